Source: an optimization exercise on an open RTL-to-GDS flow (aim: small area). Production flows keep margins and buffers that such runs may drop. Where RTL was checked, it was by simulation tests only, not by an equivalence proof against the original. Runs are listed by start time; runs that overlapped did not see each other's results, and the first one shown may already differ from the original design. Some runs may be left out. An edit can pass the tests and still lose a function that they never use. The RTL of runs 2 and 3 was laid out without a check of its function. Power figures rest on the tool's default switching activity, not on a simulated workload.

[flow/design.v]
package regfile_pkg;
   typedef enum logic {
      IDLE  = 1'b0,
      SWEEP = 1'b1
   } clr_state_t;
   localparam int DEF_DATA_WIDTH = 20;
   localparam int DEF_REG_NUMBER = 5;
   localparam int DEF_NUM_READ   = 3;
endpackage
module regfile_read_port
#(
   parameter int DATA_WIDTH = regfile_pkg::DEF_DATA_WIDTH,
   parameter int REG_NUMBER = regfile_pkg::DEF_REG_NUMBER
)
(
   input  logic [REG_NUMBER-1:0]   i_addr,
   input  logic [2**REG_NUMBER-1:0][DATA_WIDTH-1:0] i_regs,
   input  logic [2**REG_NUMBER-1:0] i_busy,
   input  logic                    i_bypass_en,
   input  logic [1:0]              i_wr_en,
   input  logic [2*REG_NUMBER-1:0] i_wr_addr,
   input  logic [2*DATA_WIDTH-1:0] i_wr_data,
   input  logic                    i_rsv_en,
   input  logic [REG_NUMBER-1:0]   i_rsv_addr,
   output logic [DATA_WIDTH-1:0]   o_data,
   output logic                    o_busy
);
   logic w_hit0;
   logic w_hit1;
   logic w_rsv_hit;
   assign w_hit0    = i_bypass_en && i_wr_en[0] && (i_wr_addr[REG_NUMBER-1:0] == i_addr);
   assign w_hit1    = i_bypass_en && i_wr_en[1] && (i_wr_addr[2*REG_NUMBER-1:REG_NUMBER] == i_addr);
   assign w_rsv_hit = i_rsv_en && (i_rsv_addr == i_addr);
   always_comb begin
      o_data = i_regs[i_addr];
      o_busy = i_busy[i_addr];
      if (i_addr == '0) begin
         o_data = '0;
         o_busy = 1'b0;
      end else if (w_hit1) begin
         o_data = i_wr_data[2*DATA_WIDTH-1:DATA_WIDTH];
         o_busy = w_rsv_hit;
      end else if (w_hit0) begin
         o_data = i_wr_data[DATA_WIDTH-1:0];
         o_busy = w_rsv_hit;
      end
   end
endmodule
module register_file_mp
#(
   parameter int DATA_WIDTH = regfile_pkg::DEF_DATA_WIDTH,
   parameter int REG_NUMBER = regfile_pkg::DEF_REG_NUMBER,
   parameter int NUM_READ   = regfile_pkg::DEF_NUM_READ
)
(
   input  logic                           clk,
   input  logic                           rst,
   input  logic [NUM_READ*REG_NUMBER-1:0] rs_addr,
   output logic [NUM_READ*DATA_WIDTH-1:0] rs_data,
   output logic [NUM_READ-1:0]            rs_busy,
   input  logic [1:0]                     wr_en,
   input  logic [2*REG_NUMBER-1:0]        wr_addr,
   input  logic [2*DATA_WIDTH-1:0]        wr_data,
   input  logic                           rsv_en,
   input  logic [REG_NUMBER-1:0]          rsv_addr,
   input  logic                           clr_req,
   output logic                           clr_busy
);
   localparam int DEPTH = 2**REG_NUMBER;
   logic [DEPTH-1:0][DATA_WIDTH-1:0] r_regs;
   logic [DEPTH-1:0]      r_busy;
   regfile_pkg::clr_state_t            r_state;
   logic [REG_NUMBER-1:0] r_index;
   logic                  r_clr_busy;
   logic [REG_NUMBER-1:0] w_wr_addr [2];
   logic [DATA_WIDTH-1:0] w_wr_data [2];
   logic                  w_bypass_en;
   genvar gi;
   generate
      for (gi = 0; gi < 2; gi++) begin : g_wr
         assign w_wr_addr[gi] = wr_addr[gi*REG_NUMBER +: REG_NUMBER];
         assign w_wr_data[gi] = wr_data[gi*DATA_WIDTH +: DATA_WIDTH];
      end
   endgenerate
   assign w_bypass_en = (r_state == regfile_pkg::IDLE);
   always_ff @(posedge clk) begin
      if (rst) begin
         for (int i = 0; i < DEPTH; i++) begin
            r_regs[i] <= '0;
         end
         r_busy     <= '0;
         r_state    <= regfile_pkg::IDLE;
         r_index    <= '0;
         r_clr_busy <= 1'b0;
      end else if (r_state == regfile_pkg::SWEEP) begin
         r_regs[r_index] <= '0;
         r_busy[r_index] <= 1'b0;
         r_index         <= r_index + 1'b1;
         if (r_index == '1) begin
            r_state    <= regfile_pkg::IDLE;
            r_clr_busy <= 1'b0;
         end
      end else begin
         for (int p = 0; p < 2; p++) begin
            if (wr_en[p] && (w_wr_addr[p] != '0)) begin
               r_regs[w_wr_addr[p]] <= w_wr_data[p];
               r_busy[w_wr_addr[p]] <= 1'b0;
            end
         end
         if (rsv_en && (rsv_addr != '0)) begin
            r_busy[rsv_addr] <= 1'b1;
         end
         if (clr_req) begin
            r_state    <= regfile_pkg::SWEEP;
            r_index    <= REG_NUMBER'(1);
            r_clr_busy <= 1'b1;
         end
      end
   end
   assign clr_busy = r_clr_busy;
   generate
      for (gi = 0; gi < NUM_READ; gi++) begin : g_rd
         regfile_read_port #(
            .DATA_WIDTH (DATA_WIDTH),
            .REG_NUMBER (REG_NUMBER)
         ) u_read_port (
            .i_addr      (rs_addr[gi*REG_NUMBER +: REG_NUMBER]),
            .i_regs      (r_regs),
            .i_busy      (r_busy),
            .i_bypass_en (w_bypass_en),
            .i_wr_en     (wr_en),
            .i_wr_addr   (wr_addr),
            .i_wr_data   (wr_data),
            .i_rsv_en    (rsv_en),
            .i_rsv_addr  (rsv_addr),
            .o_data      (rs_data[gi*DATA_WIDTH +: DATA_WIDTH]),
            .o_busy      (rs_busy[gi])
         );
      end
   endgenerate
endmodule
[flow/run.sh]
#!/bin/bash
# synth_recipe.tcl (not shown) runs the flow's synth.tcl, then flattens the netlist and writes it again
# the make line also repeats each setting of config.mk as NAME=value (left out here)
make -C /OpenROAD-flow-scripts/flow DESIGN_CONFIG=/design/flow/config.mk WORK_HOME=/design/flow/orfs CLKGATE_MAP_FILE= SYNTH_SCRIPT=/design/flow/synth_recipe.tcl finish
[flow/config.mk]
export PLATFORM = sky130hd
export DESIGN_NAME = register_file_mp
export DESIGN_NICKNAME = register_file_mp
export VERILOG_FILES = /design/flow/design.v
export SDC_FILE = /design/flow/constraint.sdc
export NUM_CORES = 8
export LEC_CHECK = 0
export CAP_MARGIN = 20
export CORE_MARGIN = 2
export CORE_UTILIZATION = 20
export PLACE_DENSITY = 0.3
export SLEW_MARGIN = 20
[flow/constraint.sdc]
create_clock -name core_clock -period 7.0 [get_ports {clk}]
set_input_delay 1.4000 -clock core_clock [delete_from_list [all_inputs] [get_ports {clk}]]
set_output_delay 1.4000 -clock core_clock [all_outputs]
set_load 0.01 [all_outputs]
==> results of run 1 <==
worst max-delay path, delay by kind of cell:
| kind | cells | cell delay, ns |
|---|---|---|
| mux | 3 | 1.85 |
| buf+inv | 4 | 1.57 |
| compound gates | 2 | 0.24 |
| simple gates | 1 | 0.06 |
kinds of logic after synthesis:
family / share of synthesized area [%]
compound gates: 31.5
xor+xnor: 1.17
fa+ha+maj: 0.846
buf+inv: 5.21
flops: 21.0
mux: 24.1
simple gates: 16.2
how the worst max path moves through the flow:
| stage | start | end | slack, ns | cells after the start |
|---|---|---|---|---|
| 3_3_place_gp | wr_addr[1] | r_regs[160] | -0.68 | 19 |
| 6_report | rs_addr[5] | rs_data[30] | 0.33 | 10 |
| 3_5_place_dp | wr_addr[6] | r_regs[628] | -0.18 | 18 |
| 2_1_floorplan | wr_addr[1] | r_regs[120] | 1.19 | 18 |
| 5_1_grt | rs_addr[5] | rs_data[30] | 0.39 | 10 |
| 4_1_cts | rs_addr[5] | rs_data[30] | 0.39 | 10 |
area by class of cell:
| cell class | instances | share of cell area (%) |
|---|---|---|
| Antenna cell | 89 | 0.266 |
| Clock buffer | 167 | 3.94 |
| Clock inverter | 38 | 0.682 |
| Inverter | 74 | 0.341 |
| Multi-Input combinational cell | 6080 | 58.6 |
| Sequential cell | 679 | 16.2 |
| Tap cell | 4325 | 6.46 |
| Timing Repair Buffer | 1233 | 13.5 |
synthesized netlist by cell type, drive strengths merged, types with 58 or more instances:
cell type,number
a31oi,92
nor4,59
clkbuf,595
o21ai,387
o22ai,141
a211oi,209
o211ai,62
buf,192
mux2i,106
a22oi,253
nand3,229
dfxtp,679
a221oi,288
mux4,632
nor3,222
a32oi,82
a221o,58
a21oi,583
nand2,972
nor2,506
a22o,242
and3,59
inv,73
flip-flops by register name (all words and copies together), names as in the netlist:
name / count
r_clr_busy: 1
r_index: 5
r_regs: 640
r_state: 1
r_busy: 32
cells in the final DEF, fill, tap and decap left out, types with 121 or more instances in the layout:
master and n:
a211oi_1 186, a21oi_1 557, a221oi_1 287, a22o_1 240
a22oi_1 252, buf_12 132, buf_4 963, clkdlybuf4s50_1 121
dfxtp_1 678, mux4_2 632, nand2_1 968, nand3_1 229
nor2_1 447, nor3_1 182, o21ai_0 360, o22ai_1 135
stage by stage:
| step | area [um^2] | setup slack [ns] | hold WS, ns | power (W) | TNS [ns] |
|---|---|---|---|---|---|
| after floorplan | 64800 | 1.19 | 0.435 | 0.00719 | 0 |
| after global placement | 79500 | -0.681 | 0.479 | 0.0131 | -10.42 |
| after global routing | 83600 | 0.389 | 0.517 | 0.0198 | 0 |
| after CTS | 83500 | 0.394 | 0.496 | 0.0195 | 0 |
| final | 83800 | 0.332 | 0.495 | 0.0200 | 0 |
| after detailed placement | 79700 | -0.183 | 0.487 | 0.0131 | -0.855 |
routing by layer:
| layer | share of wire [%] | track usage [%] | wire length [um] |
|---|---|---|---|
| met5 | 0.079 | 0.813 | 612 |
| met4 | 8.6 | 33.7 | 67300 |
| met3 | 10 | 13.1 | 78900 |
| met2 | 40 | 63.8 | 313000 |
| met1 | 41 | 58.8 | 319000 |
power groups by stage:
stage / logic, W / clock network, W / registers [W]
floorplan: 0.00294 / 0 / 0.00425
global placement: 0.00860 / 0 / 0.00453
detailed placement: 0.00858 / 0 / 0.00454
CTS: 0.00861 / 0.00647 / 0.00445
global route: 0.00878 / 0.00655 / 0.00447
finish: 0.00914 / 0.00643 / 0.00448
==> run_results.csv, run 1 <==
group,metric,value,unit
routing,drt_wirelength,779000,um
yosys,postSynth.asyncResetShare,0,%
floorplan,rows,209,
global_route,grt-ovfl-total,0,
power_and_ir_drop,switching_power_share_of_the_total,50.2,%
cells_and_area,design.final.nets,8298,
power_and_ir_drop,combinationalPowerShare,45.6,%
sta,report.final.slew_viol_count,0,
sta,maxClockFrequency,0.150,GHz
clock_network,cts_buffers,112,
critical_path,crit_path_cell_trace,"buf_8 -> buf_4 -> mux4_2 -> mux4_2 -> mux2i_1 -> buf_4 -> nor2_1 -> a21oi_1 -> o21ai_0 -> clkdlybuf4s50_1",
clock_network,cts_num_sinks,679,
global_route,grt_pass1_wl,956000,um
power_and_ir_drop,p_seq_share,22.3,%
yosys,synthesis.area_per_instance,8.50,um^2
yosys,synth.lib_cells_used.distinct,105,
sta,layout_worst_path_cycle_share,95.3,%
power_and_ir_drop,clock_power_share,32.1,%
critical_path,critPathMaxFanout,44,
cells_and_area,post-route-util,25.9,%
sta,worst_pin_slew,1.31,ns
sta,final.setup_skew,0.0907,ns
hold_path,hp-start,"r_regs[313]",
routing,drc,0,
routing,postRouteAntennaNets,0,
critical_path,crit_path_top_delay_cell,"mux4_2",
yosys,yosys_register_bits,679,
critical_path,crit-reg2reg-capture,"r_regs[262]",
cells_and_area,filler_cell_count,35200,
yosys,synth-seq-area-share,21.0,%
routing,detail_route.iter0.violations,14900,
clock_network,clock_path_buffers,4,
floorplan,fp.dieW,573,um
run,timing.max_cap.violations,0,
routing,detail_route.vias_per_cell,6.75,
global_route,first_global_vias,76200,
yosys,fraction_of_synthesized_cell_area_taken_by_the_top_area_cell_type,22.0,%
cells_and_area,stdcell_count,12700,
critical_path,crit-reg2reg-launch,"r_index[2]",
floorplan,die-height,573,um
sta,period_needed,6.67,ns
clock_network,post_cts.resized_instances,0,
yosys,ys.flop_type,"dfxtp_1",
global_route,track_usage,45.5,%
critical_path,slowest_delay,0.68,ns
place,hpwl,616000,um
sta,setup_viol,0,
place,gp_congestion,1.06,
routing,wl_per_cell,61.4,um
cells_and_area,multi_input_area,49100,um^2
floorplan,core_area,323000,um^2
sta,hold_violations,0,
global_route,grt_antenna_before_repair,173,
hold_path,hp-class,"reg -> reg",
hold_path,min_path_cells,2,
floorplan,initial_utilization,20.0,%
yosys,netlist_area,64800,um^2
cells_and_area,area.sequential,13600,um^2
yosys,synthesis.yosys.warnings,4,
clock_network,htree_num_levels,3,
power_and_ir_drop,p_per_cell_area,239,nW/um^2
clock_network,worst_skew_pair.late_latency,0.93,ns
cells_and_area,drive_gt1_share,27.0,%
critical_path,rrSetupSlack,0.61,ns
place,numPlacedInstances,12400,
sta,slew_headroom,12.6,%
sta,rsz0062_at_grt,"no",
cells_and_area,layout-area-overhead-vs-synth,29.3,%
critical_path,timing.critical_path.to_type,"primary output",
clock_network,worst_setup_hold_path_clk_slew,0.05,ns
yosys,synth_edf_count,0,
routing,first_pass_iters,8,
global_route,grt_start_max_net_pins,168,
yosys,synthCells,7620,
critical_path,timing.critical_path.required,5.60,ns
clock_network,hold_buffers,0,
critical_path,reg2reg_depth,15,
power_and_ir_drop,leakage,28.0,nW
power_and_ir_drop,switchingPower,0.0101,W
critical_path,path_class,"in -> out",
routing,num_vias,85600,
clock_network,cts_root_buffer,"clkbuf_16",
critical_path,worst_setup_path_start_kind,"input port",
clock_network,post-cts-setup-buffers,0,
floorplan,floorplan.io_pins,140,
yosys,dominant_cell_type_by_area_after_synthesis,"mux4_2",
yosys,yosys-top-cells-area,"mux4_2, dfxtp_1, nand2_1",
clock_network,tritoncts,"built",
power_and_ir_drop,power.ir.vdd_worst,220,uV
power_and_ir_drop,cell_internal_pwr,0.00997,W
place,portBuffers,139,
critical_path,timing.critical_path.arrival,5.27,ns
run_status,outcome,"timing/DRC/antenna clean",
hold_path,holdPathEnd,"r_regs[313]",
floorplan,floorplan.die_area,329000,um^2
==> run 2: changes to the inputs <==
==> flow/design.v (replaced) <==
package regfile_pkg;
   localparam int DEF_DATA_WIDTH = 20;
   localparam int DEF_REG_NUMBER = 5;
   localparam int DEF_NUM_READ   = 3;
endpackage
module regfile_read_port
#(
   parameter int DATA_WIDTH = regfile_pkg::DEF_DATA_WIDTH,
   parameter int REG_NUMBER = regfile_pkg::DEF_REG_NUMBER
)
(
   input  logic [REG_NUMBER-1:0]                    i_addr,
   input  logic [2**REG_NUMBER-1:1][DATA_WIDTH-1:0] i_data_n,
   input  logic [2**REG_NUMBER-1:1]                 i_busy_n,
   output logic [DATA_WIDTH-1:0]                    o_data,
   output logic                                     o_busy
);
   localparam int DEPTH = 2**REG_NUMBER;
   logic [DEPTH-1:1] w_sel_n;
   always_comb begin
      for (int r = 1; r < DEPTH; r++) begin
         w_sel_n[r] = (i_addr != REG_NUMBER'(r));
      end
   end
   genvar gb;
   generate
      for (gb = 0; gb <= DATA_WIDTH; gb++) begin : g_bit
         logic [DEPTH-1:1] w_in_n;
         if (gb < DATA_WIDTH) begin : g_d
            for (genvar r = 1; r < DEPTH; r++) begin : g_r
               assign w_in_n[r] = i_data_n[r][gb];
            end
         end else begin : g_b
            assign w_in_n = i_busy_n;
         end
         logic w_out;
         regfile_or31_sel u_sel (.i_sel_n(w_sel_n), .i_val_n(w_in_n), .o(w_out));
         if (gb < DATA_WIDTH) begin : g_od
            assign o_data[gb] = w_out;
         end else begin : g_ob
            assign o_busy = w_out;
         end
      end
   endgenerate
endmodule
module regfile_or31_sel
(
   input  logic [31:1] i_sel_n,
   input  logic [31:1] i_val_n,
   output logic        o
);
   logic [15:0] w_t;
   logic [3:0]  w_g;
   genvar gi;
   generate
      for (gi = 0; gi < 15; gi++) begin : g_pair
         regfile_oai22 u_p (.a(i_sel_n[2*gi+1]), .b(i_val_n[2*gi+1]),
                            .c(i_sel_n[2*gi+2]), .d(i_val_n[2*gi+2]), .y(w_t[gi]));
      end
      for (gi = 0; gi < 4; gi++) begin : g_grp
         regfile_or4 u_g (.a(w_t[4*gi]), .b(w_t[4*gi+1]), .c(w_t[4*gi+2]), .d(w_t[4*gi+3]),
                          .y(w_g[gi]));
      end
   endgenerate
   regfile_nor2 u_last (.a(i_sel_n[31]), .b(i_val_n[31]), .y(w_t[15]));
   regfile_or4 u_out (.a(w_g[0]), .b(w_g[1]), .c(w_g[2]), .d(w_g[3]), .y(o));
endmodule
module regfile_oai22 (input logic a, b, c, d, output logic y);
   assign y = !((a || b) && (c || d));
endmodule
module regfile_or4 (input logic a, b, c, d, output logic y);
   assign y = a || b || c || d;
endmodule
module register_file_mp
#(
   parameter int DATA_WIDTH = regfile_pkg::DEF_DATA_WIDTH,
   parameter int REG_NUMBER = regfile_pkg::DEF_REG_NUMBER,
   parameter int NUM_READ   = regfile_pkg::DEF_NUM_READ
)
(
   input  logic                           clk,
   input  logic                           rst,
   input  logic [NUM_READ*REG_NUMBER-1:0] rs_addr,
   output logic [NUM_READ*DATA_WIDTH-1:0] rs_data,
   output logic [NUM_READ-1:0]            rs_busy,
   input  logic [1:0]                     wr_en,
   input  logic [2*REG_NUMBER-1:0]        wr_addr,
   input  logic [2*DATA_WIDTH-1:0]        wr_data,
   input  logic                           rsv_en,
   input  logic [REG_NUMBER-1:0]          rsv_addr,
   input  logic                           clr_req,
   output logic                           clr_busy
);
   localparam int DEPTH = 2**REG_NUMBER;
   logic [DEPTH-1:1][DATA_WIDTH-1:0] r_regs;
   logic [DEPTH-1:1]                 r_busy;
   logic                             r_sweep;
   logic [REG_NUMBER-1:0]            r_index;
   logic [REG_NUMBER-1:0] w_wa0, w_wa1;
   logic [DATA_WIDTH-1:0] w_wd0, w_wd1;
   logic [DEPTH-1:1][DATA_WIDTH-1:0] w_next_n;
   logic [DEPTH-1:1][DATA_WIDTH-1:0] w_d;
   logic [DEPTH-1:1]                 w_busy_rd, w_busy_rd_n;
   logic [DEPTH-1:1]                 w_we0, w_we1, w_hold, w_rsv, w_clr;
   assign w_wa0 = wr_addr[REG_NUMBER-1:0];
   assign w_wa1 = wr_addr[2*REG_NUMBER-1:REG_NUMBER];
   assign w_wd0 = wr_data[DATA_WIDTH-1:0];
   assign w_wd1 = wr_data[2*DATA_WIDTH-1:DATA_WIDTH];
   always_comb begin
      for (int r = 1; r < DEPTH; r++) begin
         w_we1[r]  = !r_sweep && wr_en[1] && (w_wa1 == REG_NUMBER'(r));
         w_we0[r]  = !r_sweep && wr_en[0] && (w_wa0 == REG_NUMBER'(r)) && !w_we1[r];
         w_hold[r] = !(w_we1[r] || w_we0[r]);
         w_rsv[r]  = !r_sweep && rsv_en && (rsv_addr == REG_NUMBER'(r));
         w_clr[r]  = rst || (r_sweep && (r_index == REG_NUMBER'(r)));
         w_busy_rd[r]   = w_hold[r] ? r_busy[r] : w_rsv[r];
         w_busy_rd_n[r] = !w_busy_rd[r];
      end
   end
   genvar gr, gb;
   generate
      for (gr = 1; gr < DEPTH; gr++) begin : g_reg
         for (gb = 0; gb < DATA_WIDTH; gb++) begin : g_bit
            regfile_aoi222 u_next (
               .a1(w_we1[gr]),  .a2(w_wd1[gb]),
               .b1(w_we0[gr]),  .b2(w_wd0[gb]),
               .c1(w_hold[gr]), .c2(r_regs[gr][gb]),
               .y (w_next_n[gr][gb])
            );
            regfile_nor2 u_clr (.a(w_next_n[gr][gb]), .b(w_clr[gr]), .y(w_d[gr][gb]));
         end
      end
   endgenerate
   always_ff @(posedge clk) begin
      for (int r = 1; r < DEPTH; r++) begin
         r_regs[r] <= w_d[r];
         r_busy[r] <= (w_rsv[r] || w_busy_rd[r]) && !w_clr[r];
      end
   end
   always_ff @(posedge clk) begin
      if (rst) begin
         r_sweep <= 1'b0;
      end else if (r_sweep) begin
         r_index <= r_index + 1'b1;
         if (r_index == '1) begin
            r_sweep <= 1'b0;
         end
      end else if (clr_req) begin
         r_sweep <= 1'b1;
         r_index <= REG_NUMBER'(1);
      end
   end
   assign clr_busy = r_sweep;
   generate
      for (gb = 0; gb < NUM_READ; gb++) begin : g_rd
         regfile_read_port #(
            .DATA_WIDTH (DATA_WIDTH),
            .REG_NUMBER (REG_NUMBER)
         ) u_read_port (
            .i_addr   (rs_addr[gb*REG_NUMBER +: REG_NUMBER]),
            .i_data_n (w_next_n),
            .i_busy_n (w_busy_rd_n),
            .o_data   (rs_data[gb*DATA_WIDTH +: DATA_WIDTH]),
            .o_busy   (rs_busy[gb])
         );
      end
   endgenerate
endmodule
module regfile_aoi222 (input logic a1, a2, b1, b2, c1, c2, output logic y);
   assign y = !((a1 && a2) || (b1 && b2) || (c1 && c2));
endmodule
module regfile_nor2 (input logic a, b, output logic y);
   assign y = !(a || b);
endmodule
--- a/flow/config.mk
+++ b/flow/config.mk
@@ -10,3 +10,4 @@
 export CORE_UTILIZATION = 20
 export PLACE_DENSITY = 0.3
 export SLEW_MARGIN = 20
+export SYNTH_HIERARCHICAL = 1
==> run 2 against run 1 <==
The layout now fails its checks (setup timing). Clock power shrank 26%. Core utilization grew 4.9 points. Sequential cell count shrank 22. Final cell count shrank 40%. Worst hold slack lost 0.029 ns. Register-to-register slack gained 3.0 ns. First-iteration DRC count shrank 38%. Sequential share of layout area grew 9.1 points. Sequential power shrank 15%. Synthesized area shrank 48%. Critical endpoint is now rs_data[47].
==> run_results.csv, run 2 <==
group,metric,value,unit
power_and_ir_drop,clock_power_share,48.2,%
routing,detail_route.iter0.violations,9261,
sta,hold_violations,0,
clock_network,worst_setup_hold_path_clk_slew,0.06,ns
cells_and_area,design.final.nets,5320,
sta,slew_headroom,13.2,%
floorplan,floorplan.die_area,173000,um^2
power_and_ir_drop,switching_power_share_of_the_total,30.2,%
power_and_ir_drop,p_per_cell_area,189,nW/um^2
cells_and_area,largest_register_ffs,620,
clock_network,clock_path_buffers,3,
floorplan,fp.dieW,416,um
power_and_ir_drop,cell_internal_pwr,0.00687,W
floorplan,core_area,169000,um^2
critical_path,crit-reg2reg-capture,"r_regs[87]",
yosys,synthesis.area_per_instance,8.82,um^2
global_route,grt-ovfl-total,0,
routing,drt_wirelength,319000,um
power_and_ir_drop,leakage,20.2,nW
yosys,synthesis.yosys.warnings,8,
floorplan,die-height,416,um
global_route,global_routing_usage_on_met2,51.1,%
critical_path,reg2reg_depth,11,
floorplan,initial_utilization,20.1,%
yosys,netlist_area,33900,um^2
place,hpwl,226000,um
clock_network,cts_root_buffer,"clkbuf_16",
yosys,ys.flop_type,"dfxtp_1",
global_route,globalRouteMet3Util,11.6,%
yosys,synth_edf_count,5,
clock_network,htree_num_levels,3,
clock_network,hold_buffers,0,
routing,postRouteAntennaNets,0,
critical_path,cp_common_cell,"buf_4",
global_route,gr-usage-met1,44.9,%
routing,first_pass_iters,10,
routing,num_vias,48600,
yosys,yosys.cell_count.top_type,"o22ai_1",
routing,wl_per_cell,42.1,um
yosys,combinational_family_with_the_most_area_after_synthesis,"compound AO/OA/AOI/OAI gates",
yosys,synth_xor_area_share,0.0516,%
cells_and_area,mostFrequentLayoutCells,"buf_4, o22ai_1, nor2_1, dfxtp_1, a222oi_1",
critical_path,rrSetupSlack,3.56,ns
cells_and_area,drive_gt1_share,30.9,%
run,timing.max_cap.violations,0,
global_route,grt_antenna_before_repair,66,
sta,final.setup_skew,0.0286,ns
clock_network,cts_buffers,92,
critical_path,timing.critical_path.required,5.60,ns
critical_path,path_class,"in -> out",
power_and_ir_drop,combinationalPowerShare,13.2,%
routing,detail_route.vias_per_cell,6.43,
sta,hold_ws,0.466,ns
critical_path,crit_path_top_delay_cell,"or4_4",
yosys,post_synthesis_adder_cell_area_fraction,0.221,%
sta,setup_viol,1,
yosys,yosys_register_bits,657,
yosys,postSynth.asyncResetShare,0,%
sta,layout_worst_path_cycle_share,100,%
floorplan,rows,151,
power_and_ir_drop,power.ir.vdd_worst,175,uV
critical_path,timing.critical_path.arrival,5.62,ns
cells_and_area,layout-area-overhead-vs-synth,53.6,%
power_and_ir_drop,switchingPower,0.00297,W
sta,post-route-worst-setup-slack,-0.0230,ns
power_and_ir_drop,p_total,0.00985,W
hold_path,hp-start,"r_busy[24]",
clock_network,cts_num_sinks,657,
place,portBuffers,139,
sta,rsz0062_at_grt,"yes",
hold_path,holdPathEnd,"r_busy[24]",
routing,drc,0,
yosys,yosys-top-cells-count,"o22ai_1, nor2_1, dfxtp_1",
cells_and_area,layout.cells.most_common,"buf_4",
cells_and_area,max_flop_register,"r_regs",
sta,maxClockFrequency,0.142,GHz
hold_path,min_path_cells,2,
yosys,yosys-top-cells-area,"dfxtp_1, a222oi_1, o22ai_1",
global_route,grt_pass1_wl,418000,um
clock_network,worst_skew_pair.late_latency,0.71,ns
sta,worst_pin_slew,1.30,ns
global_route,grt_start_max_net_pins,34,
place,numPlacedInstances,7240,
critical_path,crit-reg2reg-launch,"r_sweep",
global_route,track_usage,35.1,%
cells_and_area,largest_registers_ranked_by_flip_flop_count,"r_regs x620, r_busy x31, r_index x5",
cells_and_area,stdcell_count,7568,
floorplan,floorplan.io_pins,140,
global_route,grt_busiest_layer,"met2",
critical_path,timing.critical_path.to_type,"primary output",
clock_network,tritoncts,"built",
critical_path,crit_path_cell_trace,"clkdlybuf4s50_1 -> buf_4 -> nand2b_1 -> or2_2 -> buf_4 -> nor2_4 -> nor3_4 -> buf_4 -> a222oi_1 -> o22ai_1 -> or4_4 -> or4_1 -> clkdlybuf4s50_1",
yosys,synth-compound-area-share,38.5,%
place,gp_congestion,0.986,
run_status,so.violations,"setup timing",
yosys,synth.lib_cells_used.distinct,57,
critical_path,worst_setup_path_start_kind,"input port",
yosys,dominant_cell_type_by_area_after_synthesis,"dfxtp_1",
sta,report.final.slew_viol_count,0,
hold_path,hp-class,"reg -> reg",
critical_path,slowest_delay,0.58,ns
power_and_ir_drop,p_seq_share,38.6,%
run_status,outcome,"complete, but fails checks",
sta,period_needed,7.02,ns
critical_path,critPathMaxFanout,9,
yosys,fraction_of_synthesized_cell_area_taken_by_the_top_area_cell_type,38.5,%
yosys,post_synth_and_or_nand_nor_area_fraction,20.2,%
global_route,first_global_vias,44400,
yosys,synthCells,3850,
yosys,yosys-mux-area-fraction,0.0590,%
yosys,synth-seq-area-share,38.9,%
run 2: what timing repair did:
| action | 4_1_cts | 5_1_grt |
|---|---|---|
| gates cloned | 0 | 1 |
| endpoints found under the hold margin | 0 | 0 |
| pin swaps | 77 | 88 |
| gates resized for setup | 69 | 70 |
| setup endpoints to repair | 63 | 49 |
| setup buffers | 55 | 65 |
run 2: per-module statistics from Yosys, one instance, submodules excluded, excerpt:
module | flip-flops and latches | cells inside | copies in the design
regfile_aoi222 | 0 | 1 | 620
regfile_nor2 | 0 | 1 | 683
regfile_oai22 | 0 | 1 | 945
regfile_or4 | 0 | 1 | 315
register_file_mp | 657 | 1089 | 1
run 2: layout make-up:
cell class	instances	area (um^2)
Antenna cell	45	113
Tap cell	2218	2780
Clock inverter	24	159
Sequential cell	657	13200
Inverter	12	45.0
Multi-Input combinational cell	3076	21000
Fill cell	18000	117000
Timing Repair Buffer	1399	12100
Clock buffer	137	2740
run 2: kinds of logic after synthesis:
logic type / count (synthesis)
AOI/OAI and AO/OA: 1701
xor gates and xnor gates: 2
adders and majority gates: 6
buffers and inverters: 118
DFF: 657
muxes: 2
and+or+nand+nor: 1364
run 2: critical path, delay by kind of cell:
family          cells  cell delay [ns]
simple gates        6             2.03
compound gates      2             0.67
buf+inv             5             1.50
run 2: how the worst max path moves through the flow:
stage	from	end	slack [ns]	cells past startpoint
2_1_floorplan	wr_addr[7]	rs_data[0]	0.09	9
3_3_place_gp	wr_en[1]	rs_data[2]	-0.52	12
3_5_place_dp	wr_en[1]	rs_data[22]	-0.44	12
4_1_cts	wr_addr[6]	rs_data[12]	0.003	13
5_1_grt	wr_addr[6]	rs_data[47]	-0.09	13
6_report	wr_addr[6]	rs_data[47]	-0.02	13
run 2: power groups by stage:
stage / Sequential, W / Clock [W] / Combinational, W
floorplan: 0.00388 / 0 / 0.000349
global placement: 0.00388 / 0 / 0.00123
detailed placement: 0.00388 / 0 / 0.00123
CTS: 0.00380 / 0.00481 / 0.00124
global route: 0.00380 / 0.00495 / 0.00130
finish: 0.00380 / 0.00475 / 0.00130
run 2: per-stage QoR:
| stage | setup TNS (ns) | setup WS (ns) | util, % | cell area [um^2] |
|---|---|---|---|---|
| 2_1_floorplan | 0 | 0.0850 | - | 33900 |
| 3_3_place_gp | -19.05 | -0.522 | 28.3 | 47800 |
| 3_5_place_dp | -19.71 | -0.436 | 28.3 | 47800 |
| 4_1_cts | 0 | 0.00321 | 30.3 | 51300 |
| 5_1_grt | -0.128 | -0.0863 | 30.8 | 52100 |
| 6_report | -0.0230 | -0.0230 | 30.9 | 52100 |
run 2: layer usage:
layer  share of wire, %  wire length, um
met1                 40           128000
met2                 42           133000
met3                 11            36400
met4                6.5            20800
met5              0.042              133
==> run 3: changes to the inputs <==
==> flow/design.v (replaced) <==
package regfile_pkg;
   localparam int DEF_DATA_WIDTH = 20;
   localparam int DEF_REG_NUMBER = 5;
   localparam int DEF_NUM_READ   = 3;
endpackage
module regfile_read_port
#(
   parameter int DATA_WIDTH = regfile_pkg::DEF_DATA_WIDTH,
   parameter int REG_NUMBER = regfile_pkg::DEF_REG_NUMBER
)
(
   input  logic [REG_NUMBER-1:0]                    i_addr,
   input  logic [2**REG_NUMBER-1:1][DATA_WIDTH-1:0] i_regs_n,    
   input  logic [2**REG_NUMBER-1:1]                 i_busy_n,    
   input  logic                                     i_bypass_en,
   input  logic [1:0]                               i_wr_en,
   input  logic [2*REG_NUMBER-1:0]                  i_wr_addr,
   input  logic [2*DATA_WIDTH-1:0]                  i_wr_data_n,  
   input  logic                                     i_rsv_en,
   input  logic [REG_NUMBER-1:0]                    i_rsv_addr,
   output logic [DATA_WIDTH-1:0]                    o_data,
   output logic                                     o_busy
);
   localparam int DEPTH = 2**REG_NUMBER;
   logic w_nz, w_hit1, w_hit0, w_hit;
   logic w_hit1_n, w_hit0_n, w_keep, w_fwd_busy;
   logic [DEPTH-1:1] w_sel_n;
   assign w_nz   = (i_addr != '0);
   assign w_hit1 = i_bypass_en && w_nz && i_wr_en[1] &&
                   (i_wr_addr[2*REG_NUMBER-1:REG_NUMBER] == i_addr);
   assign w_hit0 = i_bypass_en && w_nz && i_wr_en[0] &&
                   (i_wr_addr[REG_NUMBER-1:0] == i_addr);
   assign w_hit  = w_hit1 || w_hit0;
   assign w_hit1_n = !w_hit1;
   assign w_hit0_n = !(w_hit0 && !w_hit1);
   assign w_keep   = !w_hit;
   assign w_fwd_busy = w_hit && i_rsv_en && (i_rsv_addr == i_addr);
   always_comb begin
      for (int r = 1; r < DEPTH; r++) begin
         w_sel_n[r] = (i_addr != REG_NUMBER'(r));
      end
   end
   genvar gb;
   generate
      for (gb = 0; gb <= DATA_WIDTH; gb++) begin : g_bit
         logic [DEPTH-1:1] w_val_n;
         logic             w_arr, w_fwd, w_out;
         if (gb < DATA_WIDTH) begin : g_d
            for (genvar r = 1; r < DEPTH; r++) begin : g_r
               assign w_val_n[r] = i_regs_n[r][gb];
            end
            regfile_oai22 u_fwd (.a(w_hit1_n), .b(i_wr_data_n[DATA_WIDTH+gb]),
                                 .c(w_hit0_n), .d(i_wr_data_n[gb]), .y(w_fwd));
         end else begin : g_b
            assign w_val_n = i_busy_n;
            assign w_fwd   = w_fwd_busy;
         end
         regfile_sel31 u_sel (.i_sel_n(w_sel_n), .i_val_n(w_val_n), .o(w_arr));
         regfile_ao21  u_out (.a1(w_arr), .a2(w_keep), .b(w_fwd), .y(w_out));
         if (gb < DATA_WIDTH) begin : g_od
            assign o_data[gb] = w_out;
         end else begin : g_ob
            assign o_busy = w_out;
         end
      end
   endgenerate
endmodule
module regfile_sel31
(
   input  logic [31:1] i_sel_n,
   input  logic [31:1] i_val_n,
   output logic        o
);
   logic [15:0] w_t;
   genvar gi;
   generate
      for (gi = 0; gi < 15; gi++) begin : g_pair
         regfile_oai22 u_p (.a(i_sel_n[2*gi+1]), .b(i_val_n[2*gi+1]),
                            .c(i_sel_n[2*gi+2]), .d(i_val_n[2*gi+2]), .y(w_t[gi]));
      end
   endgenerate
   regfile_nor2 u_last (.a(i_sel_n[31]), .b(i_val_n[31]), .y(w_t[15]));
   regfile_or16 u_or   (.i(w_t), .o(o));
endmodule
module regfile_oai22 (input logic a, b, c, d, output logic y);
   assign y = !((a || b) && (c || d));
endmodule
module regfile_ao21 (input logic a1, a2, b, output logic y);
   assign y = (a1 && a2) || b;
endmodule
module regfile_or16 (input logic [15:0] i, output logic o);
   assign o = |i;
endmodule
module register_file_mp
#(
   parameter int DATA_WIDTH = regfile_pkg::DEF_DATA_WIDTH,
   parameter int REG_NUMBER = regfile_pkg::DEF_REG_NUMBER,
   parameter int NUM_READ   = regfile_pkg::DEF_NUM_READ
)
(
   input  logic                           clk,
   input  logic                           rst,
   input  logic [NUM_READ*REG_NUMBER-1:0] rs_addr,
   output logic [NUM_READ*DATA_WIDTH-1:0] rs_data,
   output logic [NUM_READ-1:0]            rs_busy,
   input  logic [1:0]                     wr_en,
   input  logic [2*REG_NUMBER-1:0]        wr_addr,
   input  logic [2*DATA_WIDTH-1:0]        wr_data,
   input  logic                           rsv_en,
   input  logic [REG_NUMBER-1:0]          rsv_addr,
   input  logic                           clr_req,
   output logic                           clr_busy
);
   localparam int DEPTH = 2**REG_NUMBER;
   logic [DEPTH-1:1][DATA_WIDTH-1:0] r_regs_n;
   logic [DEPTH-1:1]                 r_busy_n;
   logic                             r_sweep;
   logic [REG_NUMBER-1:0]            r_index;
   logic [REG_NUMBER-1:0]   w_wa0, w_wa1;
   logic [2*DATA_WIDTH-1:0] w_wd_n;
   logic [DEPTH-1:1][DATA_WIDTH-1:0] w_aoi;
   logic [DEPTH-1:1][DATA_WIDTH-1:0] w_d;
   logic [DEPTH-1:1]                 w_we0, w_we1, w_hold, w_rsv, w_clr, w_keep;
   assign w_wa0  = wr_addr[REG_NUMBER-1:0];
   assign w_wa1  = wr_addr[2*REG_NUMBER-1:REG_NUMBER];
   assign w_wd_n = ~wr_data;
   always_comb begin
      for (int r = 1; r < DEPTH; r++) begin
         w_we1[r]  = !r_sweep && wr_en[1] && (w_wa1 == REG_NUMBER'(r));
         w_we0[r]  = !r_sweep && wr_en[0] && (w_wa0 == REG_NUMBER'(r)) && !w_we1[r];
         w_hold[r] = !(w_we1[r] || w_we0[r]);
         w_rsv[r]  = !r_sweep && rsv_en && (rsv_addr == REG_NUMBER'(r));
         w_clr[r]  = rst || (r_sweep && (r_index == REG_NUMBER'(r)));
         w_keep[r] = !w_clr[r];
      end
   end
   genvar gr, gb;
   generate
      for (gr = 1; gr < DEPTH; gr++) begin : g_reg
         for (gb = 0; gb < DATA_WIDTH; gb++) begin : g_bit
            regfile_aoi222 u_next (
               .a1(w_we1[gr]),  .a2(w_wd_n[DATA_WIDTH+gb]),
               .b1(w_we0[gr]),  .b2(w_wd_n[gb]),
               .c1(w_hold[gr]), .c2(r_regs_n[gr][gb]),
               .y (w_aoi[gr][gb])
            );
            regfile_nand2 u_clr (.a(w_aoi[gr][gb]), .b(w_keep[gr]), .y(w_d[gr][gb]));
         end
      end
   endgenerate
   always_ff @(posedge clk) begin
      for (int r = 1; r < DEPTH; r++) begin
         r_regs_n[r] <= w_d[r];
         r_busy_n[r] <= w_clr[r] || !(w_rsv[r] || (w_hold[r] && !r_busy_n[r]));
      end
   end
   always_ff @(posedge clk) begin
      if (rst) begin
         r_sweep <= 1'b0;
      end else if (r_sweep) begin
         r_index <= r_index + 1'b1;
         if (r_index == '1) begin
            r_sweep <= 1'b0;
         end
      end else if (clr_req) begin
         r_sweep <= 1'b1;
         r_index <= REG_NUMBER'(1);
      end
   end
   assign clr_busy = r_sweep;
   generate
      for (gb = 0; gb < NUM_READ; gb++) begin : g_rd
         regfile_read_port #(
            .DATA_WIDTH (DATA_WIDTH),
            .REG_NUMBER (REG_NUMBER)
         ) u_read_port (
            .i_addr      (rs_addr[gb*REG_NUMBER +: REG_NUMBER]),
            .i_regs_n    (r_regs_n),
            .i_busy_n    (r_busy_n),
            .i_bypass_en (!r_sweep),
            .i_wr_en     (wr_en),
            .i_wr_addr   (wr_addr),
            .i_wr_data_n (w_wd_n),
            .i_rsv_en    (rsv_en),
            .i_rsv_addr  (rsv_addr),
            .o_data      (rs_data[gb*DATA_WIDTH +: DATA_WIDTH]),
            .o_busy      (rs_busy[gb])
         );
      end
   endgenerate
endmodule
module regfile_aoi222 (input logic a1, a2, b1, b2, c1, c2, output logic y);
   assign y = !((a1 && a2) || (b1 && b2) || (c1 && c2));
endmodule
module regfile_nand2 (input logic a, b, output logic y);
   assign y = !(a && b);
endmodule
module regfile_nor2 (input logic a, b, output logic y);
   assign y = !(a || b);
endmodule
==> flow/config.mk (replaced) <==
export PLATFORM = sky130hd
export DESIGN_NAME = register_file_mp
export DESIGN_NICKNAME = register_file_mp
export VERILOG_FILES = /design/flow/design.v
export SDC_FILE = /design/flow/constraint.sdc
export NUM_CORES = 8
export LEC_CHECK = 0
export CAP_MARGIN = 0
export CORE_MARGIN = 2
export CORE_UTILIZATION = 35
export CTS_CLUSTER_DIAMETER = 60
export CTS_CLUSTER_SIZE = 30
export GPL_TIMING_DRIVEN = 0
export PLACE_DENSITY = 0.45
export SLEW_MARGIN = 0
export SYNTH_HIERARCHICAL = 1
==> run 3 against run 2 <==
The layout fails its checks (capacitance limit, slew limit, setup timing). Clock-buffer cell count decreased by 48. Synthesized area rose by 2.6%. Via count hardly changed. Core utilization increased by 16 points. Global-route usage grew 16 points. Register-to-register slack lost 0.61 ns. Die area decreased by 41%. Clock power down 3%. Sequential power rose by 3%. Non-clock buffer count down 881. Critical endpoint is now rs_data[40]. Largest cell class unchanged. Largest power group unchanged.
==> run_results.csv, run 3 <==
group,metric,value,unit
critical_path,slowest_delay,1.22,ns
critical_path,timing.critical_path.arrival,5.88,ns
routing,drc,0,
yosys,yosys-mux-area-fraction,0,%
power_and_ir_drop,cell_internal_pwr,0.00675,W
clock_network,cts_num_sinks,657,
yosys,synth-compound-area-share,39.6,%
yosys,netlist_area,34800,um^2
global_route,gr-usage-met1,59.5,%
clock_network,cts_buffers,79,
routing,postRouteAntennaNets,0,
floorplan,floorplan.io_pins,140,
yosys,fraction_of_synthesized_cell_area_taken_by_the_top_area_cell_type,37.5,%
critical_path,crit_path_top_delay_cell,"nor4_1",
power_and_ir_drop,switching_power_share_of_the_total,31.0,%
yosys,synth.lib_cells_used.distinct,50,
power_and_ir_drop,switchingPower,0.00303,W
power_and_ir_drop,clock_power_share,47.2,%
yosys,synth_edf_count,5,
clock_network,clock_path_buffers,3,
yosys,synth_xor_area_share,1.25,%
clock_network,worst_skew_pair.late_latency,0.69,ns
critical_path,worstSetupEndpoint,"rs_data[40]",
floorplan,core_area,98600,um^2
cells_and_area,layout.cells.most_common,"o22ai_1",
critical_path,rrSetupSlack,2.95,ns
sta,maxClockFrequency,0.137,GHz
sta,report.final.slew_viol_count,52,
power_and_ir_drop,power.ir.vdd_worst,196,uV
yosys,post_synthesis_adder_cell_area_fraction,0.215,%
routing,drt_wirelength,276000,um
critical_path,crit_path_cell_trace,"clkdlybuf4s50_1 -> buf_4 -> and3b_1 -> nand2_2 -> o22ai_1 -> nor4_1 -> nand4_1 -> a21o_1 -> buf_4 -> clkdlybuf4s50_1",
clock_network,tritoncts,"built",
yosys,synth-seq-area-share,37.9,%
cells_and_area,design.final.nets,4590,
cells_and_area,mostFrequentLayoutCells,"o22ai_1, dfxtp_1, nand2_1, a222oi_1, buf_4",
place,gp_congestion,1.12,
cells_and_area,layout.cell_area.non_filler,46200,um^2
yosys,yosys-top-cells-count,"o22ai_1, nand2_1, dfxtp_1",
yosys,yosys_register_bits,657,
critical_path,path_class,"in -> out",
sta,period_needed,7.28,ns
power_and_ir_drop,p_total,0.00978,W
global_route,grt_antenna_before_repair,35,
power_and_ir_drop,p_seq_share,39.9,%
sta,worst_pin_slew,1.55,ns
yosys,synthesis.yosys.warnings,8,
global_route,globalRouteMet3Util,27.6,%
yosys,ys.flop_type,"dfxtp_1",
run_status,outcome,"complete, but fails checks",
power_and_ir_drop,p_per_cell_area,212,nW/um^2
cells_and_area,drive_gt1_share,20.3,%
clock_network,htree_num_levels,3,
yosys,yosys.cell_count.top_type,"o22ai_1",
global_route,track_usage,51.4,%
sta,slew_headroom,-3.49,%
critical_path,reg2reg_depth,8,
critical_path,timing.critical_path.required,5.60,ns
floorplan,die-height,320,um
cells_and_area,max_flop_register,"r_regs_n",
floorplan,initial_utilization,35.3,%
yosys,dominant_cell_type_by_area_after_synthesis,"dfxtp_1",
global_route,grt_pass1_wl,368000,um
sta,rsz0062_at_grt,"yes",
place,detailed_place.area,42600,um^2
global_route,grt_start_max_net_pins,35,
critical_path,timing.critical_path.to_type,"primary output",
clock_network,hold_buffers,0,
place,hpwl,185000,um
cells_and_area,area.sequential,13200,um^2
sta,final.setup_skew,0.0321,ns
routing,first_pass_iters,12,
place,portBuffers,132,
yosys,combinational_family_with_the_most_area_after_synthesis,"compound AO/OA/AOI/OAI gates",
cells_and_area,multi_input_area,22800,um^2
cells_and_area,largest_register_ffs,620,
cells_and_area,filler_cell_count,9546,
critical_path,critPathMaxFanout,21,
cells_and_area,layout-area-overhead-vs-synth,32.6,%
yosys,postSynth.asyncResetShare,0,%
run,timing.max_cap.violations,5,
sta,post-route-worst-setup-slack,-0.277,ns
sta,hold_violations,0,
routing,detail_route.iter0.violations,12200,
critical_path,worst_setup_path_start_kind,"input port",
routing,wl_per_cell,46.8,um
yosys,yosys-top-cells-area,"dfxtp_1, o22ai_1, a222oi_1",
clock_network,worst_setup_hold_path_clk_slew,0.06,ns
global_route,first_global_vias,43400,
global_route,global_routing_usage_on_met2,70.7,%
sta,layout_worst_path_cycle_share,104,%
critical_path,crit_path_start,"rs_addr[12]",
critical_path,crit-reg2reg-launch,"r_sweep",
floorplan,floorplan.die_area,102000,um^2
routing,num_vias,48600,
yosys,post_synth_and_or_nand_nor_area_fraction,18.4,%
yosys,synthesis.area_per_instance,8.67,um^2
power_and_ir_drop,leakage,14.7,nW
hold_path,hp-class,"reg -> reg",
floorplan,fp.dieW,320,um
power_and_ir_drop,combinationalPowerShare,12.9,%
global_route,grt_busiest_layer,"met2",
clock_network,cts_root_buffer,"clkbuf_16",
sta,setup_viol,39,
floorplan,rows,115,
routing,detail_route.vias_per_cell,8.26,
cells_and_area,largest_registers_ranked_by_flip_flop_count,"r_regs_n x620, r_busy_n x31, r_index x5",
global_route,grt-ovfl-total,0,
yosys,synthCells,4020,
run_status,so.violations,"capacitance limit, slew limit, setup timing",
critical_path,crit-reg2reg-capture,"r_regs_n[453]",
[run 3: cell count changes in the layout (fill, tap and decap cells not counted), moves of 89 or more]
| cell | before | now |
|---|---|---|
| buf_4 | 1145 | 181 |
| nor2_1 | 723 | 103 |
| nand2_1 | 132 | 646 |
| or4_1 | 268 | 1 |
| nor4_2 | 1 | 143 |
| nor4_1 | 4 | 116 |
| clkdlybuf4s50_1 | 43 | 132 |
[run 3: cells by family after synthesis]
group	after synthesis
xor+xnor	47
flops	657
fa+ha+maj	6
simple gates	1332
compound gates	1820
buf+inv	158
[run 3: how the worst min path moves through the flow]
| stage | depth (start not counted) | endpoint | slack (ns) | from |
|---|---|---|---|---|
| floorplan | 2 | r_regs_n[0] | 0.51 | r_regs_n[0] |
| global placement | 2 | r_regs_n[580] | 0.53 | r_regs_n[580] |
| detailed placement | 2 | r_regs_n[437] | 0.53 | r_regs_n[437] |
| CTS | 2 | r_regs_n[437] | 0.55 | r_regs_n[437] |
| global route | 2 | r_regs_n[460] | 0.57 | r_regs_n[460] |
| finish | 2 | r_regs_n[311] | 0.55 | r_regs_n[311] |
[run 3: area by class of cell]
cell class / count / area share [%]
antenna: 22 / 0.119
buffer: 111 / 1.62
clock buffer: 89 / 4.59
clock inverter: 59 / 1.51
inverter: 47 / 0.382
multi-input combinational: 3205 / 49.3
sequential: 657 / 28.6
tap: 1287 / 3.49
timing repair buffer: 407 / 10.4
[run 3: timing repair]
action | CTS | global route
setup buffers | 0 | 2
setup endpoints to repair | 48 | 50
resized for setup | 80 | 60
pin swaps | 0 | 1
[run 3: modules after synthesis, one instance, submodules excluded, a selection]
module            cells inside  flops+latches  area, um^2  copies in the design
regfile_nand2                1              0        3.75                   620
regfile_nor2                 1              0        3.75                    63
regfile_or16                 5              0        31.3                    63
register_file_mp          1031            657       15300                     1
regfile_aoi222               1              0        10.0                   620
regfile_oai22                1              0        6.26                  1005
[run 3: worst max-delay path, delay by kind of cell]
kind | cells | cell delay (ns)
and+or+nand+nor | 4 | 2.62
buffers and inverters | 4 | 1.38
AOI/OAI and AO/OA | 2 | 0.44
[run 3: power groups by stage]
stage,Combinational (W),Sequential (W),Clock [W]
floorplan,0.000503,0.00396,0
global placement,0.00101,0.00398,0
detailed placement,0.00116,0.00398,0
CTS,0.00117,0.00390,0.00459
global route,0.00124,0.00391,0.00475
finish,0.00126,0.00390,0.00462
[run 3: per-stage QoR]
| step | worst slack [ns] | hold slack [ns] | cells | TNS (ns) | utilization, % |
|---|---|---|---|---|---|
| after floorplan | 2.16 | 0.514 | 4020 | 0 | - |
| after global placement | -3.07 | 0.527 | 5439 | -691.65 | 38.3 |
| after detailed placement | -0.544 | 0.533 | 5707 | -17.76 | 43.3 |
| after CTS | -0.0599 | 0.550 | 5855 | -0.129 | 46.4 |
| after global routing | -0.00610 | 0.568 | 5864 | -0.00610 | 46.8 |
| final | -0.277 | 0.554 | 5884 | -3.35 | 46.9 |
[run 3: metal layers]
metal	wire, um	up-vias
li1	-	18700
met1	94600	23500
met2	106000	4948
met3	47600	1408
met4	26900	30
met5	305	-
==> run 4: changes to the inputs <==
--- a/flow/design.v
+++ b/flow/design.v
@@ -72,6 +72,7 @@
    output logic        o
 );
    logic [15:0] w_t;
+   logic [3:0]  w_g;
    genvar gi;
    generate
       for (gi = 0; gi < 15; gi++) begin : g_pair
@@ -80,7 +81,10 @@
       end
    endgenerate
    regfile_nor2 u_last (.a(i_sel_n[31]), .b(i_val_n[31]), .y(w_t[15]));
-   regfile_or16 u_or   (.i(w_t), .o(o));
+   for (genvar gg = 0; gg < 4; gg++) begin : g_grp
+      regfile_or4 u_g (.i(w_t[4*gg +: 4]), .o(w_g[gg]));
+   end
+   regfile_or4 u_or (.i(w_g), .o(o));
 endmodule
 module regfile_oai22 (input logic a, b, c, d, output logic y);
    assign y = !((a || b) && (c || d));
@@ -88,7 +92,7 @@
 module regfile_ao21 (input logic a1, a2, b, output logic y);
    assign y = (a1 && a2) || b;
 endmodule
-module regfile_or16 (input logic [15:0] i, output logic o);
+module regfile_or4 (input logic [3:0] i, output logic o);
    assign o = |i;
 endmodule
 module register_file_mp
==> flow/flow/run.sh (new file) <==
#!/bin/bash
# Layout flow: the standard ORFS flow (standard.sh, synthesis unchanged), with a few
# step options set through the ORFS variables the steps read:
#  - port buffers use buf_2 instead of the flow's default pick (a slow delay cell);
#  - the buffers Yosys/ABC put in are removed at floorplan, and repair_design re-buffers;
#  - CTS uses clkbuf_8, clusters up to 20 sinks within 50 um, and inserts no dummy loads;
#  - after global-route repair, non-critical gates are downsized (power recovery).
# standard.sh's output goes to standard.log; each ORFS step logs to orfs/logs/.
set -euo pipefail
export BUFFER_PORTS_ARGS="-buffer_cell sky130_fd_sc_hd__buf_2"
export REMOVE_ABC_BUFFERS=1
export CTS_ARGS="-sink_clustering_enable -repair_clock_nets -sink_clustering_size 20 -sink_clustering_max_diameter 50 -buf_list sky130_fd_sc_hd__clkbuf_8 -dont_use_dummy_load"
export RECOVER_POWER=100
bash standard.sh > standard.log 2>&1
==> flow/standard.sh (new file) <==
#!/bin/bash
# synth_recipe.tcl (not shown) runs the flow's synth.tcl, then flattens the netlist and writes it again
# the make line also repeats each setting of config.mk as NAME=value (left out here)
make -C /OpenROAD-flow-scripts/flow DESIGN_CONFIG=/design/flow/config.mk WORK_HOME=/design/flow/orfs CLKGATE_MAP_FILE= SYNTH_SCRIPT=/design/flow/synth_recipe.tcl "${@:-finish}"
==> flow/config.mk (replaced) <==
export PLATFORM = sky130hd
export DESIGN_NAME = register_file_mp
export DESIGN_NICKNAME = register_file_mp
export VERILOG_FILES = /design/flow/design.v
export SDC_FILE = /design/flow/constraint.sdc
export NUM_CORES = 8
export LEC_CHECK = 0
export CAP_MARGIN = 10
export CORE_MARGIN = 2
export CORE_UTILIZATION = 35
export GPL_TIMING_DRIVEN = 0
export PLACE_DENSITY = 0.45
export SETUP_SLACK_MARGIN = 0.1
export SLEW_MARGIN = 10
export SYNTH_HIERARCHICAL = 1
removed: flow/run.sh
==> run 4 against run 3 <==
The layout still fails its checks (capacitance limit, slew limit, setup timing). Highest routed layer unchanged. Core utilization down 5.4 points. Largest cell class unchanged. Critical path depth down 2. Critical path type unchanged. First-iteration DRC count up 2.5%. Sequential cell count unchanged. Critical endpoint is now rs_data[49].
==> run_results.csv, run 4 <==
group,metric,value,unit
yosys,synth.lib_cells_used.distinct,50,
critical_path,timing.critical_path.to_type,"primary output",
sta,report.final.slew_viol_count,682,
yosys,postSynth.asyncResetShare,0,%
cells_and_area,mostFrequentLayoutCells,"o22ai_1, nand2_1, dfxtp_1, a222oi_1, or4_1",
critical_path,rrSetupSlack,0.86,ns
place,hpwl,188000,um
global_route,grt_start_max_net_pins,35,
floorplan,rows,116,
routing,detail_route.iter0.violations,12600,
power_and_ir_drop,power.ir.vdd_worst,143,uV
place,numPlacedInstances,5554,
global_route,grt-ovfl-total,0,
cells_and_area,largest_registers_ranked_by_flip_flop_count,"r_regs_n x620, r_busy_n x31, r_index x5",
clock_network,hold_buffers,0,
yosys,yosys.cell_count.top_type,"o22ai_1",
yosys,yosys-top-cells-area,"dfxtp_1, o22ai_1, a222oi_1",
place,portBuffers,139,
yosys,fraction_of_synthesized_cell_area_taken_by_the_top_area_cell_type,37.0,%
cells_and_area,largest_register_ffs,620,
cells_and_area,layout.cells.most_common,"o22ai_1",
yosys,synthCells,4020,
critical_path,timing.critical_path.arrival,5.89,ns
cells_and_area,drive_gt1_share,11.8,%
yosys,dominant_cell_type_by_area_after_synthesis,"dfxtp_1",
sta,worst_pin_slew,2.85,ns
sta,hold_violations,0,
floorplan,initial_utilization,35.2,%
critical_path,crit_path_start,"rs_addr[11]",
routing,num_vias,47500,
yosys,ys.flop_type,"dfxtp_1",
critical_path,critPathMaxFanout,21,
yosys,netlist_area,35200,um^2
hold_path,hp-start,"r_regs_n[530]",
sta,final.setup_skew,0.0780,ns
sta,slew_headroom,-89.9,%
global_route,grt_antenna_before_repair,79,
clock_network,tritoncts,"built",
critical_path,worstSetupEndpoint,"rs_data[49]",
clock_network,cts_buffers,99,
power_and_ir_drop,p_per_cell_area,190,nW/um^2
clock_network,clock_path_buffers,3,
yosys,yosys-top-cells-count,"o22ai_1, nand2_1, dfxtp_1",
global_route,track_usage,50.4,%
clock_network,cts_root_buffer,"clkbuf_8",
critical_path,crit-reg2reg-capture,"r_regs_n[4]",
sta,totalNegativeSetupSlack,-5.24,ns
routing,drt_wirelength,274000,um
routing,first_pass_iters,13,
floorplan,core_area,100000,um^2
floorplan,floorplan.io_pins,140,
critical_path,worst_setup_path_start_kind,"input port",
routing,detail_route.vias_per_cell,8.29,
clock_network,htree_num_levels,3,
critical_path,crit-reg2reg-launch,"r_sweep",
global_route,first_global_vias,41200,
sta,maxClockFrequency,0.137,GHz
sta,layout_worst_path_cycle_share,104,%
floorplan,die-height,321,um
cells_and_area,layout-area-overhead-vs-synth,17.7,%
cells_and_area,filler_cell_count,10200,
routing,wl_per_cell,47.8,um
sta,setup_viol,47,
run_status,so.violations,"capacitance limit, slew limit, setup timing",
yosys,yosys_register_bits,657,
clock_network,cts_num_sinks,657,
clock_network,post-cts-setup-buffers,0,
yosys,synthesis.yosys.warnings,8,
routing,postRouteAntennaNets,0,
yosys,synth_edf_count,5,
hold_path,hp-class,"reg -> reg",
critical_path,reg2reg_depth,7,
sta,period_needed,7.29,ns
power_and_ir_drop,leakage,14.1,nW
yosys,synth-seq-area-share,37.5,%
run_status,outcome,"complete, but fails checks",
floorplan,floorplan.die_area,103000,um^2
routing,drc,0,
clock_network,worst_setup_hold_path_clk_slew,0.05,ns
run,timing.max_cap.violations,41,
clock_network,worst_skew_pair.late_latency,0.85,ns
cells_and_area,stdcell_count,5728,
global_route,grt_pass1_wl,361000,um
floorplan,fp.dieW,321,um
critical_path,timing.critical_path.required,5.60,ns
yosys,synthesis.area_per_instance,8.76,um^2
place,gp_congestion,1.11,
sta,post-route-worst-setup-slack,-0.287,ns
critical_path,path_class,"in -> out",
cells_and_area,design.final.nets,4444,
cells_and_area,max_flop_register,"r_regs_n",
==> run 4: cell count changes in the layout (fill, tap and decap cells not counted), sizes merged, moves of 21 or more <==
cell and delta:
clkdlybuf4s50 -132, nand4 -63, buf -112, diode +48, clkbuf +88, clkinv -21
or4 +315, nor4 -252, inv -24
==> run 4: layout make-up <==
| class | count | area [um^2] | share of cell area (%) |
|---|---|---|---|
| diodes | 70 | 175 | 0.423 |
| clock buffers | 99 | 1360 | 3.29 |
| inverters | 47 | 176 | 0.426 |
| multi-input cells | 3205 | 21700 | 52.4 |
| flip-flops and latches | 657 | 13200 | 31.8 |
| well taps | 1298 | 1620 | 3.92 |
| repair buffers | 352 | 3200 | 7.72 |
==> run 4: where the power goes <==
group / internal [W] / switching (W) / leakage [nW]
combinational: 0.000287 / 0.000851 / 8.03
sequential: 0.00382 / 0.0000928 / 5.34
clock: 0.00124 / 0.00157 / 0.712
total: 0.00534 / 0.00251 / 14.1
==> run 4: cell families (layout without fill, tap and decap cells) <==
kind of cell    count (synthesis)  after routing  synth area share, %
buf+inv                       158            498                 2.62
simple gates                 1332           1332                 19.3
fa+ha+maj                       6              6                0.213
flops                         657            657                 37.5
xor+xnor                       47             47                 1.23
compound gates               1820           1820                 39.1
other cells                     0             70                    0
==> run 4: layer usage <==
layer | routed length (um) | part of all wire (%) | GRT usage [%]
met1 | 97200 | 35 | 61.3
met2 | 106000 | 39 | 69.6
met3 | 44300 | 16 | 22.7
met4 | 26200 | 9.6 | 36.5
met5 | 277 | 0.10 | 0.993
==> run 4: worst min path at each step <==
stage | end | slack [ns] | cells past startpoint
floorplan | r_regs_n[0] | 0.51 | 2
global placement | r_regs_n[115] | 0.53 | 2
detailed placement | r_regs_n[451] | 0.53 | 2
CTS | r_regs_n[179] | 0.55 | 2
global route | r_regs_n[559] | 0.57 | 2
finish | r_regs_n[530] | 0.55 | 2
==> run 4: modules after synthesis (local to each module, per instance), excerpt <==
| module | times used | area (um^2) | flip-flops and latches |
|---|---|---|---|
| regfile_ao21 | 63 | 7.51 | 0 |
| regfile_aoi222 | 620 | 10.0 | 0 |
| regfile_nand2 | 620 | 3.75 | 0 |
| regfile_nor2 | 63 | 3.75 | 0 |
| regfile_oai22 | 1005 | 6.26 | 0 |
| regfile_or4 | 315 | 7.51 | 0 |
| register_file_mp | 1 | 15300 | 657 |
==> run 4: critical path: stages <==
cell      delay [ns]
clkbuf_2        0.42
nor3b_1         1.19
nand2_1         1.24
o22ai_1         0.42
or4_1           0.67
or4_1           0.23
a21o_1          0.12
clkbuf_1        0.16
==> run 4: per-stage QoR <==
step                      setup WS [ns]  area [um^2]  utilization (%)  total power, W  hold WS (ns)
final                            -0.287        41500             41.5         0.00786         0.553
after global routing            -0.0154        41300             41.3         0.00799         0.567
after CTS                         0.223        42400             42.4         0.00781         0.549
after detailed placement          0.220        41000             41.0         0.00510         0.533
after global placement            -2.67        36800             36.8         0.00494         0.528
after floorplan                    2.27        34500                -         0.00442         0.514
==> run 4: timing repair <==
| item | CTS | global route |
|---|---|---|
| endpoints found under the setup margin | 9 | 1 |
| gates resized for setup | 1 | 1 |
| hold endpoints to repair | 0 | 0 |
| gates cloned | 0 | 0 |
==> run 5: changes to the inputs <==
--- a/flow/design.v
+++ b/flow/design.v
@@ -122,20 +122,23 @@
    logic [REG_NUMBER-1:0]            r_index;
    logic [REG_NUMBER-1:0]   w_wa0, w_wa1;
    logic [2*DATA_WIDTH-1:0] w_wd_n;
+   logic [DATA_WIDTH-1:0]   w_wd1_cn;
+   logic                    w_clr_any;
    logic [DEPTH-1:1][DATA_WIDTH-1:0] w_aoi;
    logic [DEPTH-1:1][DATA_WIDTH-1:0] w_d;
-   logic [DEPTH-1:1]                 w_we0, w_we1, w_hold, w_rsv, w_clr, w_keep;
+   logic [DEPTH-1:1]                 w_we0, w_we1, w_hold, w_rsv, w_clr;
    assign w_wa0  = wr_addr[REG_NUMBER-1:0];
    assign w_wa1  = wr_addr[2*REG_NUMBER-1:REG_NUMBER];
    assign w_wd_n = ~wr_data;
+   assign w_clr_any = rst || r_sweep;
+   assign w_wd1_cn  = w_wd_n[2*DATA_WIDTH-1:DATA_WIDTH] | {DATA_WIDTH{w_clr_any}};
    always_comb begin
       for (int r = 1; r < DEPTH; r++) begin
-         w_we1[r]  = !r_sweep && wr_en[1] && (w_wa1 == REG_NUMBER'(r));
+         w_clr[r]  = rst || (r_sweep && (r_index == REG_NUMBER'(r)));
+         w_we1[r]  = (!r_sweep && wr_en[1] && (w_wa1 == REG_NUMBER'(r))) || w_clr[r];
          w_we0[r]  = !r_sweep && wr_en[0] && (w_wa0 == REG_NUMBER'(r)) && !w_we1[r];
          w_hold[r] = !(w_we1[r] || w_we0[r]);
          w_rsv[r]  = !r_sweep && rsv_en && (rsv_addr == REG_NUMBER'(r));
-         w_clr[r]  = rst || (r_sweep && (r_index == REG_NUMBER'(r)));
-         w_keep[r] = !w_clr[r];
       end
    end
    genvar gr, gb;
@@ -143,12 +146,12 @@
       for (gr = 1; gr < DEPTH; gr++) begin : g_reg
          for (gb = 0; gb < DATA_WIDTH; gb++) begin : g_bit
             regfile_aoi222 u_next (
-               .a1(w_we1[gr]),  .a2(w_wd_n[DATA_WIDTH+gb]),
+               .a1(w_we1[gr]),  .a2(w_wd1_cn[gb]),
                .b1(w_we0[gr]),  .b2(w_wd_n[gb]),
                .c1(w_hold[gr]), .c2(r_regs_n[gr][gb]),
                .y (w_aoi[gr][gb])
             );
-            regfile_nand2 u_clr (.a(w_aoi[gr][gb]), .b(w_keep[gr]), .y(w_d[gr][gb]));
+            regfile_inv u_inv (.a(w_aoi[gr][gb]), .y(w_d[gr][gb]));
          end
       end
    endgenerate
@@ -196,8 +199,8 @@
 module regfile_aoi222 (input logic a1, a2, b1, b2, c1, c2, output logic y);
    assign y = !((a1 && a2) || (b1 && b2) || (c1 && c2));
 endmodule
-module regfile_nand2 (input logic a, b, output logic y);
-   assign y = !(a && b);
+module regfile_inv (input logic a, output logic y);
+   assign y = !a;
 endmodule
 module regfile_nor2 (input logic a, b, output logic y);
    assign y = !(a || b);
==> flow/flow/run.sh (replaced) <==
#!/bin/bash
# Layout flow: the standard ORFS flow (standard.sh, synthesis unchanged), with a few
# step options set through the ORFS variables the steps read:
#  - port buffers use buf_2 instead of the flow's default pick (a slow delay cell);
#  - the buffers Yosys/ABC put in are removed at floorplan, and repair_design re-buffers;
#  - before repair_design, drivers of nets with 20+ loads get drive strength 2 (presize.tcl);
#  - CTS uses clkbuf_8, clusters up to 20 sinks within 50 um, and inserts no dummy loads;
# standard.sh's output goes to standard.log; each ORFS step logs to orfs/logs/.
set -euo pipefail
here=$(cd "$(dirname "$0")" && pwd)
export BUFFER_PORTS_ARGS="-buffer_cell sky130_fd_sc_hd__buf_2"
export REMOVE_ABC_BUFFERS=1
export PRE_RESIZE_TCL="$here/presize.tcl"
export CTS_ARGS="-sink_clustering_enable -repair_clock_nets -sink_clustering_size 20 -sink_clustering_max_diameter 50 -buf_list sky130_fd_sc_hd__clkbuf_8 -dont_use_dummy_load"
bash standard.sh > standard.log 2>&1
==> flow/flow/presize.tcl (new file) <==
# Sourced before repair_design (PRE_RESIZE_TCL): give the driver of every net with 20 or
# more loads drive strength 2, so that repair_design need not buffer those nets.
set n_up 0
foreach net [get_nets *] {
  set loads [get_pins -quiet -of_objects $net -filter "direction==input"]
  if {[llength $loads] < 20} continue
  set drv [get_pins -quiet -of_objects $net -filter "direction==output"]
  if {[llength $drv] != 1} continue
  set inst [get_cells -of_objects $drv]
  set m [get_property $inst ref_name]
  if {[regexp {^(sky130_fd_sc_hd__[a-z0-9]+)_[0-9]+$} $m -> base]} {
    set want ${base}_2
    if {$want ne $m && [llength [get_lib_cells -quiet */$want]]} { replace_cell $inst $want; incr n_up }
  }
}
puts "presize: resized $n_up drivers"
==> run 5 against run 4 <==
The run now finishes clean. Sequential cell count is the same. Sequential power grew 17%. Worst hold slack got worse by 0.062 ns. Clock skew up 0.019 ns. Final cell count down 2.9%. Clock power increased by 1%. Sequential share of layout area rose by 0.79 points. Cell area fell by 2.4%. Via count fell by 7.7%. Register-to-register slack improved by 2.4 ns. Non-clock buffer count fell by 154. Core utilization shrank 1.0 points. Critical path type unchanged.
==> run_results.csv, run 5 <==
group,metric,value,unit
yosys,yosys-top-cells-count,"o22ai_1, inv_1, dfxtp_1",
critical_path,slowest_delay,1.22,ns
routing,detail_route.iter0.violations,10600,
clock_network,cts_num_sinks,657,
routing,drc,0,
yosys,yosys-top-cells-area,"dfxtp_1, o22ai_1, a222oi_1",
clock_network,post-cts-setup-buffers,0,
yosys,postSynth.asyncResetShare,0,%
global_route,first_global_vias,38400,
global_route,grt_antenna_before_repair,41,
cells_and_area,largest_registers_ranked_by_flip_flop_count,"r_regs_n x620, r_busy_n x31, r_index x5",
routing,postRouteAntennaNets,0,
critical_path,reg2reg_depth,7,
critical_path,rrSetupSlack,3.21,ns
power_and_ir_drop,cell_internal_pwr,0.00611,W
clock_network,worst_setup_hold_path_clk_slew,0.08,ns
yosys,synth.lib_cells_used.distinct,70,
yosys,netlist_area,35300,um^2
sta,report.final.slew_viol_count,0,
clock_network,hold_buffers,0,
power_and_ir_drop,power.ir.vdd_worst,124,uV
hold_path,holdPathEnd,"r_busy_n[12]",
sta,worst_pin_slew,1.37,ns
sta,final.setup_skew,0.0971,ns
yosys,synthesis.area_per_instance,8.74,um^2
floorplan,core_area,100000,um^2
cells_and_area,post-route-util,40.5,%
sta,hold_violations,0,
cells_and_area,layout-area-overhead-vs-synth,14.6,%
sta,period_needed,6.80,ns
power_and_ir_drop,switching_power_share_of_the_total,35.7,%
critical_path,critPathMaxFanout,21,
routing,detail_route.vias_per_cell,7.89,
critical_path,worst_setup_path_start_kind,"input port",
place,gp_congestion,1.08,
critical_path,critical_path_cell_count,8,
place,portBuffers,139,
floorplan,floorplan.die_area,103000,um^2
sta,maxClockFrequency,0.147,GHz
floorplan,fp.dieW,322,um
sta,post-route-worst-setup-slack,0.203,ns
critical_path,critical-path-top-delay-family,"simple AND/OR/NAND/NOR gates",
critical_path,cp_common_cell,"buf_2",
run_status,outcome,"timing/DRC/antenna clean",
hold_path,hp-start,"r_busy_n[12]",
cells_and_area,max_flop_register,"r_regs_n",
routing,num_vias,43900,
cells_and_area,stdcell_count,5562,
clock_network,cts_buffers,101,
clock_network,tritoncts,"built",
sta,totalNegativeSetupSlack,0,ns
hold_path,min_path_cells,2,
cells_and_area,layout.cells.most_common,"o22ai_1",
yosys,ys.flop_type,"dfxtp_1",
power_and_ir_drop,p_seq_share,48.1,%
clock_network,cts_root_buffer,"clkbuf_8",
power_and_ir_drop,p_per_cell_area,235,nW/um^2
floorplan,die-height,322,um
critical_path,crit_path_top_delay_cell,"nand2_2",
clock_network,post_cts.resized_instances,0,
critical_path,crit-reg2reg-launch,"r_sweep",
critical_path,worstPathBufferInverterCount,2,
power_and_ir_drop,leakage,16.5,nW
power_and_ir_drop,combinationalPowerShare,22.0,%
yosys,synth_edf_count,5,
power_and_ir_drop,clock_power_share,30.0,%
sta,hold_ws,0.491,ns
cells_and_area,design.final.nets,4311,
clock_network,htree_num_levels,3,
critical_path,timing.critical_path.to_type,"primary output",
critical_path,timing.critical_path.arrival,5.40,ns
global_route,track_usage,44.8,%
sta,rsz0062_at_grt,"no",
critical_path,path_class,"in -> out",
yosys,synthCells,4037,
yosys,yosys_register_bits,657,
routing,wl_per_cell,43.7,um
critical_path,crit_path_cell_trace,"buf_2 -> xor2_1 -> nor4_2 -> nand4_2 -> nand2_2 -> o22ai_1 -> a21o_1 -> buf_2",
routing,first_pass_iters,14,
hold_path,hp-class,"reg -> reg",
cells_and_area,mostFrequentLayoutCells,"o22ai_1, inv_1, dfxtp_1, a222oi_1, or4_1",
yosys,synthesis.yosys.warnings,8,
critical_path,crit-reg2reg-capture,"r_regs_n[14]",
yosys,fraction_of_synthesized_cell_area_taken_by_the_top_area_cell_type,37.0,%
power_and_ir_drop,switchingPower,0.00340,W
sta,slew_headroom,8.54,%
floorplan,floorplan.io_pins,140,
yosys,synth-seq-area-share,37.4,%
place,numPlacedInstances,5418,
yosys,dominant_cell_type_by_area_after_synthesis,"dfxtp_1",
sta,setup_viol,0,
floorplan,initial_utilization,35.3,%
place,hpwl,155000,um
place,place_ws,0.550,ns
global_route,grt-ovfl-total,0,
cells_and_area,drive_gt1_share,13.4,%
sta,layout_worst_path_cycle_share,97.1,%
global_route,grt_start_max_net_pins,36,
clock_network,clock_path_buffers,3,
routing,drt_wirelength,243000,um
global_route,grt_pass1_wl,325000,um
run,timing.max_cap.violations,0,
critical_path,timing.critical_path.required,5.60,ns
floorplan,rows,116,
yosys,yosys.cell_count.top_type,"o22ai_1",
clock_network,worst_skew_pair.late_latency,0.82,ns
cells_and_area,largest_register_ffs,620,
-- run 5: changes by cell type after synthesis, moves of 10 or more --
| cell | before | now |
|---|---|---|
| o32a_1 | 0 | 17 |
| or2_2 | 1 | 11 |
| a21oi_1 | 61 | 16 |
| inv_1 | 47 | 675 |
| nor2_1 | 108 | 144 |
| nor3_4 | 10 | 0 |
| nand2_1 | 734 | 142 |
| o21ai_1 | 30 | 2 |
| a211oi_1 | 29 | 1 |
-- run 5: kinds of logic after synthesis --
| kind of cell | after synthesis | share of synthesized area, % |
|---|---|---|
| AO/OA/AOI/OAI | 1771 | 38.7 |
| buffers and inverters | 784 | 9.31 |
| AND/OR/NAND/NOR | 772 | 13.1 |
| flip-flops | 657 | 37.4 |
| XOR/XNOR | 47 | 1.23 |
| adder cells (fa/ha/maj) | 6 | 0.213 |
-- run 5: worst max-delay path by stage --
stage | end | startpoint | slack [ns]
after global placement | r_regs_n[561] | wr_en[1] | -3.17
final | rs_data[12] | wr_addr[9] | 0.20
after global routing | rs_data[32] | wr_addr[9] | 0.32
after CTS | rs_data[12] | wr_addr[9] | 0.54
after floorplan | rs_busy[0] | rs_addr[3] | 2.27
after detailed placement | rs_data[12] | wr_addr[9] | 0.55
-- run 5: power by group through the flow --
| stage | sequential (W) | clock, W | combinational [W] |
|---|---|---|---|
| after floorplan | 0.00451 | 0 | 0.00105 |
| after global placement | 0.00462 | 0 | 0.00187 |
| after detailed placement | 0.00463 | 0 | 0.00195 |
| after CTS | 0.00455 | 0.00287 | 0.00196 |
| after global routing | 0.00462 | 0.00300 | 0.00211 |
| final | 0.00457 | 0.00285 | 0.00209 |
-- run 5: cell type report --
| cell class | instances | area, um^2 |
|---|---|---|
| fillers | 10100 | 59500 |
| diodes | 37 | 92.6 |
| well taps | 1298 | 1620 |
| multi-input cells | 2596 | 19800 |
| inverters | 675 | 2530 |
| clock buffers | 101 | 1390 |
| repair buffers | 198 | 1810 |
| flip-flops and latches | 657 | 13200 |
-- run 5: layer usage --
| layer | share of wire, % | up-vias | global-route usage (%) |
|---|---|---|---|
| met1 | 37 | 21500 | 56.4 |
| met5 | 0.055 | - | 1.18 |
| met2 | 40 | 3968 | 62.8 |
| met4 | 7.6 | 20 | 26.5 |
| li1 | - | 17500 | - |
| met3 | 16 | 914 | 19.4 |
-- run 5: per-module statistics from Yosys (local to each module, per instance), excerpt --
| module | cells | area (um^2) | flip-flops and latches | copies in the design |
|---|---|---|---|---|
| regfile_inv | 1 | 3.75 | 0 | 620 |
| regfile_aoi222 | 1 | 10.0 | 0 | 620 |
| register_file_mp | 1048 | 15400 | 657 | 1 |
| regfile_oai22 | 1 | 6.26 | 0 | 1005 |
| regfile_ao21 | 1 | 7.51 | 0 | 63 |
| regfile_or4 | 1 | 7.51 | 0 | 315 |
-- run 5: tightest hold or removal path, delay by kind of cell (launching register included) --
| kind | cells | cell delay [ns] |
|---|---|---|
| buf+inv | 1 | 0.06 |
| compound gates | 1 | 0.05 |
| flops | 1 | 0.34 |
-- run 5: per-stage QoR --
stage	cell area, um^2	power [W]
2_1_floorplan	34500	0.00557
3_3_place_gp	36900	0.00649
3_5_place_dp	38900	0.00658
4_1_cts	40300	0.00938
5_1_grt	40400	0.00974
6_report	40500	0.00951
==> run 6: changes to the inputs <==
==> flow/run.sh (new file) <==
#!/bin/bash
# synth_recipe.tcl (not shown) runs the flow's synth.tcl, then flattens the netlist and writes it again
# the make line also repeats each setting of config.mk as NAME=value (left out here)
make -C /OpenROAD-flow-scripts/flow DESIGN_CONFIG=/design/flow/config.mk WORK_HOME=/design/flow/orfs CLKGATE_MAP_FILE= SYNTH_SCRIPT=/design/flow/synth_recipe.tcl finish
--- a/flow/config.mk
+++ b/flow/config.mk
@@ -8,6 +8,8 @@
 export CAP_MARGIN = 10
 export CORE_MARGIN = 2
 export CORE_UTILIZATION = 35
+export CTS_CLUSTER_DIAMETER = 60
+export CTS_CLUSTER_SIZE = 30
 export GPL_TIMING_DRIVEN = 0
 export PLACE_DENSITY = 0.45
 export SETUP_SLACK_MARGIN = 0.1
removed: flow/flow/run.sh
removed: flow/flow/presize.tcl
removed: flow/standard.sh
==> run 6 against run 5 <==
Now fails the layout checks on setup timing. Clock-buffer cell count is 8 lower. Combinational power is 18% higher. Die area stayed put. Critical endpoint is now rs_data[19]. First-iteration DRC count increased by 5.1%. Via count rose by 2.4%. Critical path depth increased by 2. Worst setup slack lost 0.34 ns. Critical path type unchanged. Largest power group is now clock. Global-route usage up 3.0 points. Sequential share of layout area shrank 3.1 points. Register-to-register slack got worse by 0.79 ns.
==> run_results.csv, run 6 <==
group,metric,value,unit
run_status,outcome,"complete, but fails checks",
run_status,so.violations,"setup timing",
floorplan,rows,116,
global_route,grt_pass1_wl,343000,um
cells_and_area,stdcell_count,5795,
sta,post-route-worst-setup-slack,-0.135,ns
cells_and_area,layout.cell_area.non_filler,44700,um^2
routing,num_vias,44900,
yosys,synthesis.area_per_instance,8.74,um^2
yosys,fraction_of_synthesized_cell_area_taken_by_the_top_area_cell_type,37.0,%
cells_and_area,layout-area-overhead-vs-synth,26.8,%
hold_path,hp-start,"r_busy_n[25]",
global_route,grt_busiest_layer,"met2",
cells_and_area,drive_gt1_share,15.0,%
cells_and_area,largest_register_ffs,620,
routing,detail_route.vias_per_cell,7.75,
place,numPlacedInstances,5609,
floorplan,floorplan.io_pins,140,
yosys,synth_edf_count,5,
sta,totalNegativeSetupSlack,-0.628,ns
routing,first_pass_iters,14,
critical_path,worst_setup_path_start_kind,"input port",
global_route,track_usage,47.8,%
power_and_ir_drop,p_per_cell_area,262,nW/um^2
sta,layout_worst_path_cycle_share,102,%
global_route,grt-ovfl-total,0,
critical_path,path_class,"in -> out",
sta,worst_pin_slew,1.47,ns
sta,hold_violations,0,
sta,slew_headroom,2.23,%
clock_network,htree_num_levels,3,
cells_and_area,mostFrequentLayoutCells,"o22ai_1, inv_1, dfxtp_1, a222oi_1, or4_1",
yosys,ys.flop_type,"dfxtp_1",
critical_path,timing.critical_path.arrival,5.74,ns
yosys,postSynth.asyncResetShare,0,%
sta,period_needed,7.14,ns
floorplan,initial_utilization,35.3,%
clock_network,cts_buffers,84,
critical_path,critPathMaxFanout,21,
floorplan,die-height,322,um
global_route,gr-usage-met1,59.0,%
cells_and_area,filler_cell_count,9867,
clock_network,worst_skew_pair.late_latency,0.70,ns
routing,drc,0,
global_route,first_global_vias,40300,
clock_network,cts_root_buffer,"clkbuf_16",
sta,rsz0062_at_grt,"yes",
power_and_ir_drop,power.ir.vdd_worst,167,uV
cells_and_area,design.final.nets,4482,
routing,drt_wirelength,258000,um
cells_and_area,max_flop_register,"r_regs_n",
yosys,synth.lib_cells_used.distinct,70,
yosys,synthesis.yosys.warnings,8,
sta,final.setup_skew,0.0313,ns
yosys,yosys_register_bits,657,
critical_path,timing.critical_path.to_type,"primary output",
clock_network,clock_path_buffers,3,
power_and_ir_drop,leakage,18.4,nW
place,hpwl,172000,um
global_route,grt_start_max_net_pins,27,
critical_path,timing.critical_path.required,5.60,ns
routing,wl_per_cell,44.5,um
place,detailed_place.area,41100,um^2
sta,hold_ws,0.492,ns
run,timing.max_cap.violations,0,
place,portBuffers,132,
critical_path,crit-reg2reg-launch,"r_sweep",
sta,maxClockFrequency,0.140,GHz
routing,detail_route.iter0.violations,11200,
floorplan,core_area,100000,um^2
global_route,globalRouteMet3Util,20.9,%
sta,setup_viol,12,
clock_network,cts_num_sinks,657,
yosys,synth-seq-area-share,37.4,%
yosys,yosys-top-cells-area,"dfxtp_1, o22ai_1, a222oi_1",
cells_and_area,largest_registers_ranked_by_flip_flop_count,"r_regs_n x620, r_busy_n x31, r_index x5",
routing,postRouteAntennaNets,0,
critical_path,crit_path_start,"rs_addr[0]",
place,gp_congestion,1.08,
hold_path,hp-class,"reg -> reg",
clock_network,worst_setup_hold_path_clk_slew,0.06,ns
yosys,yosys.cell_count.top_type,"o22ai_1",
global_route,global_routing_usage_on_met2,65.8,%
cells_and_area,post-route-util,44.7,%
floorplan,floorplan.die_area,103000,um^2
cells_and_area,layout.cells.most_common,"o22ai_1",
floorplan,fp.dieW,322,um
yosys,synthCells,4037,
clock_network,tritoncts,"built",
global_route,grt_antenna_before_repair,56,
yosys,netlist_area,35300,um^2
yosys,dominant_cell_type_by_area_after_synthesis,"dfxtp_1",
yosys,yosys-top-cells-count,"o22ai_1, inv_1, dfxtp_1",
sta,report.final.slew_viol_count,0,
[run 6: worst max-delay path, cell delays in order]
cell             delay, ns
clkdlybuf4s50_1       0.69
buf_6                 0.21
nor3b_2               0.73
nand2_2               0.68
o22ai_1               0.41
or4_1                 0.62
or4_1                 0.22
a21o_1                0.12
buf_4                 0.09
clkdlybuf4s50_1       0.52
[run 6: cells by family after synthesis]
family / synth area share [%]
buffers and inverters: 9.31
XOR/XNOR: 1.23
flip-flops: 37.4
adder cells (fa/ha/maj): 0.213
AND/OR/NAND/NOR: 13.1
AO/OA/AOI/OAI: 38.7
[run 6: repair_timing]
action                     CTS  global route
gates resized for setup    122            58
hold buffers                 0             0
pin swaps                    1             1
setup buffers                1             2
setup endpoints to repair   63            56
[run 6: per-module statistics from Yosys, one instance, submodules excluded, a selection]
module,copies in the design,cells inside,flops+latches
regfile_nor2,63,1,0
regfile_ao21,63,1,0
regfile_oai22,1005,1,0
regfile_inv,620,1,0
register_file_mp,1,1048,657
regfile_aoi222,620,1,0
regfile_or4,315,1,0
[run 6: metal layers]
layer	wire length (um)	share of wire, %
met5	272	0.11
met4	22300	8.6
met3	41000	16
met2	101000	39
met1	93300	36
[run 6: layout make-up]
type	count	area [um^2]	share of cell area [%]
Antenna cell	26	65.1	0.145
Buffer	109	752	1.68
Clock buffer	93	2220	4.96
Clock inverter	64	697	1.56
Inverter	675	2530	5.66
Multi-Input combinational cell	2596	20000	44.8
Sequential cell	657	13200	29.5
Tap cell	1298	1620	3.63
Timing Repair Buffer	277	3610	8.07
[run 6: worst paths after layout]
kind                   endpoint  slack [ns]  depth (start not counted)
hold / removal     r_busy_n[25]        0.49                          2
setup reg to reg  r_regs_n[481]        2.42                          9
setup / recovery    rs_data[19]       -0.14                         10
hold reg to reg    r_busy_n[25]        0.49                          2
[run 6: power breakdown]
group | switching (W) | internal [W]
clock | 0.00210 | 0.00260
combinational | 0.00150 | 0.000964
sequential | 0.000417 | 0.00414
[run 6: per-stage QoR]
stage	total power, W	worst slack (ns)
2_1_floorplan	0.00570	1.95
3_3_place_gp	0.00677	-4.49
3_5_place_dp	0.00691	-0.679
4_1_cts	0.0116	0.0319
5_1_grt	0.0120	0.0423
6_report	0.0117	-0.135
==> run 7: changes to the inputs <==
--- a/flow/design.v
+++ b/flow/design.v
@@ -15,15 +15,14 @@
    input  logic                                     i_bypass_en,
    input  logic [1:0]                               i_wr_en,
    input  logic [2*REG_NUMBER-1:0]                  i_wr_addr,
-   input  logic [2*DATA_WIDTH-1:0]                  i_wr_data_n,  
+   input  logic [2*DATA_WIDTH-1:0]                  i_wr_data,
    input  logic                                     i_rsv_en,
    input  logic [REG_NUMBER-1:0]                    i_rsv_addr,
    output logic [DATA_WIDTH-1:0]                    o_data,
    output logic                                     o_busy
 );
    localparam int DEPTH = 2**REG_NUMBER;
-   logic w_nz, w_hit1, w_hit0, w_hit;
-   logic w_hit1_n, w_hit0_n, w_keep, w_fwd_busy;
+   logic w_nz, w_hit1, w_hit0, w_hit, w_hit0_only, w_fwd_busy_n;
    logic [DEPTH-1:1] w_sel_n;
    assign w_nz   = (i_addr != '0);
    assign w_hit1 = i_bypass_en && w_nz && i_wr_en[1] &&
@@ -31,10 +30,8 @@
    assign w_hit0 = i_bypass_en && w_nz && i_wr_en[0] &&
                    (i_wr_addr[REG_NUMBER-1:0] == i_addr);
    assign w_hit  = w_hit1 || w_hit0;
-   assign w_hit1_n = !w_hit1;
-   assign w_hit0_n = !(w_hit0 && !w_hit1);
-   assign w_keep   = !w_hit;
-   assign w_fwd_busy = w_hit && i_rsv_en && (i_rsv_addr == i_addr);
+   assign w_hit0_only = w_hit0 && !w_hit1;
+   assign w_fwd_busy_n = !(w_hit && i_rsv_en && (i_rsv_addr == i_addr));
    always_comb begin
       for (int r = 1; r < DEPTH; r++) begin
          w_sel_n[r] = (i_addr != REG_NUMBER'(r));
@@ -44,22 +41,24 @@
    generate
       for (gb = 0; gb <= DATA_WIDTH; gb++) begin : g_bit
          logic [DEPTH-1:1] w_val_n;
-         logic             w_arr, w_fwd, w_out;
+         logic [3:0]       w_grp;
+         logic             w_out;
          if (gb < DATA_WIDTH) begin : g_d
             for (genvar r = 1; r < DEPTH; r++) begin : g_r
                assign w_val_n[r] = i_regs_n[r][gb];
             end
-            regfile_oai22 u_fwd (.a(w_hit1_n), .b(i_wr_data_n[DATA_WIDTH+gb]),
-                                 .c(w_hit0_n), .d(i_wr_data_n[gb]), .y(w_fwd));
          end else begin : g_b
             assign w_val_n = i_busy_n;
-            assign w_fwd   = w_fwd_busy;
-         end
-         regfile_sel31 u_sel (.i_sel_n(w_sel_n), .i_val_n(w_val_n), .o(w_arr));
-         regfile_ao21  u_out (.a1(w_arr), .a2(w_keep), .b(w_fwd), .y(w_out));
+         end
+         regfile_sel31 u_sel (.i_sel_n(w_sel_n), .i_val_n(w_val_n), .o_grp(w_grp));
          if (gb < DATA_WIDTH) begin : g_od
+            regfile_out u_out (.i_grp(w_grp), .i_hit(w_hit),
+                               .i_hit1(w_hit1), .i_d1(i_wr_data[DATA_WIDTH+gb]),
+                               .i_hit0(w_hit0_only), .i_d0(i_wr_data[gb]), .o(w_out));
             assign o_data[gb] = w_out;
          end else begin : g_ob
+            regfile_out_busy u_out (.i_grp(w_grp), .i_hit(w_hit), .i_fwd_n(w_fwd_busy_n),
+                                    .o(w_out));
             assign o_busy = w_out;
          end
       end
@@ -69,28 +68,44 @@
 (
    input  logic [31:1] i_sel_n,
    input  logic [31:1] i_val_n,
-   output logic        o
+   output logic [3:0]  o_grp
 );
    logic [15:0] w_t;
-   logic [3:0]  w_g;
    genvar gi;
    generate
       for (gi = 0; gi < 15; gi++) begin : g_pair
          regfile_oai22 u_p (.a(i_sel_n[2*gi+1]), .b(i_val_n[2*gi+1]),
                             .c(i_sel_n[2*gi+2]), .d(i_val_n[2*gi+2]), .y(w_t[gi]));
       end
+      for (gi = 0; gi < 4; gi++) begin : g_grp
+         regfile_or4 u_g (.i(w_t[4*gi +: 4]), .o(o_grp[gi]));
+      end
    endgenerate
    regfile_nor2 u_last (.a(i_sel_n[31]), .b(i_val_n[31]), .y(w_t[15]));
-   for (genvar gg = 0; gg < 4; gg++) begin : g_grp
-      regfile_or4 u_g (.i(w_t[4*gg +: 4]), .o(w_g[gg]));
-   end
-   regfile_or4 u_or (.i(w_g), .o(o));
+endmodule
+module regfile_out
+(
+   input  logic [3:0] i_grp,
+   input  logic       i_hit,
+   input  logic       i_hit1,
+   input  logic       i_d1,
+   input  logic       i_hit0,
+   input  logic       i_d0,
+   output logic       o
+);
+   assign o = !((!(|i_grp) || i_hit) && !((i_hit1 && i_d1) || (i_hit0 && i_d0)));
+endmodule
+module regfile_out_busy
+(
+   input  logic [3:0] i_grp,
+   input  logic       i_hit,
+   input  logic       i_fwd_n,
+   output logic       o
+);
+   assign o = !((!(|i_grp) || i_hit) && i_fwd_n);
 endmodule
 module regfile_oai22 (input logic a, b, c, d, output logic y);
    assign y = !((a || b) && (c || d));
-endmodule
-module regfile_ao21 (input logic a1, a2, b, output logic y);
-   assign y = (a1 && a2) || b;
 endmodule
 module regfile_or4 (input logic [3:0] i, output logic o);
    assign o = |i;
@@ -123,7 +138,7 @@
    logic [REG_NUMBER-1:0]   w_wa0, w_wa1;
    logic [2*DATA_WIDTH-1:0] w_wd_n;
    logic [DATA_WIDTH-1:0]   w_wd1_cn;
-   logic                    w_clr_any;
+   logic                    w_clr_any, w_en0;
    logic [DEPTH-1:1][DATA_WIDTH-1:0] w_aoi;
    logic [DEPTH-1:1][DATA_WIDTH-1:0] w_d;
    logic [DEPTH-1:1]                 w_we0, w_we1, w_hold, w_rsv, w_clr;
@@ -131,12 +146,13 @@
    assign w_wa1  = wr_addr[2*REG_NUMBER-1:REG_NUMBER];
    assign w_wd_n = ~wr_data;
    assign w_clr_any = rst || r_sweep;
+   assign w_en0 = !r_sweep && wr_en[0] && !(wr_en[1] && (w_wa0 == w_wa1));
    assign w_wd1_cn  = w_wd_n[2*DATA_WIDTH-1:DATA_WIDTH] | {DATA_WIDTH{w_clr_any}};
    always_comb begin
       for (int r = 1; r < DEPTH; r++) begin
          w_clr[r]  = rst || (r_sweep && (r_index == REG_NUMBER'(r)));
          w_we1[r]  = (!r_sweep && wr_en[1] && (w_wa1 == REG_NUMBER'(r))) || w_clr[r];
-         w_we0[r]  = !r_sweep && wr_en[0] && (w_wa0 == REG_NUMBER'(r)) && !w_we1[r];
+         w_we0[r]  = w_en0 && (w_wa0 == REG_NUMBER'(r));
          w_hold[r] = !(w_we1[r] || w_we0[r]);
          w_rsv[r]  = !r_sweep && rsv_en && (rsv_addr == REG_NUMBER'(r));
       end
@@ -162,16 +178,15 @@
       end
    end
    always_ff @(posedge clk) begin
+      r_index <= r_sweep ? r_index + 1'b1 : REG_NUMBER'(1);
       if (rst) begin
          r_sweep <= 1'b0;
       end else if (r_sweep) begin
-         r_index <= r_index + 1'b1;
          if (r_index == '1) begin
             r_sweep <= 1'b0;
          end
       end else if (clr_req) begin
          r_sweep <= 1'b1;
-         r_index <= REG_NUMBER'(1);
       end
    end
    assign clr_busy = r_sweep;
@@ -187,7 +202,7 @@
             .i_bypass_en (!r_sweep),
             .i_wr_en     (wr_en),
             .i_wr_addr   (wr_addr),
-            .i_wr_data_n (w_wd_n),
+            .i_wr_data   (wr_data),
             .i_rsv_en    (rsv_en),
             .i_rsv_addr  (rsv_addr),
             .o_data      (rs_data[gb*DATA_WIDTH +: DATA_WIDTH]),
==> flow/flow/run.sh (new file) <==
#!/bin/bash
# Layout flow: the standard ORFS flow (standard.sh, synthesis unchanged), with a few
# step options set through the ORFS variables the steps read:
#  - port buffers use buf_2 instead of the flow's default pick (a slow delay cell);
#  - the buffers Yosys/ABC put in are removed at floorplan, and repair_design re-buffers;
#  - before repair_design, drivers of nets with 20+ loads get drive strength 2 (presize.tcl);
#  - CTS uses clkbuf_8, clusters up to 20 sinks within 50 um, and inserts no dummy loads;
# standard.sh's output goes to standard.log; each ORFS step logs to orfs/logs/.
set -euo pipefail
here=$(cd "$(dirname "$0")" && pwd)
export BUFFER_PORTS_ARGS="-buffer_cell sky130_fd_sc_hd__buf_2"
export REMOVE_ABC_BUFFERS=1
export PRE_RESIZE_TCL="$here/presize.tcl"
export CTS_ARGS="-sink_clustering_enable -repair_clock_nets -sink_clustering_size 20 -sink_clustering_max_diameter 50 -buf_list sky130_fd_sc_hd__clkbuf_8 -dont_use_dummy_load"
bash standard.sh > standard.log 2>&1
==> flow/flow/presize.tcl (new file) <==
# Sourced before repair_design (PRE_RESIZE_TCL): give the driver of every net with 20 or
# more loads drive strength 2, so that repair_design need not buffer those nets.
set n_up 0
foreach net [get_nets *] {
  set loads [get_pins -quiet -of_objects $net -filter "direction==input"]
  if {[llength $loads] < 20} continue
  set drv [get_pins -quiet -of_objects $net -filter "direction==output"]
  if {[llength $drv] != 1} continue
  set inst [get_cells -of_objects $drv]
  set m [get_property $inst ref_name]
  if {[regexp {^(sky130_fd_sc_hd__[a-z0-9]+)_[0-9]+$} $m -> base]} {
    set want ${base}_2
    if {$want ne $m && [llength [get_lib_cells -quiet */$want]]} { replace_cell $inst $want; incr n_up }
  }
}
puts "presize: resized $n_up drivers"
==> flow/standard.sh (new file) <==
#!/bin/bash
# synth_recipe.tcl (not shown) runs the flow's synth.tcl, then flattens the netlist and writes it again
# the make line also repeats each setting of config.mk as NAME=value (left out here)
make -C /OpenROAD-flow-scripts/flow DESIGN_CONFIG=/design/flow/config.mk WORK_HOME=/design/flow/orfs CLKGATE_MAP_FILE= SYNTH_SCRIPT=/design/flow/synth_recipe.tcl "${@:-finish}"
--- a/flow/config.mk
+++ b/flow/config.mk
@@ -8,8 +8,6 @@
 export CAP_MARGIN = 10
 export CORE_MARGIN = 2
 export CORE_UTILIZATION = 35
-export CTS_CLUSTER_DIAMETER = 60
-export CTS_CLUSTER_SIZE = 30
 export GPL_TIMING_DRIVEN = 0
 export PLACE_DENSITY = 0.45
 export SETUP_SLACK_MARGIN = 0.1
removed: flow/run.sh
==> run 7 against run 6 <==
Fails layout checks on capacitance limit, slew limit. Final cell count decreased by 3.9%. Global-route usage grew 0.16 points. Register-to-register slack better by 0.23 ns. Non-clock buffer count shrank 205. Fmax grew 5.3%. Power shrank 18%. Worst hold slack worse by 0.039 ns. Clock skew grew 0.052 ns. Clock-buffer cell count increased by 11. Largest cell class unchanged. Largest power group is now registers. Highest routed layer unchanged.
==> run_results.csv, run 7 <==
group,metric,value,unit
run_status,outcome,"complete, but fails checks",
run_status,so.violations,"capacitance limit, slew limit",
critical_path,critical-path-top-delay-family,"simple AND/OR/NAND/NOR gates",
place,portBuffers,139,
routing,detail_route.iter0.violations,10900,
yosys,synthesis.yosys.warnings,8,
sta,slew_headroom,-1.79,%
routing,drc,0,
place,gp_congestion,1.15,
clock_network,post-cts-setup-buffers,0,
global_route,first_global_vias,38700,
sta,layout_worst_path_cycle_share,96.8,%
yosys,synthCells,4075,
critical_path,path_class,"in -> out",
cells_and_area,largest_registers_ranked_by_flip_flop_count,"r_regs_n x620, r_busy_n x31, r_index x5",
place,hpwl,162000,um
floorplan,fp.dieW,321,um
yosys,yosys.cell_count.top_type,"o22ai_1",
critical_path,crit-reg2reg-launch,"r_sweep",
clock_network,htree_num_levels,3,
floorplan,floorplan.die_area,103000,um^2
cells_and_area,mostFrequentLayoutCells,"o22ai_1, dfxtp_1, inv_1, a222oi_1, or4_1",
floorplan,initial_utilization,35.2,%
yosys,yosys-top-cells-count,"o22ai_1, dfxtp_1, inv_1",
sta,setup_viol,0,
floorplan,floorplan.io_pins,140,
yosys,synthesis.area_per_instance,8.60,um^2
critical_path,worstPathBufferInverterCount,2,
clock_network,post_cts.resized_instances,0,
yosys,yosys_register_bits,657,
global_route,grt-ovfl-total,0,
yosys,yosys-top-cells-area,"dfxtp_1, a222oi_1, o22ai_1",
yosys,postSynth.asyncResetShare,0,%
sta,report.final.slew_viol_count,5,
critical_path,cp_common_cell,"buf_2",
sta,period_needed,6.78,ns
clock_network,hold_buffers,0,
yosys,dominant_cell_type_by_area_after_synthesis,"dfxtp_1",
hold_path,hp-start,"r_index[0]",
global_route,grt_start_max_net_pins,34,
critical_path,timing.critical_path.required,5.60,ns
critical_path,crit_path_start,"rs_addr[1]",
routing,first_pass_iters,14,
yosys,synth_edf_count,0,
clock_network,cts_num_sinks,657,
clock_network,cts_root_buffer,"clkbuf_8",
critical_path,timing.critical_path.arrival,5.38,ns
clock_network,tritoncts,"built",
cells_and_area,max_flop_register,"r_regs_n",
routing,postRouteAntennaNets,0,
critical_path,critPathMaxFanout,21,
cells_and_area,layout.cells.most_common,"o22ai_1",
floorplan,core_area,99700,um^2
floorplan,die-height,321,um
run,timing.max_cap.violations,1,
clock_network,worst_skew_pair.late_latency,0.79,ns
critical_path,crit_path_top_delay_cell,"nor3b_1",
global_route,grt_pass1_wl,341000,um
power_and_ir_drop,p_total,0.00959,W
yosys,synth-seq-area-share,37.5,%
cells_and_area,design.final.nets,4331,
cells_and_area,area.sequential,13200,um^2
clock_network,clock_path_buffers,3,
yosys,ys.flop_type,"dfxtp_1",
yosys,synth.lib_cells_used.distinct,62,
power_and_ir_drop,p_per_cell_area,239,nW/um^2
yosys,fraction_of_synthesized_cell_area_taken_by_the_top_area_cell_type,37.5,%
cells_and_area,drive_gt1_share,13.1,%
critical_path,timing.critical_path.to_type,"primary output",
critical_path,slowest_delay,1.24,ns
sta,rsz0062_at_grt,"no",
routing,drt_wirelength,259000,um
routing,num_vias,43700,
routing,detail_route.vias_per_cell,7.85,
clock_network,cts_buffers,104,
floorplan,rows,116,
sta,hold_violations,0,
clock_network,worst_setup_hold_path_clk_slew,0.05,ns
sta,final.setup_skew,0.0828,ns
critical_path,crit_path_cell_trace,"buf_2 -> nor3b_1 -> nand2_2 -> o22ai_1 -> or4_1 -> nor4_1 -> o21ai_1 -> buf_2",
global_route,track_usage,47.9,%
cells_and_area,stdcell_count,5567,
sta,maxClockFrequency,0.148,GHz
sta,worst_pin_slew,1.52,ns
cells_and_area,layout-area-overhead-vs-synth,14.7,%
cells_and_area,multi_input_area,19900,um^2
global_route,grt_antenna_before_repair,27,
hold_path,hp-class,"reg -> reg",
routing,wl_per_cell,46.5,um
cells_and_area,largest_register_ffs,620,
place,numPlacedInstances,5441,
yosys,netlist_area,35100,um^2
power_and_ir_drop,leakage,15.5,nW
critical_path,worst_setup_path_start_kind,"input port",
power_and_ir_drop,power.ir.vdd_worst,160,uV
cells_and_area,filler_cell_count,10300,
## run 7: path summary, 6_finish.rpt
path	end	slack (ns)	cells past startpoint
worst max-delay path	rs_data[18]	0.22	8
worst min-delay path	r_index[0]	0.45	1
worst max register to register	r_regs_n[379]	2.65	7
worst min register to register	r_index[0]	0.45	1
## run 7: kinds of logic (layout without fill, tap and decap cells)
| kind of cell | Yosys count | count (layout) | share of synthesized area, % |
|---|---|---|---|
| AO/OA/AOI/OAI | 1820 | 1820 | 39.2 |
| XOR/XNOR | 52 | 52 | 1.30 |
| adder cells (fa/ha/maj) | 6 | 6 | 0.214 |
| buffers and inverters | 764 | 936 | 9.15 |
| AND/OR/NAND/NOR | 776 | 776 | 12.7 |
| other | 0 | 22 | 0 |
| flip-flops | 657 | 657 | 37.5 |
## run 7: report_power, final
part	switching, W	internal (W)	total (W)	leakage (nW)
Sequential	0.000421	0.00414	0.00456	5.53
Combinational	0.00148	0.000666	0.00214	9.26
Clock	0.00159	0.00130	0.00289	0.748
## run 7: cell type report
type | instances | area share, %
multi-input cells | 2654 | 49.4
flip-flops and latches | 657 | 32.7
inverters | 651 | 6.08
repair buffers | 181 | 4.10
well taps | 1298 | 4.04
clock buffers | 104 | 3.56
diodes | 22 | 0.137
## run 7: per-layer routing
layer / up-vias / global-route usage (%) / share of wire (%) / wire length (um)
met2: 3864 / 64.8 / 38 / 99700
met5: - / 0.142 / 0.069 / 178
met3: 929 / 20.0 / 16 / 41100
met1: 21400 / 60.4 / 37 / 95100
li1: 17500 / - / - / -
met4: 26 / 34.5 / 8.9 / 23000
## run 7: per-stage QoR
stage | instance area (um^2) | utilization, % | hold WS (ns) | setup TNS (ns) | setup WS (ns)
2_1_floorplan | 34300 | - | 0.404 | 0 | 1.83
3_3_place_gp | 36600 | 36.7 | 0.425 | -923.69 | -2.72
3_5_place_dp | 38700 | 38.8 | 0.433 | 0 | 0.612
4_1_cts | 40100 | 40.2 | 0.443 | 0 | 0.591
5_1_grt | 40200 | 40.3 | 0.463 | 0 | 0.422
6_report | 40200 | 40.3 | 0.453 | 0 | 0.222
## run 7: per-module statistics from Yosys (local to each module, per instance), a selection
module | cells inside | times used
regfile_aoi222 | 1 | 620
regfile_out_busy | 2 | 3
regfile_oai22 | 1 | 945
regfile_or4 | 1 | 252
regfile_inv | 1 | 620
regfile_nor2 | 1 | 63
regfile_out | 3 | 60
register_file_mp | 1095 | 1
==> run 8: changes to the inputs <==
--- a/flow/config.mk
+++ b/flow/config.mk
@@ -9,7 +9,7 @@
 export CORE_MARGIN = 2
 export CORE_UTILIZATION = 35
 export GPL_TIMING_DRIVEN = 0
-export PLACE_DENSITY = 0.45
+export PLACE_DENSITY = 0.55
 export SETUP_SLACK_MARGIN = 0.1
 export SLEW_MARGIN = 10
 export SYNTH_HIERARCHICAL = 1
==> run 8 against run 7 <==
Now clean on timing, DRC and antenna. Routed wire length fell by 12%. Global-route usage is 5.9 points lower. Die area did not move. Worst setup slack gained 0.0095 ns. Critical path depth unchanged. Sequential power is essentially flat. Clock skew increased by 0.013 ns. Critical endpoint is now rs_data[54].
==> run_results.csv, run 8 <==
group,metric,value,unit
run_status,outcome,"timing/DRC/antenna clean",
power_and_ir_drop,cell_internal_pwr,0.00598,W
yosys,postSynth.asyncResetShare,0,%
clock_network,post-cts-setup-buffers,0,
routing,routed.top_layer,"met5",
yosys,yosys-top-cells-count,"o22ai_1, dfxtp_1, inv_1",
yosys,synthCells,4075,
routing,routed-wl-met3,41800,um
sta,hold_violations,0,
global_route,grt_antenna_before_repair,19,
routing,detail_route.iter0.violations,11700,
clock_network,worst_setup_hold_path_clk_slew,0.06,ns
routing,first_pass_iters,14,
yosys,yosys.cell_count.top_type,"o22ai_1",
cells_and_area,largest_registers_ranked_by_flip_flop_count,"r_regs_n x620, r_busy_n x31, r_index x5",
floorplan,fp.dieW,321,um
sta,hold_ws,0.441,ns
clock_network,cts_num_sinks,657,
routing,detail_route.vias_per_cell,7.98,
sta,maxClockFrequency,0.148,GHz
critical_path,timing.critical_path.to_type,"primary output",
clock_network,hold_buffers,0,
critical_path,timing.critical_path.required,5.60,ns
cells_and_area,layout.cells.most_common,"o22ai_1",
cells_and_area,largest_register_ffs,620,
routing,drc,0,
hold_path,min_path_cells,1,
sta,setup_viol,0,
place,hpwl,143000,um
clock_network,cts_buffers,93,
yosys,synthesis.area_per_instance,8.60,um^2
floorplan,core_area,99700,um^2
yosys,yosys-mux-area-fraction,0,%
sta,totalNegativeSetupSlack,0,ns
routing,postRouteAntennaNets,0,
power_and_ir_drop,switchingPower,0.00332,W
place,place_ws,0.733,ns
cells_and_area,layout-area-overhead-vs-synth,14.2,%
yosys,fraction_of_synthesized_cell_area_taken_by_the_top_area_cell_type,37.5,%
clock_network,clock_path_buffers,3,
cells_and_area,design.final.nets,4327,
yosys,synth-compound-area-share,39.2,%
cells_and_area,max_flop_register,"r_regs_n",
routing,drt_wirelength,227000,um
yosys,ys.flop_type,"dfxtp_1",
routing,num_vias,44300,
sta,worst_pin_slew,1.40,ns
power_and_ir_drop,combinationalPowerShare,22.1,%
clock_network,htree_num_levels,3,
floorplan,rows,116,
critical_path,rrSetupSlack,2.76,ns
run,timing.max_cap.violations,0,
sta,final.setup_skew,0.0959,ns
power_and_ir_drop,p_per_cell_area,232,nW/um^2
cells_and_area,drive_gt1_share,13.0,%
yosys,synth-seq-area-share,37.5,%
sta,layout_worst_path_cycle_share,96.7,%
global_route,first_global_vias,40000,
clock_network,tritoncts,"built",
sta,rsz0062_at_grt,"no",
cells_and_area,filler_cell_count,9991,
yosys,yosys_register_bits,657,
routing,route.met2.wl,86500,um
yosys,post_synth_and_or_nand_nor_area_fraction,12.7,%
critical_path,path_class,"in -> out",
power_and_ir_drop,leakage,15.5,nW
yosys,synth_edf_count,0,
yosys,post_synthesis_adder_cell_area_fraction,0.214,%
floorplan,initial_utilization,35.2,%
yosys,synth.lib_cells_used.distinct,62,
critical_path,critPathMaxFanout,21,
yosys,yosys-top-cells-area,"dfxtp_1, a222oi_1, o22ai_1",
global_route,grt-ovfl-total,0,
global_route,grt_pass1_wl,310000,um
cells_and_area,mostFrequentLayoutCells,"o22ai_1, dfxtp_1, inv_1, a222oi_1, or4_1",
critical_path,timing.critical_path.arrival,5.37,ns
sta,period_needed,6.77,ns
sta,slew_headroom,6.30,%
sta,post-route-worst-setup-slack,0.232,ns
critical_path,reg2reg_depth,7,
global_route,grt_start_max_net_pins,34,
floorplan,floorplan.io_pins,140,
power_and_ir_drop,switching_power_share_of_the_total,35.7,%
floorplan,floorplan.die_area,103000,um^2
place,gp_congestion,1.12,
yosys,dominant_cell_type_by_area_after_synthesis,"dfxtp_1",
yosys,synthesis.yosys.warnings,8,
power_and_ir_drop,power.ir.vdd_worst,141,uV
routing,detail_route.wirelength.met1,77600,um
power_and_ir_drop,p_seq_share,49.0,%
place,portBuffers,139,
critical_path,worst_setup_path_start_kind,"input port",
hold_path,hp-class,"reg -> reg",
clock_network,cts_root_buffer,"clkbuf_8",
yosys,netlist_area,35100,um^2
global_route,track_usage,42.0,%
clock_network,worst_skew_pair.late_latency,0.83,ns
floorplan,die-height,321,um
yosys,combinational_family_with_the_most_area_after_synthesis,"compound AO/OA/AOI/OAI gates",
clock_network,post_cts.resized_instances,0,
sta,report.final.slew_viol_count,0,
yosys,synth_xor_area_share,1.30,%
power_and_ir_drop,clock_power_share,28.9,%
routing,wl_per_cell,40.9,um
-- run 8: cell counts after synthesis --
Identical to the previous run, type by type.
-- run 8: cells by family after synthesis --
kind of cell | Yosys count
AO/OA/AOI/OAI | 1820
XOR/XNOR | 52
adder cells (fa/ha/maj) | 6
buffers and inverters | 764
flip-flops | 657
AND/OR/NAND/NOR | 776
-- run 8: layer usage --
metal / vias up / track usage [%]
met1: 21000 / 50.3
met3: 1226 / 21.9
li1: 17500 / -
met2: 4550 / 56.6
met5: - / 2.60
met4: 22 / 29.8
-- run 8: worst paths after layout --
| path | from | endpoint |
|---|---|---|
| worst max register to register | r_sweep | r_regs_n[365] |
| worst min-delay path | r_index[0] | r_index[0] |
| worst max-delay path | rs_addr[12] | rs_data[54] |
| worst min register to register | r_index[0] | r_index[0] |
-- run 8: power by group through the flow --
stage	clock network, W	logic (W)	registers (W)
2_1_floorplan	0	0.00102	0.00451
3_3_place_gp	0	0.00178	0.00460
3_5_place_dp	0	0.00188	0.00462
4_1_cts	0.00268	0.00189	0.00454
5_1_grt	0.00281	0.00206	0.00462
6_report	0.00269	0.00205	0.00456
-- run 8: modules after synthesis, one instance, submodules excluded, a selection --
module	flops+latches	times used
register_file_mp	657	1
regfile_out	0	60
regfile_out_busy	0	3
regfile_aoi222	0	620
regfile_or4	0	252
regfile_oai22	0	945
regfile_inv	0	620
regfile_nor2	0	63
-- run 8: metrics by stage --
stage	utilization [%]	power (W)	area, um^2	std cells
after floorplan	-	0.00553	34300	3962
after global placement	36.7	0.00639	36600	5399
after detailed placement	38.7	0.00650	38600	5443
after CTS	40.0	0.00911	39900	5536
after global routing	40.2	0.00949	40000	5542
final	40.2	0.00930	40100	5552
-- run 8: final cells by class --
type | instances | area (um^2) | share of cell area (%)
repair buffers | 188 | 1700 | 4.25
well taps | 1298 | 1620 | 4.05
inverters | 651 | 2440 | 6.10
multi-input cells | 2654 | 19800 | 49.5
diodes | 11 | 27.5 | 0.0687
clock buffers | 93 | 1280 | 3.20
flip-flops and latches | 657 | 13200 | 32.8
-- run 8: critical path: stages --
cell and delay, ns:
buf_2 0.34, and3b_2 0.32, nand2_2 0.58, o22ai_1 0.20
or4_1 0.79, nor4_1 1.20, o21ai_1 0.25, buf_2 0.23
==> run 9: changes to the inputs <==
==> flow/flow/run.sh (replaced) <==
#!/bin/bash
# Layout flow: the standard ORFS flow (standard.sh, synthesis unchanged), with a few
# step options set through the ORFS variables the steps read:
#  - every port still gets a buffer, but a small one (ports.tcl: buf_2 on inputs, buf_1
#    on outputs) instead of the flow's default pick, a slow delay cell;
#  - the buffers Yosys/ABC put in are removed at floorplan, and repair_design re-buffers;
#  - before repair_design, drivers of nets with 20+ loads get drive strength 2 (presize.tcl);
#  - CTS uses clkbuf_8, clusters up to 12 sinks within 100 um, and inserts no dummy loads.
# standard.sh's output goes to standard.log; each ORFS step logs to orfs/logs/.
set -euo pipefail
here=$(cd "$(dirname "$0")" && pwd)
export DONT_BUFFER_PORTS=1
export PRE_GLOBAL_PLACE_TCL="$here/ports.tcl"
export REMOVE_ABC_BUFFERS=1
export PRE_RESIZE_TCL="$here/presize.tcl"
export CTS_ARGS="-sink_clustering_enable -repair_clock_nets -sink_clustering_size 12 -sink_clustering_max_diameter 100 -buf_list sky130_fd_sc_hd__clkbuf_8 -dont_use_dummy_load"
bash standard.sh > standard.log 2>&1
==> flow/flow/ports.tcl (new file) <==
# Sourced before global placement (PRE_GLOBAL_PLACE_TCL), with the flow's own port
# buffering turned off: every input port gets a buf_2 and every output port a buf_1.
buffer_ports -inputs -buffer_cell sky130_fd_sc_hd__buf_2
buffer_ports -outputs -buffer_cell sky130_fd_sc_hd__buf_1
--- a/flow/config.mk
+++ b/flow/config.mk
@@ -5,11 +5,11 @@
 export SDC_FILE = /design/flow/constraint.sdc
 export NUM_CORES = 8
 export LEC_CHECK = 0
-export CAP_MARGIN = 10
+export CAP_MARGIN = 20
 export CORE_MARGIN = 2
 export CORE_UTILIZATION = 35
 export GPL_TIMING_DRIVEN = 0
-export PLACE_DENSITY = 0.55
+export PLACE_DENSITY = 0.45
 export SETUP_SLACK_MARGIN = 0.1
-export SLEW_MARGIN = 10
+export SLEW_MARGIN = 20
 export SYNTH_HIERARCHICAL = 1
==> run 9 against run 8 <==
Sequential power is essentially flat. Clock power shrank 16%. Highest routed layer unchanged. First-iteration DRC count shrank 4.2%. Critical path type unchanged. Still clean on timing, DRC and antenna. Cell area shrank 1.2%.
==> run_results.csv, run 9 <==
group,metric,value,unit
run_status,outcome,"timing/DRC/antenna clean",
global_route,track_usage,47.7,%
run,timing.max_cap.violations,0,
clock_network,cts_root_buffer,"clkbuf_8",
cells_and_area,drive_gt1_share,10.8,%
critical_path,slowest_delay,0.91,ns
yosys,fraction_of_synthesized_cell_area_taken_by_the_top_area_cell_type,37.5,%
sta,maxClockFrequency,0.156,GHz
yosys,yosys-top-cells-count,"o22ai_1, dfxtp_1, inv_1",
critical_path,crit_path_top_delay_cell,"nor2b_1",
yosys,dominant_cell_type_by_area_after_synthesis,"dfxtp_1",
sta,layout_worst_path_cycle_share,91.6,%
hold_path,hp-class,"reg -> reg",
critical_path,crit_path_start,"rs_addr[8]",
floorplan,rows,116,
floorplan,floorplan.io_pins,140,
clock_network,cts_buffers,61,
floorplan,fp.dieW,321,um
cells_and_area,largest_registers_ranked_by_flip_flop_count,"r_regs_n x620, r_busy_n x31, r_index x5",
critical_path,critPathMaxFanout,21,
routing,detail_route.vias_per_cell,7.90,
critical_path,crit_path_cell_trace,"buf_2 -> nor2b_1 -> nand2_2 -> o22ai_1 -> or4_1 -> nor4_1 -> o21ai_1 -> buf_1",
critical_path,timing.critical_path.to_type,"primary output",
critical_path,timing.critical_path.arrival,5.01,ns
cells_and_area,post-route-util,39.7,%
place,hpwl,164000,um
critical_path,worstPathBufferInverterCount,2,
critical_path,path_class,"in -> out",
sta,setup_viol,0,
yosys,yosys_register_bits,657,
place,portBuffers,139,
power_and_ir_drop,leakage,15.0,nW
critical_path,worst_setup_path_start_kind,"input port",
sta,hold_violations,0,
critical_path,reg2reg_depth,7,
sta,final.setup_skew,0.0794,ns
routing,drc,0,
global_route,grt_antenna_before_repair,22,
clock_network,hold_buffers,0,
sta,hold_ws,0.458,ns
cells_and_area,design.final.nets,4286,
yosys,synthesis.area_per_instance,8.60,um^2
yosys,synth.lib_cells_used.distinct,62,
hold_path,min_path_cells,1,
power_and_ir_drop,p_total,0.00895,W
sta,slew_headroom,13.3,%
global_route,grt_pass1_wl,341000,um
yosys,ys.flop_type,"dfxtp_1",
critical_path,crit-reg2reg-capture,"r_regs_n[381]",
routing,wl_per_cell,46.6,um
routing,detail_route.iter0.violations,11200,
cells_and_area,layout-area-overhead-vs-synth,12.9,%
cells_and_area,largest_register_ffs,620,
floorplan,die-height,321,um
yosys,netlist_area,35100,um^2
clock_network,htree_num_levels,2,
sta,report.final.slew_viol_count,0,
critical_path,critical-path-top-delay-family,"simple AND/OR/NAND/NOR gates",
yosys,yosys-top-cells-area,"dfxtp_1, a222oi_1, o22ai_1",
critical_path,worstSetupEndpoint,"rs_data[26]",
cells_and_area,mostFrequentLayoutCells,"o22ai_1, dfxtp_1, inv_1, a222oi_1, or4_1",
yosys,synth_edf_count,0,
clock_network,post_cts.resized_instances,0,
floorplan,core_area,99700,um^2
floorplan,floorplan.die_area,103000,um^2
yosys,synth-seq-area-share,37.5,%
clock_network,worst_setup_hold_path_clk_slew,0.10,ns
clock_network,post-cts-setup-buffers,0,
critical_path,rrSetupSlack,2.85,ns
routing,postRouteAntennaNets,0,
critical_path,timing.critical_path.required,5.60,ns
yosys,synthesis.yosys.warnings,8,
cells_and_area,max_flop_register,"r_regs_n",
clock_network,clock_path_buffers,3,
routing,first_pass_iters,14,
yosys,postSynth.asyncResetShare,0,%
sta,period_needed,6.41,ns
critical_path,crit-reg2reg-launch,"r_sweep",
global_route,first_global_vias,38200,
place,detailed_place.area,38700,um^2
routing,num_vias,43500,
sta,worst_pin_slew,1.29,ns
sta,rsz0062_at_grt,"no",
place,gp_congestion,1.14,
floorplan,initial_utilization,35.2,%
power_and_ir_drop,power.ir.vdd_worst,160,uV
global_route,grt_start_max_net_pins,34,
clock_network,worst_skew_pair.late_latency,0.85,ns
yosys,synthCells,4075,
global_route,grt-ovfl-total,0,
clock_network,tritoncts,"built",
cells_and_area,layout.cells.most_common,"o22ai_1",
power_and_ir_drop,p_per_cell_area,226,nW/um^2
critical_path,critical_path_cell_count,8,
clock_network,cts_num_sinks,657,
yosys,yosys.cell_count.top_type,"o22ai_1",
cells_and_area,layout.cell_area.non_filler,39600,um^2
routing,drt_wirelength,257000,um
-- run 9: logic make-up (layout without fill, tap and decap cells) --
family                   after synthesis  after routing  synth area share [%]
buffers and inverters                764            891                  9.15
AND/OR/NAND/NOR                      776            776                  12.7
AO/OA/AOI/OAI                       1820           1820                  39.2
other                                  0             11                     0
flip-flops                           657            657                  37.5
adder cells (fa/ha/maj)                6              6                 0.214
XOR/XNOR                              52             52                  1.30
-- run 9: how the worst min path moves through the flow --
stage | startpoint | endpoint | slack (ns)
floorplan | r_index[0] | r_index[0] | 0.40
global route | r_index[0] | r_index[0] | 0.47
CTS | r_index[0] | r_index[0] | 0.45
global placement | r_index[0] | r_index[0] | 0.43
finish | r_index[0] | r_index[0] | 0.46
detailed placement | r_index[0] | r_index[0] | 0.43
-- run 9: report_power, final --
part	switching, W	total (W)	internal, W	leakage, nW
clock	0.00150	0.00227	0.000771	0.439
sequential	0.000424	0.00456	0.00413	5.53
combinational	0.00147	0.00212	0.000651	9.08
total	0.00339	0.00895	0.00555	15.0
-- run 9: through the flow --
stage          setup WS (ns)  TNS [ns]  instances
2_1_floorplan           1.83         0       3962
3_3_place_gp           -2.48   -856.98       5399
3_5_place_dp           0.874         0       5438
4_1_cts                0.795         0       5499
5_1_grt                0.645         0       5501
6_report               0.590         0       5511
-- run 9: per-layer routing --
| metal | GRT usage, % | vias to the layer above | wire, um | share of wire, % |
|---|---|---|---|---|
| li1 | - | 17400 | - | - |
| met1 | 59.6 | 21500 | 93500 | 36 |
| met2 | 66.6 | 3806 | 102000 | 40 |
| met3 | 19.1 | 826 | 39400 | 15 |
| met4 | 33.1 | 18 | 22000 | 8.6 |
| met5 | 0.757 | - | 200 | 0.078 |
-- run 9: per-module statistics from Yosys (local to each module, per instance), a selection --
module,cells,flip-flops and latches,area [um^2],times used
regfile_aoi222,1,0,10.0,620
regfile_inv,1,0,3.75,620
regfile_nor2,1,0,3.75,63
regfile_oai22,1,0,6.26,945
regfile_or4,1,0,7.51,252
regfile_out,3,0,18.8,60
regfile_out_busy,2,0,11.3,3
register_file_mp,1095,657,15400,1
-- run 9: area by class of cell --
| type | instances | area, um^2 |
|---|---|---|
| Inverter | 651 | 2440 |
| Fill cell | 10200 | 60100 |
| Multi-Input combinational cell | 2654 | 20000 |
| Clock buffer | 61 | 840 |
| Sequential cell | 657 | 13200 |
| Antenna cell | 11 | 27.5 |
| Tap cell | 1298 | 1620 |
| Timing Repair Buffer | 179 | 1550 |
==> run 10: changes to the inputs <==
--- a/flow/config.mk
+++ b/flow/config.mk
@@ -9,7 +9,7 @@
 export CORE_MARGIN = 2
 export CORE_UTILIZATION = 35
 export GPL_TIMING_DRIVEN = 0
-export PLACE_DENSITY = 0.45
+export PLACE_DENSITY = 0.55
 export SETUP_SLACK_MARGIN = 0.1
 export SLEW_MARGIN = 20
 export SYNTH_HIERARCHICAL = 1
==> run 10 against run 9 <==
Still clean. Synthesized area is the same. Routed wire length shrank 7.2%. Cell area grew 0.85%. Sequential share of layout area shrank 0.28 points. Die area is the same. Core utilization grew 0.34 points. Synthesized cell count is the same. Critical path type unchanged. Critical endpoint is now rs_data[18].
==> run_results.csv, run 10 <==
group,metric,value,unit
run_status,outcome,"timing/DRC/antenna clean",
sta,worst_pin_slew,1.27,ns
clock_network,cts_buffers,66,
floorplan,floorplan.die_area,103000,um^2
critical_path,path_class,"in -> out",
cells_and_area,filler_cell_count,10000,
yosys,netlist_area,35100,um^2
run,timing.max_cap.violations,0,
cells_and_area,design.final.nets,4304,
sta,layout_worst_path_cycle_share,94.2,%
floorplan,rows,116,
global_route,grt_busiest_layer,"met2",
clock_network,cts_num_sinks,657,
clock_network,clock_path_buffers,3,
place,numPlacedInstances,5452,
yosys,yosys_register_bits,657,
sta,post-route-worst-setup-slack,0.406,ns
floorplan,fp.dieW,321,um
yosys,synthesis.area_per_instance,8.60,um^2
yosys,yosys-top-cells-area,"dfxtp_1, a222oi_1, o22ai_1",
clock_network,worst_skew_pair.late_latency,0.77,ns
clock_network,post_cts.resized_instances,0,
cells_and_area,layout.cells.most_common,"o22ai_1",
sta,rsz0062_at_grt,"no",
cells_and_area,mostFrequentLayoutCells,"o22ai_1, dfxtp_1, inv_1, a222oi_1, or4_1",
yosys,synthCells,4075,
sta,slew_headroom,14.9,%
global_route,grt_start_max_net_pins,34,
sta,maxClockFrequency,0.152,GHz
cells_and_area,max_flop_register,"r_regs_n",
place,gp_congestion,1.09,
routing,drt_wirelength,239000,um
clock_network,tritoncts,"built",
cells_and_area,largest_registers_ranked_by_flip_flop_count,"r_regs_n x620, r_busy_n x31, r_index x5",
sta,final.setup_skew,0.0787,ns
clock_network,htree_num_levels,3,
cells_and_area,largest_register_ffs,620,
routing,detail_route.vias_per_cell,8.04,
clock_network,post-cts-setup-buffers,0,
cells_and_area,stdcell_count,5522,
global_route,grt_antenna_before_repair,14,
sta,report.final.slew_viol_count,0,
clock_network,hold_buffers,0,
routing,detail_route.iter0.violations,12400,
hold_path,hp-class,"reg -> reg",
power_and_ir_drop,leakage,15.2,nW
routing,drc,0,
routing,postRouteAntennaNets,0,
power_and_ir_drop,power.ir.vdd_worst,145,uV
routing,num_vias,44400,
cells_and_area,drive_gt1_share,11.0,%
floorplan,floorplan.io_pins,140,
cells_and_area,post-route-util,40.0,%
critical_path,worst_setup_path_start_kind,"input port",
sta,hold_violations,0,
yosys,postSynth.asyncResetShare,0,%
yosys,synth_edf_count,0,
clock_network,cts_root_buffer,"clkbuf_8",
global_route,global_routing_usage_on_met2,60.0,%
yosys,synth.lib_cells_used.distinct,62,
global_route,first_global_vias,39400,
yosys,yosys-top-cells-count,"o22ai_1, dfxtp_1, inv_1",
place,portBuffers,139,
critical_path,timing.critical_path.arrival,5.19,ns
global_route,track_usage,44.0,%
critical_path,critPathMaxFanout,21,
critical_path,timing.critical_path.required,5.60,ns
cells_and_area,layout-area-overhead-vs-synth,13.9,%
critical_path,timing.critical_path.to_type,"primary output",
yosys,dominant_cell_type_by_area_after_synthesis,"dfxtp_1",
global_route,grt_pass1_wl,320000,um
floorplan,core_area,99700,um^2
yosys,synth-seq-area-share,37.5,%
floorplan,die-height,321,um
place,hpwl,152000,um
sta,setup_viol,0,
global_route,globalRouteMet3Util,21.1,%
power_and_ir_drop,p_total,0.00896,W
yosys,fraction_of_synthesized_cell_area_taken_by_the_top_area_cell_type,37.5,%
yosys,yosys.cell_count.top_type,"o22ai_1",
yosys,ys.flop_type,"dfxtp_1",
routing,wl_per_cell,43.2,um
clock_network,worst_setup_hold_path_clk_slew,0.07,ns
yosys,synthesis.yosys.warnings,8,
routing,first_pass_iters,22,
power_and_ir_drop,p_per_cell_area,224,nW/um^2
global_route,gr-usage-met1,53.9,%
floorplan,initial_utilization,35.2,%
sta,period_needed,6.59,ns
global_route,grt-ovfl-total,0,
place,place_ws,0.785,ns
[run 10: cell types whose count changed in the layout (fill, tap and decap cells not counted), sizes merged]
cell and change:
clkbuf +4, buf +14, diode -7
[run 10: routing by layer]
metal  share of wire, %  wire length, um
met5               0.20              487
met3                 18            43000
met1                 34            82200
met2                 38            90700
met4                9.3            22100
[run 10: where the power goes]
group | total (W) | switching, W | leakage (nW) | internal (W)
Combinational | 0.00209 | 0.00142 | 9.20 | 0.000668
Clock | 0.00232 | 0.00147 | 0.475 | 0.000845
Sequential | 0.00455 | 0.000421 | 5.53 | 0.00413
Total | 0.00896 | 0.00332 | 15.2 | 0.00565
[run 10: layout make-up]
cell class              instances  area (um^2)  area share, %
clock buffers                  66          908           2.27
diodes                          4         10.0         0.0251
multi-input cells            2654        19900           49.9
inverters                     651         2440           6.12
flip-flops and latches        657        13200           32.9
well taps                    1298         1620           4.07
repair buffers                192         1880           4.70
[run 10: worst max-delay path, stage by stage]
cell     delay (ns)
buf_2          0.38
nor3b_1        0.94
nand2_2        0.85
o22ai_1        0.45
or4_1          0.29
nor4_1         0.10
o21ai_1        0.51
buf_1          0.22
[run 10: per-stage QoR]
step / instance area, um^2 / hold WS [ns] / TNS, ns
final: 39900 / 0.441 / 0
after global placement: 36500 / 0.421 / -826.06
after CTS: 39900 / 0.444 / 0
after floorplan: 34300 / 0.404 / 0
after global routing: 39900 / 0.460 / 0
after detailed placement: 39000 / 0.425 / 0
[run 10: worst paths after layout]
path,startpoint,cells past startpoint,endpoint,slack [ns]
min,r_index[0],1,r_index[0],0.44
min reg2reg,r_index[0],1,r_index[0],0.44
max reg2reg,r_sweep,7,r_regs_n[116],3.17
max,rs_addr[0],8,rs_data[18],0.41
[run 10: logic make-up after synthesis]
logic type,synth area share [%]
AO/OA/AOI/OAI,39.2
AND/OR/NAND/NOR,12.7
buffers and inverters,9.15
flip-flops,37.5
XOR/XNOR,1.30
adder cells (fa/ha/maj),0.214
[run 10: Yosys stat by module (local to each module, per instance), a selection]
module            cells inside  area [um^2]  copies in the design
regfile_aoi222               1         10.0                   620
regfile_inv                  1         3.75                   620
regfile_nor2                 1         3.75                    63
regfile_oai22                1         6.26                   945
regfile_or4                  1         7.51                   252
regfile_out                  3         18.8                    60
regfile_out_busy             2         11.3                     3
register_file_mp          1095        15400                     1
==> run 11: changes to the inputs <==
==> flow/flow/run.sh (replaced) <==
#!/bin/bash
# Layout flow: the standard ORFS flow (standard.sh, synthesis unchanged), with a few
# step options set through the ORFS variables the steps read:
#  - every port still gets a buffer, but a small one (ports.tcl: buf_1) instead of the
#    flow's default pick, a slow delay cell;
#  - the buffers Yosys/ABC put in are removed at floorplan, and repair_design re-buffers;
#  - before repair_design, drivers of nets with 20+ loads get drive strength 2 (presize.tcl);
#  - CTS uses clkbuf_8, clusters up to 14 sinks within 100 um, and inserts no dummy loads;
#  - after global-route repair, gates with timing slack are downsized (power recovery),
#    then max slew and capacitance are repaired again (postgrt.tcl).
# standard.sh's output goes to standard.log; each ORFS step logs to orfs/logs/.
set -euo pipefail
here=$(cd "$(dirname "$0")" && pwd)
export DONT_BUFFER_PORTS=1
export PRE_GLOBAL_PLACE_TCL="$here/ports.tcl"
export REMOVE_ABC_BUFFERS=1
export PRE_RESIZE_TCL="$here/presize.tcl"
export CTS_ARGS="-sink_clustering_enable -repair_clock_nets -sink_clustering_size 14 -sink_clustering_max_diameter 100 -buf_list sky130_fd_sc_hd__clkbuf_8 -dont_use_dummy_load"
export RECOVER_POWER=100
export POST_GLOBAL_ROUTE_TCL="$here/postgrt.tcl"
bash standard.sh > standard.log 2>&1
==> flow/flow/ports.tcl (replaced) <==
# Sourced before global placement (PRE_GLOBAL_PLACE_TCL), with the flow's own port
# buffering turned off: every input and output port gets a buf_1.
buffer_ports -inputs -buffer_cell sky130_fd_sc_hd__buf_1
buffer_ports -outputs -buffer_cell sky130_fd_sc_hd__buf_1
==> flow/flow/postgrt.tcl (new file) <==
# Sourced at the end of global routing (POST_GLOBAL_ROUTE_TCL): after power recovery
# downsized gates, repair max slew and capacitance again on global-route parasitics.
global_route -start_incremental
estimate_parasitics -global_routing
repair_design -slew_margin 20 -cap_margin 20
detailed_placement
global_route -end_incremental
estimate_parasitics -global_routing
--- a/flow/config.mk
+++ b/flow/config.mk
@@ -9,7 +9,7 @@
 export CORE_MARGIN = 2
 export CORE_UTILIZATION = 35
 export GPL_TIMING_DRIVEN = 0
-export PLACE_DENSITY = 0.55
+export PLACE_DENSITY = 0.45
 export SETUP_SLACK_MARGIN = 0.1
 export SLEW_MARGIN = 20
 export SYNTH_HIERARCHICAL = 1
==> run 11 against run 10 <==
Sequential power barely moved. Global-route usage rose by 4.4 points. Largest cell class unchanged. Fmax fell by 2.3%. Synthesized area did not move. Register-to-register slack got worse by 1.0 ns. Still clean on timing, DRC and antenna. Routed wire length rose by 9.7%.
==> run_results.csv, run 11 <==
group,metric,value,unit
place,place_ws,0.429,ns
yosys,yosys.cell_count.top_type,"o22ai_1",
clock_network,tritoncts,"built",
routing,wl_per_cell,47.4,um
routing,first_pass_iters,14,
cells_and_area,filler_cell_count,10400,
sta,hold_violations,0,
critical_path,critPathMaxFanout,21,
yosys,yosys_register_bits,657,
critical_path,timing.critical_path.arrival,5.35,ns
floorplan,floorplan.io_pins,140,
sta,period_needed,6.75,ns
cells_and_area,drive_gt1_share,8.76,%
yosys,fraction_of_synthesized_cell_area_taken_by_the_top_area_cell_type,37.5,%
clock_network,post-cts-setup-buffers,0,
yosys,synthesis.area_per_instance,8.60,um^2
global_route,grt-ovfl-total,0,
clock_network,htree_num_levels,2,
cells_and_area,largest_register_ffs,620,
clock_network,clock_path_buffers,3,
yosys,yosys-top-cells-count,"o22ai_1, dfxtp_1, inv_1",
sta,slew_headroom,19.0,%
sta,maxClockFrequency,0.148,GHz
cells_and_area,stdcell_count,5522,
yosys,dominant_cell_type_by_area_after_synthesis,"dfxtp_1",
yosys,yosys-top-cells-area,"dfxtp_1, a222oi_1, o22ai_1",
cells_and_area,multi_input_area,19800,um^2
power_and_ir_drop,p_per_cell_area,225,nW/um^2
yosys,netlist_area,35100,um^2
clock_network,post_cts.resized_instances,0,
yosys,postSynth.asyncResetShare,0,%
floorplan,die-height,321,um
yosys,synthesis.yosys.warnings,8,
cells_and_area,layout.cell_area.non_filler,39100,um^2
power_and_ir_drop,power.ir.vdd_worst,150,uV
sta,hold_ws,0.465,ns
clock_network,hold_buffers,0,
critical_path,slowest_delay,0.97,ns
global_route,first_global_vias,38100,
critical_path,worst_setup_path_start_kind,"input port",
sta,post-route-worst-setup-slack,0.251,ns
cells_and_area,layout.cells.most_common,"o22ai_1",
power_and_ir_drop,leakage,14.8,nW
sta,worst_pin_slew,1.21,ns
cells_and_area,max_flop_register,"r_regs_n",
routing,postRouteAntennaNets,0,
sta,final.setup_skew,0.0677,ns
run,timing.max_cap.violations,0,
routing,drc,0,
yosys,synth-seq-area-share,37.5,%
critical_path,critical-path-top-delay-family,"simple AND/OR/NAND/NOR gates",
routing,detail_route.vias_per_cell,7.90,
global_route,grt_antenna_before_repair,36,
critical_path,worstPathBufferInverterCount,2,
place,portBuffers,139,
place,gp_congestion,1.10,
critical_path,path_class,"in -> out",
critical_path,timing.critical_path.to_type,"primary output",
cells_and_area,mostFrequentLayoutCells,"o22ai_1, dfxtp_1, inv_1, a222oi_1, or4_1",
routing,drt_wirelength,262000,um
floorplan,initial_utilization,35.2,%
cells_and_area,layout-area-overhead-vs-synth,11.6,%
global_route,grt_pass1_wl,345000,um
clock_network,cts_buffers,53,
hold_path,hp-class,"reg -> reg",
cells_and_area,area.sequential,13200,um^2
place,numPlacedInstances,5445,
yosys,synth_edf_count,0,
clock_network,cts_num_sinks,657,
critical_path,rrSetupSlack,2.12,ns
yosys,ys.flop_type,"dfxtp_1",
floorplan,core_area,99700,um^2
routing,num_vias,43700,
clock_network,worst_setup_hold_path_clk_slew,0.10,ns
place,detailed_place.area,38700,um^2
global_route,track_usage,48.5,%
critical_path,timing.critical_path.required,5.60,ns
global_route,grt_start_max_net_pins,34,
critical_path,crit_path_cell_trace,"clkbuf_1 -> nor2b_1 -> nand2_2 -> o22ai_1 -> or4_1 -> nor4_1 -> o21ai_0 -> buf_1",
sta,setup_viol,0,
cells_and_area,largest_registers_ranked_by_flip_flop_count,"r_regs_n x620, r_busy_n x31, r_index x5",
yosys,synthCells,4075,
sta,layout_worst_path_cycle_share,96.4,%
clock_network,worst_skew_pair.late_latency,0.83,ns
critical_path,crit_path_top_delay_cell,"nor2b_1",
place,hpwl,165000,um
cells_and_area,design.final.nets,4294,
run_status,outcome,"timing/DRC/antenna clean",
floorplan,floorplan.die_area,103000,um^2
power_and_ir_drop,p_total,0.00882,W
clock_network,cts_root_buffer,"clkbuf_8",
sta,report.final.slew_viol_count,0,
floorplan,fp.dieW,321,um
routing,detail_route.iter0.violations,11800,
yosys,synth.lib_cells_used.distinct,62,
floorplan,rows,116,
run 11: power breakdown:
| group | internal (W) | total, W | switching (W) |
|---|---|---|---|
| sequential | 0.00413 | 0.00455 | 0.000421 |
| combinational | 0.000636 | 0.00212 | 0.00149 |
| clock | 0.000674 | 0.00214 | 0.00147 |
| total | 0.00544 | 0.00882 | 0.00338 |
run 11: kinds of logic after synthesis:
kind of cell | Yosys count | synth area share (%)
compound gates | 1820 | 39.2
xor+xnor | 52 | 1.30
fa+ha+maj | 6 | 0.214
buf+inv | 764 | 9.15
flops | 657 | 37.5
simple gates | 776 | 12.7
run 11: final timing paths:
path	startpoint	endpoint	cells after the start
setup / recovery	rs_addr[3]	rs_data[0]	8
hold reg to reg	r_index[0]	r_index[0]	1
hold / removal	r_index[0]	r_index[0]	1
setup reg to reg	r_sweep	r_regs_n[455]	8
run 11: metrics by stage:
step / util (%) / setup TNS [ns]
2_1_floorplan: - / 0
3_3_place_gp: 36.6 / -1201.47
3_5_place_dp: 38.8 / 0
4_1_cts: 39.6 / 0
6_report: 39.3 / 0
run 11: Yosys stat by module, one instance, submodules excluded, excerpt:
module | flip-flops and latches | times used
regfile_nor2 | 0 | 63
regfile_oai22 | 0 | 945
regfile_out_busy | 0 | 3
regfile_aoi222 | 0 | 620
register_file_mp | 657 | 1
regfile_or4 | 0 | 252
regfile_out | 0 | 60
regfile_inv | 0 | 620
run 11: layer usage:
layer	wire, um	GRT usage [%]	vias up	part of all wire (%)
met4	22100	31.5	36	8.5
met3	42300	20.0	898	16
met2	105000	69.1	3973	40
li1	-	-	17400	-
met1	92500	59.7	21300	35
met5	228	0	-	0.087
run 11: final cells by class:
class,count,share of cell area [%]
diodes,14,0.0895
clock buffers,53,1.86
inverters,651,6.24
multi-input cells,2654,50.6
flip-flops and latches,657,33.6
well taps,1298,4.15
repair buffers,195,3.48

static timing again, ports no longer ideal:
The flow's constraints put no driver on any port. The routed layouts listed below were extracted and timed again, unchanged, in two steps. Step 1: set_driving_cell puts a clkbuf_16 on clk and a buf_2 on each other input, an assumption about the parent block. Step 2 moves the port delays by t, midway between the first and last clock arrival at a register: inputs arrive t later, outputs are due t later. That takes back most of the time a late clock gives input paths. a / b / c = ideal / step 1 / step 2; a / b = the first two.
run | shift t [ns] | slack for setup (ns) | worst setup path after step 2 | latest minus earliest clock arrival (ns) | worst data-port slew with drivers (ns)
run 1 | 1.010 | 0.332 / 0.282 / -0.362 | input to register | 0.111 / 0.110 | 0.08
run 2 | 0.790 | -0.023 / -0.084 / -0.084 | input to output | 0.032 / 0.032 | 0.12
run 3 | 0.762 | -0.277 / -0.302 / -0.302 | input to output | 0.049 / 0.049 | 0.07
run 4 | 0.879 | -0.287 / -0.318 / -0.534 | input to register | 0.098 / 0.098 | 0.07
run 5 | 0.840 | 0.203 / 0.058 / 0.058 | input to output | 0.124 / 0.124 | 0.24
run 6 | 0.762 | -0.135 / -0.157 / -0.157 | input to output | 0.033 / 0.033 | 0.09
run 7 | 0.837 | 0.222 / 0.197 / 0.197 | input to output | 0.099 / 0.098 | 0.13
run 8 | 0.830 | 0.232 / 0.205 / 0.205 | input to output | 0.147 / 0.147 | 0.17
run 9 | 0.883 | 0.590 / 0.519 / 0.526 | input to output | 0.085 / 0.085 | 0.12
run 10 | 0.790 | 0.406 / 0.352 / 0.352 | input to output | 0.107 / 0.108 | 0.20
run 11 | 0.878 | 0.251 / 0.220 / 0.220 | input to output | 0.076 / 0.076 | 0.13
With both steps, setup timing fails in run 1, where it was met with ideal ports. For run 1, which loses most, drivers alone change the setup slack by -0.050 ns; drivers and shift together by -0.694 ns.
